Context: an optimization exercise on an open-source flow, tuned for small area. The choices shown serve that exercise and are no tape-out recipe.
Only simulation tests tie the RTL to the original design; equivalence was not proved.
Order is by start time. A run may have started before the one above it ended, and the first run may already hold edits.
Not every run is shown, and edits may drop behaviour that the tests do not exercise.
Power is estimated from default activity; no workload was simulated. The clock port is modelled as an ideal driver; clocking choices that lean on that would not hold on a real chip.

`config.mk`:
```
export PLATFORM = sky130hd
export DESIGN_NAME = decodeExecute
export DESIGN_NICKNAME = decodeExecute
export VERILOG_FILES = /design/flow/design.v
export SDC_FILE = /design/flow/constraint.sdc
export NUM_CORES = 4
export LEC_CHECK = 0
export CAP_MARGIN = 10
export CORE_MARGIN = 2
export CORE_UTILIZATION = 50
export CTS_BUF_LIST = sky130_fd_sc_hd__clkbuf_16
export CTS_CLUSTER_DIAMETER = 100
export CTS_CLUSTER_SIZE = 30
export PLACE_DENSITY = 0.55
export SETUP_SLACK_MARGIN = 0.2
export SLEW_MARGIN = 10
export SYNTH_HIERARCHICAL = 1
export SYNTH_MINIMUM_KEEP_SIZE = 0
```
`constraint.sdc`:
```
create_clock -name core_clock -period 7.5 [get_ports {CLK}]
set_input_delay 1.5000 -clock core_clock [delete_from_list [all_inputs] [get_ports {CLK}]]
set_output_delay 1.5000 -clock core_clock [all_outputs]
set_load 0.01 [all_outputs]
```
`design.v`:
```
`timescale 1ns/1ps
`default_nettype none
package cpuTypesPkg;
  typedef logic [32-1:0] wordT;
  typedef enum logic [5:0] {
    OP_RTYPE = 6'h00,
    OP_J     = 6'h02,
    OP_BEQ   = 6'h04,
    OP_BNE   = 6'h05,
    OP_ADDI  = 6'h08,
    OP_ORI   = 6'h0D,
    OP_LUI   = 6'h0F
  } opcodeT;
  typedef enum logic [5:0] {
    FN_ADD = 6'h20,
    FN_SUB = 6'h22,
    FN_AND = 6'h24,
    FN_OR  = 6'h25,
    FN_SLT = 6'h2A
  } functT;
  typedef enum logic [2:0] {
    ALU_ADD   = 3'd0,    
    ALU_SUB   = 3'd1,
    ALU_AND   = 3'd2,
    ALU_OR    = 3'd3,
    ALU_SLT   = 3'd4,
    ALU_PASSB = 3'd5     
  } aluOpT;
  typedef struct packed {
    logic  valid;
    logic  regWrite;
    logic  aluSrc;    
    logic  branch;
    logic  bne;
    logic  jmp;
    aluOpT aluOp;
  } idExCtrlT;
endpackage
`default_nettype wire
module rfReadBit (
  input  logic [31:0] sel,
  input  logic [31:0] d,
  output logic [10:0] y
);
  for (genvar k = 0; k < 10; k++)
  begin : gAoi
    rfAoi3 u (.s(sel[3*k +: 3]), .d(d[3*k +: 3]), .y(y[k]));
  end
  rfAoi2 u2 (.s(sel[31:30]), .d(d[31:30]), .y(y[10]));
endmodule
module rfReadBit33 (
  input  logic [32:0] sel,
  input  logic [32:0] d,
  output logic [10:0] y
);
  for (genvar k = 0; k < 11; k++)
  begin : gAoi
    rfAoi3 u (.s(sel[3*k +: 3]), .d(d[3*k +: 3]), .y(y[k]));
  end
endmodule
module rfRowDrv (
  input  logic a,
  input  logic b,
  output logic y
);
  assign y = a & b;
endmodule
module rfAoi3 (
  input  logic [2:0] s,
  input  logic [2:0] d,
  output logic       y
);
  assign y = !((s[0] & d[0]) | (s[1] & d[1]) | (s[2] & d[2]));
endmodule
module rfAoi2 (
  input  logic [1:0] s,
  input  logic [1:0] d,
  output logic       y
);
  assign y = !((s[0] & d[0]) | (s[1] & d[1]));
endmodule
`timescale 1ns/1ps
`default_nettype none
module decodeExecute (
  input  logic        CLK,
  input  logic        nRST,
  input  logic        instrValid,
  input  logic [31:0] instr,
  input  logic [31:0] pc,
  output logic        instrReady,
  output logic        resValid,
  output logic [31:0] resData,
  output logic [4:0]  resDest,
  output logic [31:0] resPc,
  input  logic        resReady,
  output logic        redirectValid,
  output logic [31:0] redirectPc
);
  logic [31:1][31:0] regs;
  logic [31:1]       regValid;
  logic        exValid;
  logic [31:0] exA;         
  logic [31:0] exB;         
  logic [31:0] exPc;
  logic [4:0]  exDest;      
  logic        exTaken;     
  logic        exCin;       
  logic        exSelSum;    
  logic        exSelAnd;
  logic        exSelOr;
  logic        exSelSlt;
  logic enable;
  logic wbEn;
  logic [31:0] aluOut;
  logic [31:0] sum;
  assign enable        = !exValid || resReady;
  assign wbEn          = exValid && resReady;
  assign resValid      = exValid;
  assign redirectValid = exValid && exTaken;
  assign instrReady    = enable && !redirectValid;
  assign resPc         = exPc;
  assign resDest       = exDest;
  assign resData       = aluOut;
  assign redirectPc    = sum;    
  logic [5:0]  opcode;
  logic [5:0]  funct;
  logic [15:0] imm16;
  logic [4:0]  rsAddr;
  logic [4:0]  rtAddr;
  logic isR, isAdd, isSub, isAnd, isOr, isSlt;
  logic isAddi, isOri, isLui, isBeq, isBne, isJ, isBr, isBJ;
  logic aZero;   
  logic supported;
  logic immB;    
  assign opcode = instr[31:26];
  assign funct  = instr[5:0];
  assign imm16  = instr[15:0];
  assign rsAddr = instr[25:21];
  assign rtAddr = instr[20:16];
  assign isR    = opcode == 6'h00;
  assign isAdd  = isR && funct == 6'h20;
  assign isSub  = isR && funct == 6'h22;
  assign isAnd  = isR && funct == 6'h24;
  assign isOr   = isR && funct == 6'h25;
  assign isSlt  = isR && funct == 6'h2A;
  assign isAddi = opcode == 6'h08;
  assign isOri  = opcode == 6'h0D;
  assign isLui  = opcode == 6'h0F;
  assign isBeq  = opcode == 6'h04;
  assign isBne  = opcode == 6'h05;
  assign isJ    = opcode == 6'h02;
  assign isBr   = isBeq | isBne;
  assign isBJ   = isBr | isJ;
  assign aZero  = isLui | isJ;
  assign immB   = isAddi | isOri | isLui;
  assign supported = isAdd | isSub | isAnd | isOr | isSlt | isAddi | isOri | isLui | isBJ;
  logic [31:1] readOk;
  logic [1:0][32:0] sel1;    
  logic [1:0][32:0] sel2;
  logic [31:0][10:0] y1;
  logic [31:0][10:0] y2;
  logic [31:0] rdat1;
  logic [31:0] rdat2;
  logic [31:1] exDestDec;
  logic [1:0][31:1] wrEn;
  logic        byp1Hit;
  logic        byp2Hit;
  assign byp1Hit = (exDest == rsAddr) && (rsAddr != 5'd0) && !aZero;
  assign byp2Hit = (exDest == rtAddr) && (rtAddr != 5'd0) && !immB;
  always_comb
  begin
    for (int i = 1; i < 32; i++)
    begin
      exDestDec[i] = exDest == i[4:0];
      readOk[i]    = regValid[i] && !(exValid && exDestDec[i]);
    end
  end
  for (genvar h = 0; h < 2; h++)
  begin : gHalf
    rfRowDrv uByp1 (.a(exValid), .b(byp1Hit), .y(sel1[h][0]));
    rfRowDrv uByp2 (.a(exValid), .b(byp2Hit), .y(sel2[h][0]));
    rfRowDrv uImm (.a(immB), .b(immB), .y(sel2[h][32]));
    assign sel1[h][32] = 1'b0;
    for (genvar i = 1; i < 32; i++)
    begin : gRow
      rfRowDrv uSel1 (.a(readOk[i]), .b(rsAddr == i && !aZero), .y(sel1[h][i]));
      rfRowDrv uSel2 (.a(readOk[i]), .b(rtAddr == i && !immB), .y(sel2[h][i]));
      rfRowDrv uWe (.a(wbEn), .b(exDestDec[i]), .y(wrEn[h][i]));
    end
  end
  for (genvar b = 0; b < 32; b++)
  begin : gRead
    logic [32:0] d;
    assign d[0]  = aluOut[b];
    assign d[32] = (b < 16) ? (imm16[b % 16] & !isLui) :
                              ((imm16[b % 16] & isLui) | (imm16[15] & isAddi));
    for (genvar i = 1; i < 32; i++)
    begin : gCol
      assign d[i] = regs[i][b];
    end
    rfReadBit u1 (.sel(sel1[b / 16][31:0]), .d(d[31:0]), .y(y1[b]));
    rfReadBit33 u2 (.sel(sel2[b / 16]), .d(d), .y(y2[b]));
    assign rdat1[b] = !(&y1[b]);
    assign rdat2[b] = !(&y2[b]);
  end
  for (genvar i = 1; i < 32; i++)
  begin : gWrite
    always_ff @(posedge CLK)
    begin
      if (wrEn[0][i])
        regs[i][15:0] <= aluOut[15:0];
      if (wrEn[1][i])
        regs[i][31:16] <= aluOut[31:16];
    end
  end
  always_ff @(posedge CLK or negedge nRST)
  begin
    if (!nRST)
      regValid <= '0;
    else
      for (int i = 1; i < 32; i++)
        if (wrEn[0][i])
          regValid[i] <= 1'b1;
  end
  logic        eq;
  logic        taken;
  logic [3:0]  pcHi4;
  logic [31:0] target;
  logic [4:0]  dest;
  assign eq    = rdat1 == rdat2;
  assign taken = isJ | (isBeq & eq) | (isBne & !eq);
  assign pcHi4  = pc[31:28] + {3'd0, &pc[27:2]};
  assign target = isJ ? {pcHi4, instr[25:0], 2'b00} : {{14{imm16[15]}}, imm16, 2'b11};
  assign dest   = isR ? instr[15:11] : immB ? rtAddr : 5'd0;
  always_ff @(posedge CLK or negedge nRST)
  begin
    if (!nRST)
      exValid <= 1'b0;
    else if (enable)
      exValid <= instrValid && !redirectValid && supported;
  end
  always_ff @(posedge CLK)
  begin
    if (enable)
    begin
      exA      <= isBr ? pc : rdat1;
      exB      <= isBJ ? target : (isSub | isSlt) ? ~rdat2 : rdat2;
      exPc     <= pc;
      exDest   <= dest;
      exTaken  <= taken;
      exCin    <= isSub | isSlt | isBr;
      exSelSum <= isAdd | isSub | isAddi | isLui;
      exSelAnd <= isAnd;
      exSelOr  <= isOr | isOri;
      exSelSlt <= isSlt;
    end
  end
  logic [31:0] p;
  logic [31:0] g;
  logic [31:0] carry;
  logic        lt;
  assign p    = exA ^ exB;
  assign g    = exA & exB;
  always_comb
  begin
    logic [31:0] pp;
    logic [31:0] gg;
    pp    = p;
    gg    = g;
    gg[0] = g[0] | (p[0] & exCin);
    for (int l = 0; l < 5; l++)
      for (int j = 0; j < 32; j++)
        if (j % (2 << l) == (2 << l) - 1)
        begin
          gg[j] = gg[j] | (pp[j] & gg[j - (1 << l)]);
          pp[j] = pp[j] & pp[j - (1 << l)];
        end
    for (int l = 3; l >= 0; l--)
      for (int j = 0; j < 32; j++)
        if (j % (2 << l) == (1 << l) - 1 && j >= (2 << l))
        begin
          gg[j] = gg[j] | (pp[j] & gg[j - (1 << l)]);
          pp[j] = pp[j] & pp[j - (1 << l)];
        end
    carry = gg;
  end
  assign sum = p ^ {carry[30:0], exCin};
  assign lt  = (exA[31] == exB[31]) ? exA[31] : sum[31];
  assign aluOut = ({32{exSelSum}} & sum) | ({32{exSelAnd}} & g) | ({32{exSelOr}} & (p | g)) |
                  {31'd0, exSelSlt & lt};
endmodule
`default_nettype wire
```
`run.sh`:
```
#!/bin/bash
# synth_recipe.tcl (not shown) runs the flow's synth.tcl, then flattens the netlist and writes it again
# the make line also repeats each setting of config.mk as NAME=value (left out here)
make -C /OpenROAD-flow-scripts/flow DESIGN_CONFIG=/design/flow/config.mk WORK_HOME=/design/flow/orfs CLKGATE_MAP_FILE= SYNTH_SCRIPT=/design/flow/synth_recipe.tcl finish
```
==> run notes, run 1 <==
largest cells by area after synthesis=edfxtp_1 67%, a222oi_1 14%, and2_1 2.7%; Yosys cell types=55; area grow syn2layout=12.7%; Period minus WS final=around 7.3 ns; area leader, netlist=edfxtp_1; drt first pass iters=17; ANT nets after route=0; Die Y=about 320 microns; vias in the first global route=approximately 36000; Post-Syn Instances=3245; ys flop type=edfxtp_1; Commonest cells post-synth=1099 x edfxtp_1, 672 x a222oi_1, 211 x and2_1; CTS tree=done; first-pass GRT wire length=271000 microns; Final setup viols=0; final wirelength=approximately 200000 microns; Post-synth ARST share=between 2 and 3%; Synth Cell Area=~50000 sq um; Clock Path Buffers=3; sequential-to-total area share from yosys stat=68.1%; Arr. time, crit path=7.69 ns; Nets=3749; Yosys reg bits=1131; Hold Crit Class=reg -> reg; die width=~320 microns; # DRC=0; period utilization=97.4%; design area=between 50000 and 60000 sq um; Final Non-Filler Cells=approximately 4900; WL/cell=40.1 microns; CTS Hold Bufs=0; TritonCTS buffer count=45; Leak=around 18 nW; syn avg cell area=approximately 15 sq um; Overall Global Routing Usage=37.8%; outcome=no timing/DRC/antenna violations; RSZ-0062 raised after global routing=true; critical path class=reg -> reg; DR vias=roughly 38000; Max-Cap Viols=0; Reg clk slew, reported paths=around 0.11 ns; crit-path max FO=14; Worst VDD drop=between 200 and 250 uV; Detailed Place HPWL=between 100000 and 150000 microns; Row Count=115; Relative slew margins=13.1%; IO Count=approximately 170; vias per inst=between 7 and 8; Placed Area=between 50000 and 60000 sq um; most frequent cell after synthesis=edfxtp_1; placed insts=4836; largest stage delay on the critical path=between 0.7 and 0.8 ns; initial antenna violation count=10; Slowest cell on crit path=nor4_1; Initial Util=between 50% and 60%; critical path capture point type=flip-flop; Synth top area share=between 60% and 70%; max-slew violation count=0; Achievable Freq=approximately 140 MHz; GP Congestion=~1.0; syn nets=about 3400; yosys warns=7; CTS root buf=clkbuf_16; pin count of the biggest net entering global routing=just over 80; CP Launch Type=flip-flop; Post-synth EDFFs=roughly 1100; Worst-Margin Slew=1.30 ns; H-tree level count=2; core area=98400 sq um; drt initial violations=between 10000 and 15000; grt ovf=0; CP required=7.89 ns; DIE AREA=between 100000 and 150000 sq um; CTS sink count=approximately 1100; Hold Fails Final Rpt=0; Worst-Skew Late Latency=0.70 ns; share of layout cells above drive strength 1=between 10% and 20%; clock skew=roughly 0.031 ns; PD cells=192 nW/um^2; # port buffers=roughly 170
-- cells in the final DEF, fill, tap and decap left out, types with 48 or more instances in the layout --
cell / instances
clkdlybuf4s50_1: 170
nand3_1: 74
and2_1: 211
ha_1: 66
nand4_1: 143
edfxtp_1: 1099
nor2_1: 155
inv_1: 119
nor3_1: 78
buf_4: 217
clkbuf_16: 48
nand2_1: 99
a222oi_1: 672
-- sequential cells by signal (all words and copies together), names as in the netlist, 5 cells and up --
register	flops
exB	32
regs	992
exA	32
exPc	32
regValid	31
exDest	5
-- path summary, 6_finish.rpt --
kind	start	to	slack [ns]	cells past startpoint
setup reg to reg	exA[0]$_DFFE_PN_	exTaken$_DFFE_PN_	0.20	26
min in group asynchronous	nRST	regValid[29]$_DFFE_PN0P_	0.90	1
hold reg to reg	regValid[19]$_DFFE_PN0P_	regValid[19]$_DFFE_PN0P_	0.48	1
setup / recovery	exA[0]$_DFFE_PN_	exTaken$_DFFE_PN_	0.20	26
max in group asynchronous	nRST	exValid$_DFFE_PN0N_	6.00	1
hold / removal	regValid[19]$_DFFE_PN0P_	regValid[19]$_DFFE_PN0P_	0.48	1
-- worst max-delay path: cells and delay by family, from the launching register on --
| kind | cells | cell delay [ns] |
|---|---|---|
| flops | 1 | 0.42 |
| compound gates | 6 | 1.34 |
| buf+inv | 4 | 0.84 |
| fa+ha+maj | 3 | 1.05 |
| xor+xnor | 3 | 0.53 |
| simple gates | 10 | 2.80 |
-- logic make-up after synthesis --
kind of cell,Yosys count,synth area share [%]
AND/OR/NAND/NOR,861,9.27
flip-flops,1131,68.1
AO/OA/AOI/OAI,900,17.0
XOR/XNOR,89,1.57
buffers and inverters,181,1.64
adder cells (fa/ha/maj),83,2.35
-- power by group --
group	switching, mW	leakage [nW]	internal [mW]
Clock	1.96	0.775	1.20
Combinational	0.376	7.15	0.215
Sequential	0.0311	10.2	6.92
Total	2.37	18.1	8.34
-- per-layer routing --
| metal | track usage (%) | vias up | share of wire, % |
|---|---|---|---|
| li1 | - | 15000 | - |
| met1 | 52.7 | 18900 | 38 |
| met2 | 55.3 | 3460 | 42 |
| met3 | 14.7 | 457 | 17 |
| met4 | 10.0 | 14 | 3.6 |
| met5 | 0 | - | 0.13 |
-- Yosys stat by module, one instance, submodules excluded, excerpt --
module,flops+latches,cell area (sq um),copies in the design,cells
decodeExecute,1131,41300,1,2349
rfAoi2,0,12.5,32,1
rfAoi3,0,10.0,672,1
rfRowDrv,0,6.26,192,1
-- metrics by stage --
step	hold slack, ns	utilization [%]	total power, mW	worst slack (ns)	TNS, ns
global placement	0.443	55.3	7.66	-0.331	-0.331
finish	0.480	56.8	10.7	0.196	0
detailed placement	0.449	55.3	7.67	-0.355	-0.355
global route	0.491	56.8	11.0	0.186	0
CTS	0.474	56.7	10.7	0.280	0
floorplan	0.432	-	7.33	1.48	0
-- cell type report --
class | instances | area [sq um]
fillers | 7791 | 42500
multi-input cells | 1933 | 15300
clock inverters | 36 | 186
flip-flops and latches | 1131 | 33800
well taps | 1287 | 1610
diodes | 3 | 7.51
inverters | 94 | 353
clock buffers | 48 | 1200
repair buffers | 393 | 3410
-- timing repair --
action | in CTS | in global routing
gates resized for setup | 2 | 6
pin swaps | 0 | 1
setup buffers | 0 | 1
setup endpoints to repair | 1 | 4
==> inputs of run 2 (changes only) <==
==> flow/run.sh (new file) <==
#!/bin/bash
# The standard layout with two changes: plain buffers on the ports (still one per port, where the
# standard flow places them) instead of the delay cell the resizer picks by default, and clock
# tree synthesis without dummy loads. Everything else, synthesis included, is standard.sh.
set -euo pipefail
cts="-sink_clustering_enable -repair_clock_nets -sink_clustering_size 30"
cts="$cts -sink_clustering_max_diameter 100 -buf_list sky130_fd_sc_hd__clkbuf_16 -dont_use_dummy_load"
bash standard.sh 'BUFFER_PORTS_ARGS=-buffer_cell sky130_fd_sc_hd__buf_1' "CTS_ARGS=$cts" finish \
  > standard_flow.log 2>&1
==> standard.sh (new file) <==
#!/bin/bash
# synth_recipe.tcl (not shown) runs the flow's synth.tcl, then flattens the netlist and writes it again
# the make line also repeats each setting of config.mk as NAME=value (left out here)
make -C /OpenROAD-flow-scripts/flow DESIGN_CONFIG=/design/flow/config.mk WORK_HOME=/design/flow/orfs CLKGATE_MAP_FILE= SYNTH_SCRIPT=/design/flow/synth_recipe.tcl "${@:-finish}"
removed: run.sh
==> run 2 against run 1 <==
Compared with the run above: still clean on timing, DRC and antenna; area after synthesis did not move; total power fell by 2.0%; first-iteration DRC count rose by 6.6%; clock power fell by 4%; design area fell by 2.6%; combinational power fell by 13%; clock-buffer cell count fell by 2; critical path depth fell by 2; core utilization fell by 1.5 points; critical path type unchanged.
==> run notes, run 2 <==
largest cells by area after synthesis=edfxtp_1 67%, a222oi_1 14%, and2_1 2.7%; syn nets=3396 (unchanged); WL/cell=41.9 microns (+4.6%); Clock Path Buffers=3 (unchanged); CP Launch Type=flip-flop; Nets=3735 (-0.37%); Yosys reg bits=1131 (unchanged); DR vias=38200 (+0.88%); Worst-Margin Slew=1.36 ns (+0.0591 ns); Reg clk slew, reported paths=0.12 ns (about the same); Final setup viols=0 (unchanged); Slowest cell on crit path=nor3_1; CP required=7.88 ns (about the same); first-pass GRT wire length=278000 microns (+2.5%); placed insts=4819 (-0.35%); Arr. time, crit path=7.48 ns (-0.21 ns); FF-to-FF setup slack=0.40 ns (+0.20 ns); critical path capture point type=flip-flop; Post-synth ARST share=2.83% (unchanged); CP Cell Sequence=fa_1, inv_1, fa_1, nand2b_1, a21oi_1, buf_4, nor2_1, o21a_1, o21a_1, o21bai_1, a21oi_1, fa_1, xnor2_1, nand2_1, o211ai_1, a222oi_1, nand4_1, nor3_1, xor2_1, nor4_1, nand4_1, nor2_2, xnor2_1, o21ai_0; CTS sink count=1131 (unchanged); most frequent cell after synthesis=edfxtp_1; share of layout cells above drive strength 1=9.80% (-0.52 points); yosys warns=7 (unchanged); Post-Syn Instances=3245 (unchanged); drt initial violations=11100 (+6.6%); Overall Global Routing Usage=39.0% (+1.2 points); Post-synth EDFFs=1099 (unchanged); largest stage delay on the critical path=0.90 ns (+0.15 ns); GP Congestion=1.01 (-3.9%); area leader, netlist=edfxtp_1; max-slew violation count=0 (unchanged); fillers=7937 (+1.9%); max reg flops=992 (unchanged); ANT nets after route=0 (unchanged); IO Count=172 (unchanged); CTS Hold Bufs=0 (unchanged); Achievable Freq=141 MHz (+2.9%); clock skew=0.0554 ns (+0.0248 ns); Commonest cells post-synth=1099 x edfxtp_1, 672 x a222oi_1, 211 x and2_1; period utilization=94.7% (-2.7 points); Period minus WS final=7.10 ns (-0.204 ns); Max-Cap Viols=0 (unchanged); Die Y=319 microns (unchanged); Hold Crit Class=reg -> reg; Synth top area share=66.5% (unchanged); DIE AREA=102000 sq um (unchanged); die width=319 microns (unchanged); drt first pass iters=13 (-4); Yosys cell types=55 (unchanged); vias in the first global route=35800 (+0.53%); initial antenna violation count=9 (-1); crit-path max FO=4 (-10); commonest non-fill, non-tap cell in the layout=edfxtp_1; commonest non-fill, non-tap cells in the layout=1099 x edfxtp_1, 672 x a222oi_1, 211 x and2_1; CTS tree=done; Detailed Place HPWL=146000 microns (+2.2%); Multi-input gate area=15300 sq um (about the same); CTS root buf=clkbuf_16; design area=54500 sq um (-2.6%); overall power=10.5 mW (-2.0%); RSZ-0062 raised after global routing=false; syn avg cell area=15.3 sq um (unchanged); Sequential Area=33800 sq um (unchanged); Initial Util=50.4% (unchanged); Hold Fails Final Rpt=0 (unchanged); # port buffers=171 (unchanged); Row Count=115 (unchanged); PD cells=193 nW/um^2 (+0.59%); TritonCTS buffer count=46 (+2.2%); CP most frequent cell=fa_1; outcome=no timing/DRC/antenna violations; final wirelength=204000 microns (+3.5%); ys flop type=edfxtp_1; core area=98400 sq um (unchanged); area grow syn2layout=9.79%; grt ovf=0 (unchanged); Relative slew margins=9.49% (-3.6 points); vias per inst=7.84 (+1.9%); Hold WS=0.472 ns (-0.00788 ns); Synth Cell Area=49600 sq um (unchanged); Most flops, register=regs; Worst VDD drop=244 uV (+13%); # DRC=0 (unchanged); pin count of the biggest net entering global routing=63 (-24%); Leak=17.4 nW (-4.1%); Placed Area=53200 sq um (-2.2%); Final Non-Filler Cells=4874 (-1.0%); critical path class=reg -> reg; sequential-to-total area share from yosys stat=68.1% (unchanged); Worst-Skew Late Latency=0.71 ns (about the same); H-tree level count=2 (unchanged)
## run 2: cell type report
class,instances,area share [%]
Tap cell,1287,2.96
Sequential cell,1131,62.1
Inverter,94,0.648
Timing Repair Buffer,378,4.03
Multi-Input combinational cell,1933,28.2
Antenna cell,5,0.0230
Clock buffer,46,2.11
## run 2: per-layer routing
metal	up-vias	track usage, %	part of all wire (%)
li1	15000	-	-
met1	19200	55.3	38
met2	3575	55.5	41
met3	408	15.4	17
met4	10	11.5	3.6
met5	-	0	0.042
## run 2: repair_timing
item / in CTS / in global routing
endpoints found under the setup margin: 1 / 1
pin swaps: 0 / 1
resized for setup: 3 / 6
setup buffers: 0 / 1
## run 2: Yosys stat by module (local to each module, per instance), excerpt
module,copies in the design,flops+latches,cells inside,cell area (sq um)
rfAoi2,32,0,1,12.5
rfRowDrv,192,0,1,6.26
rfAoi3,672,0,1,10.0
decodeExecute,1,1131,2349,41300
## run 2: per-stage QoR
step	setup slack, ns	utilization (%)	TNS, ns
finish	0.401	55.3	0
global route	0.269	55.3	0
floorplan	1.48	-	0
detailed placement	-0.181	54.1	-0.181
global placement	-0.0871	54.1	-0.0871
CTS	0.228	55.3	0
## run 2: worst max-delay path, delay by kind of cell, from the launching register on
family                   cells  cell delay, ns
flip-flops                   1            0.44
buffers and inverters        2            0.28
adder cells (fa/ha/maj)      3            1.08
XOR/XNOR                     3            0.67
AND/OR/NAND/NOR              8            2.52
AO/OA/AOI/OAI                8            1.75
## run 2: kinds of logic after synthesis
kind of cell | synth area share [%]
xor gates and xnor gates | 1.57
AOI/OAI and AO/OA | 17.0
DFF | 68.1
adders and majority gates | 2.35
and+or+nand+nor | 9.27
buffers and inverters | 1.64
## run 2: worst paths after layout
path | start | endpoint | cells after the start
hold reg to reg | regValid[20]$_DFFE_PN0P_ | regValid[20]$_DFFE_PN0P_ | 1
hold / removal | regValid[20]$_DFFE_PN0P_ | regValid[20]$_DFFE_PN0P_ | 1
max in group asynchronous | nRST | regValid[8]$_DFFE_PN0P_ | 1
min in group asynchronous | nRST | regValid[18]$_DFFE_PN0P_ | 1
setup reg to reg | exA[0]$_DFFE_PN_ | exTaken$_DFFE_PN_ | 24
setup / recovery | exA[0]$_DFFE_PN_ | exTaken$_DFFE_PN_ | 24
## run 2: power breakdown
group | total (mW) | leakage [nW] | switching, mW | internal (mW)
sequential | 6.95 | 10.2 | 0.0300 | 6.92
clock | 3.02 | 0.567 | 1.92 | 1.11
combinational | 0.516 | 6.61 | 0.381 | 0.136
==> inputs of run 3 (changes only) <==
--- a/design.v
+++ b/design.v
@@ -47,16 +47,6 @@
     rfAoi3 u (.s(sel[3*k +: 3]), .d(d[3*k +: 3]), .y(y[k]));
   end
   rfAoi2 u2 (.s(sel[31:30]), .d(d[31:30]), .y(y[10]));
-endmodule
-module rfReadBit33 (
-  input  logic [32:0] sel,
-  input  logic [32:0] d,
-  output logic [10:0] y
-);
-  for (genvar k = 0; k < 11; k++)
-  begin : gAoi
-    rfAoi3 u (.s(sel[3*k +: 3]), .d(d[3*k +: 3]), .y(y[k]));
-  end
 endmodule
 module rfRowDrv (
   input  logic a,
@@ -155,8 +145,8 @@
   assign immB   = isAddi | isOri | isLui;
   assign supported = isAdd | isSub | isAnd | isOr | isSlt | isAddi | isOri | isLui | isBJ;
   logic [31:1] readOk;
-  logic [1:0][32:0] sel1;    
-  logic [1:0][32:0] sel2;
+  logic [1:0][31:0] sel1;    
+  logic [1:0][31:0] sel2;
   logic [31:0][10:0] y1;
   logic [31:0][10:0] y2;
   logic [31:0] rdat1;
@@ -165,8 +155,8 @@
   logic [1:0][31:1] wrEn;
   logic        byp1Hit;
   logic        byp2Hit;
-  assign byp1Hit = (exDest == rsAddr) && (rsAddr != 5'd0) && !aZero;
-  assign byp2Hit = (exDest == rtAddr) && (rtAddr != 5'd0) && !immB;
+  assign byp1Hit = (exDest == rsAddr) && (rsAddr != 5'd0);
+  assign byp2Hit = (exDest == rtAddr) && (rtAddr != 5'd0);
   always_comb
   begin
     for (int i = 1; i < 32; i++)
@@ -179,27 +169,23 @@
   begin : gHalf
     rfRowDrv uByp1 (.a(exValid), .b(byp1Hit), .y(sel1[h][0]));
     rfRowDrv uByp2 (.a(exValid), .b(byp2Hit), .y(sel2[h][0]));
-    rfRowDrv uImm (.a(immB), .b(immB), .y(sel2[h][32]));
-    assign sel1[h][32] = 1'b0;
     for (genvar i = 1; i < 32; i++)
     begin : gRow
-      rfRowDrv uSel1 (.a(readOk[i]), .b(rsAddr == i && !aZero), .y(sel1[h][i]));
-      rfRowDrv uSel2 (.a(readOk[i]), .b(rtAddr == i && !immB), .y(sel2[h][i]));
+      rfRowDrv uSel1 (.a(readOk[i]), .b(rsAddr == i), .y(sel1[h][i]));
+      rfRowDrv uSel2 (.a(readOk[i]), .b(rtAddr == i), .y(sel2[h][i]));
       rfRowDrv uWe (.a(wbEn), .b(exDestDec[i]), .y(wrEn[h][i]));
     end
   end
   for (genvar b = 0; b < 32; b++)
   begin : gRead
-    logic [32:0] d;
+    logic [31:0] d;
     assign d[0]  = aluOut[b];
-    assign d[32] = (b < 16) ? (imm16[b % 16] & !isLui) :
-                              ((imm16[b % 16] & isLui) | (imm16[15] & isAddi));
     for (genvar i = 1; i < 32; i++)
     begin : gCol
       assign d[i] = regs[i][b];
     end
-    rfReadBit u1 (.sel(sel1[b / 16][31:0]), .d(d[31:0]), .y(y1[b]));
-    rfReadBit33 u2 (.sel(sel2[b / 16]), .d(d), .y(y2[b]));
+    rfReadBit u1 (.sel(sel1[b / 16]), .d(d), .y(y1[b]));
+    rfReadBit u2 (.sel(sel2[b / 16]), .d(d), .y(y2[b]));
     assign rdat1[b] = !(&y1[b]);
     assign rdat2[b] = !(&y2[b]);
   end
@@ -227,11 +213,13 @@
   logic [3:0]  pcHi4;
   logic [31:0] target;
   logic [4:0]  dest;
+  logic [31:0] immExt;
   assign eq    = rdat1 == rdat2;
   assign taken = isJ | (isBeq & eq) | (isBne & !eq);
   assign pcHi4  = pc[31:28] + {3'd0, &pc[27:2]};
   assign target = isJ ? {pcHi4, instr[25:0], 2'b00} : {{14{imm16[15]}}, imm16, 2'b11};
   assign dest   = isR ? instr[15:11] : immB ? rtAddr : 5'd0;
+  assign immExt = isLui ? {imm16, 16'h0000} : {{16{imm16[15] & isAddi}}, imm16};
   always_ff @(posedge CLK or negedge nRST)
   begin
     if (!nRST)
@@ -243,8 +231,8 @@
   begin
     if (enable)
     begin
-      exA      <= isBr ? pc : rdat1;
-      exB      <= isBJ ? target : (isSub | isSlt) ? ~rdat2 : rdat2;
+      exA      <= isBr ? pc : aZero ? 32'd0 : rdat1;
+      exB      <= isBJ ? target : immB ? immExt : (isSub | isSlt) ? ~rdat2 : rdat2;
       exPc     <= pc;
       exDest   <= dest;
       exTaken  <= taken;
--- a/config.mk
+++ b/config.mk
@@ -12,7 +12,7 @@
 export CTS_CLUSTER_DIAMETER = 100
 export CTS_CLUSTER_SIZE = 30
 export PLACE_DENSITY = 0.55
-export SETUP_SLACK_MARGIN = 0.2
+export SETUP_SLACK_MARGIN = 0.25
 export SLEW_MARGIN = 10
 export SYNTH_HIERARCHICAL = 1
 export SYNTH_MINIMUM_KEEP_SIZE = 0
==> run 3 against run 2 <==
Compared with the run above: critical path depth grew 1; worst setup slack gained 0.078 ns; register-to-register slack gained 0.08 ns; via count is essentially flat; largest cell class unchanged; die area grew 0.59%; wire length grew 3.6%; largest power group unchanged; highest routed layer unchanged; still clean on timing, DRC and antenna.
==> run notes, run 3 <==
outcome=no timing/DRC/antenna violations; Post-Syn Instances=3227 (-0.55%); syn avg cell area=15.5 sq um (+1.2%); share of layout cells above drive strength 1=11.2% (+1.4 points); Slowest cell on crit path=nor3_1; Final setup viols=0 (unchanged); crit-path max FO=4 (unchanged); critical path class=reg -> reg; final setup TNS=0 ns (unchanged); area grow syn2layout=9.27%; Placed Area=53400 sq um (+0.24%); largest family of logic cells by synthesized area=compound AO/OA/AOI/OAI gates; Synth top area share=66.1% (-0.40 points); Yosys cell types=63 (+15%); Clock Path Buffers=3 (unchanged); PD cells=194 nW/um^2 (+0.60%); critical path capture point type=flip-flop; ys flop type=edfxtp_1; clock skew=0.0791 ns (+0.0238 ns); post-synthesis simple-gate area fraction=8.94% (-0.34 points); DR vias=38200 (+0.060%); DIE AREA=102000 sq um (+0.59%); Die Y=320 microns (+0.29%); ANT nets after route=0 (unchanged); Synth Cell Area=49900 sq um (+0.60%); Hold Fails Final Rpt=0 (unchanged); Relative slew margins=6.19% (-3.3 points); Worst-Skew Late Latency=0.72 ns (about the same); largest stage delay on the critical path=1.10 ns (+0.20 ns); Period minus WS final=7.02 ns (-0.0776 ns); die width=320 microns (+0.29%); post-synthesis mux area share=0% (unchanged); TritonCTS buffer count=45 (-2.2%); Compound-Gate Fraction of Synth Area=17.6% (+0.53 points); max reg flops=992 (unchanged); Worst-Margin Slew=1.40 ns (+0.0388 ns); vias per inst=7.91 (+0.91%); Reg clk slew, reported paths=0.12 ns (about the same); area leader, netlist=edfxtp_1; CTS root buf=clkbuf_16; first-pass GRT wire length=288000 microns (+3.5%); syn nets=3378 (-0.53%); most frequent cell after synthesis=edfxtp_1; WL/cell=43.8 microns (+4.5%); Post-synth ARST share=2.83% (unchanged); Overall Global Routing Usage=40.5% (+1.5 points); sequential-to-total area share from yosys stat=67.7% (-0.40 points); Row Count=115 (unchanged); pin count of the biggest net entering global routing=76 (+21%); Nets=3695 (-1.1%); Worst VDD drop=223 uV (-8.9%); period utilization=93.6% (-1.0 points); CTS tree=done; largest cells by area after synthesis=edfxtp_1 66%, a222oi_1 13%, and2_1 2.5%; Most flops, register=regs; CP required=7.94 ns (+0.06 ns); vias in the first global route=36500 (+2.0%); Detailed Place HPWL=146000 microns (-0.11%); # port buffers=171 (unchanged); yosys warns=7 (unchanged); Yosys reg bits=1131 (unchanged); drt first pass iters=15 (+2); grt ovf=0 (unchanged); CP Launch Type=flip-flop; final wirelength=212000 microns (+3.6%); Achievable Freq=142 MHz (+1.1%); commonest non-fill, non-tap cell in the layout=edfxtp_1; Arr. time, crit path=7.46 ns (-0.02 ns); H-tree level count=2 (unchanged); xor and xnor area share after synthesis=1.71% (+0.14 points); Initial Util=50.6% (+0.15 points); CTS sink count=1131 (unchanged); Max-Cap Viols=0 (unchanged); initial antenna violation count=12 (+3); core area=98700 sq um (+0.29%); adder-cell share of the synthesized area=2.34% (-0.014 points); commonest non-fill, non-tap cells in the layout=1099 x edfxtp_1, 640 x a222oi_1, 191 x and2_1; IO Count=172 (unchanged); drt initial violations=10700 (-3.8%); GP Congestion=1.02 (+1.3%); Commonest cells post-synth=1099 x edfxtp_1, 640 x a222oi_1, 196 x and2_1; Post-synth EDFFs=1099 (unchanged); RSZ-0062 raised after global routing=false; Hold Crit Class=reg -> reg; # DRC=0 (unchanged); design area=54500 sq um (+0.12%); max-slew violation count=0 (unchanged); Leak=17.7 nW (+1.9%)
[run 3: changes by cell type after synthesis, sizes merged, moves of 16 or more]
cell    delta
a222oi    -32
xnor2     +28
o21ai     +20
nand2     +16
a221oi    +30
a22oi     +32
xor2      -27
a21oi     -30
[run 3: repair_timing]
action,4_1_cts,5_1_grt
gates resized for setup,0,2
hold endpoints to repair,0,0
setup buffers,0,1
setup endpoints to repair,0,3
hold buffers,0,0
[run 3: worst max-delay path: cells and delay by family (launching register included)]
| family | cells | cell delay [ns] |
|---|---|---|
| buf+inv | 2 | 0.28 |
| xor+xnor | 3 | 0.50 |
| flops | 1 | 0.46 |
| simple gates | 8 | 2.14 |
| compound gates | 9 | 2.41 |
| fa+ha+maj | 3 | 0.99 |
[run 3: stage by stage]
step	setup WS [ns]	hold WS (ns)	std cells	total power [mW]	utilization, %
floorplan	1.89	0.432	3227	7.41	-
global placement	0.313	0.445	4782	7.71	54.0
detailed placement	0.438	0.449	4782	7.72	54.1
CTS	0.279	0.475	4827	10.6	55.2
global route	0.285	0.494	4830	10.8	55.2
finish	0.478	0.475	4833	10.6	55.2
[run 3: area by class of cell]
cell class              instances  area [sq um]
flip-flops and latches       1131         33800
multi-input cells            1914         15600
diodes                          4          10.0
clock buffers                  45          1130
repair buffers                360          2070
inverters                      92           348
fillers                      7938         44200
well taps                    1287          1610
[run 3: where the power goes]
part           internal [mW]  switching [mW]
registers               6.94          0.0412
clock network           1.09            1.89
logic                  0.169           0.440
total                   8.20            2.37
[run 3: routing by layer]
metal	vias to the layer above	global-route usage [%]	routed length, microns
li1	14900	-	-
met1	19200	51.2	72300
met2	3491	62.0	93300
met3	685	12.5	30600
met4	16	23.4	15500
met5	-	0	99
[run 3: cells by family (layout without fill, tap and decap cells)]
kind of cell,count (synthesis),after routing
AOI/OAI and AO/OA,907,907
xor gates and xnor gates,90,90
adders and majority gates,83,83
buffers and inverters,182,497
DFF,1131,1131
other,0,4
and+or+nand+nor,834,834
[run 3: final timing paths]
check,startpoint,end,slack (ns),cells past startpoint
min in group asynchronous,nRST,regValid[9]$_DFFE_PN0P_,0.97,1
worst max register to register,exA[0]$_DFFE_PN_,exTaken$_DFFE_PN_,0.48,25
max in group asynchronous,nRST,regValid[28]$_DFFE_PN0P_,5.78,1
worst min register to register,regValid[4]$_DFFE_PN0P_,regValid[4]$_DFFE_PN0P_,0.47,1
worst min-delay path,regValid[4]$_DFFE_PN0P_,regValid[4]$_DFFE_PN0P_,0.47,1
worst max-delay path,exA[0]$_DFFE_PN_,exTaken$_DFFE_PN_,0.48,25
[run 3: modules after synthesis (local to each module, per instance), excerpt]
module,flops+latches,cell area [sq um]
rfAoi3,0,10.0
rfRowDrv,0,6.26
rfAoi2,0,12.5
decodeExecute,1131,41500
==> inputs of run 4 (changes only) <==
--- a/config.mk
+++ b/config.mk
@@ -11,8 +11,9 @@
 export CTS_BUF_LIST = sky130_fd_sc_hd__clkbuf_16
 export CTS_CLUSTER_DIAMETER = 100
 export CTS_CLUSTER_SIZE = 30
+export GPL_TIMING_DRIVEN = 0
 export PLACE_DENSITY = 0.55
-export SETUP_SLACK_MARGIN = 0.25
+export SETUP_SLACK_MARGIN = 0.3
 export SLEW_MARGIN = 10
 export SYNTH_HIERARCHICAL = 1
 export SYNTH_MINIMUM_KEEP_SIZE = 0
==> run 4 against run 3 <==
Compared with the run above: global-route usage shrank 5.3 points; wire length shrank 12%; non-clock buffer count shrank 40; final cell count shrank 0.81%; fmax shrank 3.5%; sequential share of layout area grew 0.088 points; via count shrank 5.3%; area after synthesis is the same; clock skew grew 0.0047 ns; first-iteration DRC count shrank 21%; largest power group unchanged; highest routed layer is now met4.
==> run notes, run 4 <==
# DRC=0 (unchanged); outcome=no timing/DRC/antenna violations; Post-synth ARST share=2.83% (unchanged); Slowest cell on crit path=nor3_1; Reg clk slew, reported paths=0.09 ns (-0.03 ns); GP Congestion=0.916 (-10%); area grow syn2layout=9.12%; fillers=8057 (+1.5%); Hold Crit Class=reg -> reg; critical path capture point type=flip-flop; CTS tree=done; Period minus WS final=7.27 ns (+0.252 ns); yosys warns=7 (unchanged); Worst-Skew Late Latency=0.71 ns (about the same); Hold Fails Final Rpt=0 (unchanged); initial antenna violation count=2 (-10); DR vias=36200 (-5.3%); period utilization=97.0% (+3.4 points); first-pass GRT wire length=256000 microns (-11%); adder-cell share of the synthesized area=2.34% (unchanged); drt first pass iters=13 (-2); Relative slew margins=13.2% (+7.0 points); grt ovf=0 (unchanged); CP Launch Type=flip-flop; Clock Path Buffers=3 (unchanged); pin count of the biggest net entering global routing=93 (+22%); CTS sink count=1131 (unchanged); ANT nets after route=0 (unchanged); commonest non-fill, non-tap cells in the layout=1099 x edfxtp_1, 640 x a222oi_1, 190 x and2_1; Worst-Margin Slew=1.30 ns (-0.0942 ns); CTS Hold Bufs=0 (unchanged); final setup TNS=0 ns (unchanged); TritonCTS buffer count=47 (+4.4%); max-slew violation count=0 (unchanged); # port buffers=167 (-2.3%); critical path class=reg -> reg; Setup WS post-layout=0.226 ns (-0.252 ns); Post-Syn Instances=3227 (unchanged); Most flops, register=regs; final wirelength=186000 microns (-12%); largest family of logic cells by synthesized area=compound AO/OA/AOI/OAI gates; pre-CTS WS=0.175 ns (-0.263 ns); Nets=3657 (-1.0%); RR Startpoint=exB[0]$_DFFE_PN_; kind of cell adding the most delay to the critical path=simple AND/OR/NAND/NOR gates; Yosys cell types=63 (unchanged); ys flop type=edfxtp_1; CP required=7.90 ns (-0.04 ns); vias per inst=7.55 (-4.5%); Initial Util=50.6% (unchanged); CP Buf/Inv Count=3 (+1); commonest non-fill, non-tap cell in the layout=edfxtp_1; die width=320 microns (unchanged); Overall Global Routing Usage=35.2% (-5.3 points); WL/cell=38.7 microns (-12%); Reg2Reg Depth=24 (-4.0%); share of layout cells above drive strength 1=9.22% (-1.9 points); Max-Cap Viols=0 (unchanged); CP endpoint=exTaken$_DFFE_PN_; largest cells by area after synthesis=edfxtp_1 66%, a222oi_1 13%, and2_1 2.5%; post-synthesis simple-gate area fraction=8.94% (unchanged); drt initial violations=8415 (-21%); IO Count=172 (unchanged); Sequential Area=33800 sq um (unchanged); Final setup viols=0 (unchanged); max reg flops=992 (unchanged); sequential-to-total area share from yosys stat=67.7% (unchanged); DIE AREA=102000 sq um (unchanged); xor and xnor area share after synthesis=1.71% (unchanged); CTS root buf=clkbuf_16; syn nets=3378 (unchanged); crit-path max FO=16 (+12); Setup crit start=exB[0]$_DFFE_PN_; Detailed Place HPWL=126000 microns (-13%); post-synthesis mux area share=0% (unchanged); Yosys reg bits=1131 (unchanged); Achievable Freq=137 MHz (-3.5%); clock skew=0.0838 ns (+0.00470 ns); CP Depth=24 (-4.0%); Worst VDD drop=185 uV (-17%); Synth top area share=66.1% (unchanged); Synth Cell Area=49900 sq um (unchanged); PD cells=195 nW/um^2 (+0.50%); Worst R2R End=exTaken$_DFFE_PN_; FF-to-FF setup slack=0.23 ns (-0.25 ns); vias in the first global route=34800 (-4.7%); Arr. time, crit path=7.68 ns (+0.22 ns); largest stage delay on the critical path=0.75 ns (-0.35 ns); overall power=10.6 mW (+0.36%); Commonest cells post-synth=1099 x edfxtp_1, 640 x a222oi_1, 196 x and2_1; Multi-input gate area=15600 sq um (+0.29%); Die Y=320 microns (unchanged); Row Count=115 (unchanged); Compound-Gate Fraction of Synth Area=17.6% (unchanged); syn avg cell area=15.5 sq um (unchanged); area leader, netlist=edfxtp_1; core area=98700 sq um (unchanged); RSZ-0062 raised after global routing=true; H-tree level count=2 (unchanged); Hold Path Origin=regValid[17]$_DFFE_PN0P_; CP Cell Sequence=fa_1, inv_1, fa_1, nand2b_1, a21oi_1, o21ai_0, and2_1, nor2b_1, a41oi_1, fa_1, xnor2_1, nand2_1, o211ai_1, buf_4, buf_4, a222oi_1, nand4_1, nor3_1, xnor2_1, nand4_1, nor4_1, nand2_1, xnor2_1, a21o_1; Leak=17.5 nW (-1.3%); most frequent cell after synthesis=edfxtp_1; Post-synth EDFFs=1099 (unchanged)
## run 4: area by class of cell
class                           count  share of cell area [%]
Sequential cell                  1131                    62.1
Multi-Input combinational cell   1914                    28.7
Tap cell                         1287                    2.96
Timing Repair Buffer              230                    2.55
Clock buffer                       47                    2.16
Buffer                             90                   0.947
Inverter                           92                   0.643
Antenna cell                        3                  0.0138
## run 4: worst min-delay path by stage
stage                                           to  slack, ns  cells after the start
after floorplan           regValid[10]$_DFFE_PN0P_       0.43                      1
after global placement    regValid[28]$_DFFE_PN0P_       0.44                      1
after detailed placement   regValid[8]$_DFFE_PN0P_       0.45                      1
after CTS                 regValid[17]$_DFFE_PN0P_       0.47                      1
after global routing      regValid[18]$_DFFE_PN0P_       0.48                      1
final                     regValid[17]$_DFFE_PN0P_       0.47                      1
## run 4: routing by layer
metal	vias up	wire, microns	GRT usage [%]	share of wire [%]
li1	14800	-	-	-
met1	18500	67800	46.8	37
met2	2593	86200	55.7	46
met3	376	20400	6.31	11
met4	0	11100	18.4	6.0
met5	-	0	0	0
## run 4: power by group
part / internal (mW) / total [mW] / switching [mW]
clock: 1.13 / 3.01 / 1.88
combinational: 0.187 / 0.620 / 0.433
sequential: 6.94 / 6.97 / 0.0312
total: 8.26 / 10.6 / 2.35
## run 4: timing repair
item                       in CTS  in global routing
resized for setup               5                 10
pin swaps                       0                  3
setup endpoints to repair       2                  3
setup buffers                   0                  3
## run 4: logic make-up after synthesis
family,Yosys count
compound gates,907
flops,1131
xor+xnor,90
simple gates,834
fa+ha+maj,83
buf+inv,182
## run 4: through the flow
step / hold slack, ns / util (%) / cell area (sq um) / instances
after detailed placement: 0.450 / 53.9 / 53200 / 4741
after global routing: 0.478 / 55.2 / 54500 / 4792
after floorplan: 0.432 / - / 49900 / 3227
after global placement: 0.444 / 52.8 / 52100 / 4681
after CTS: 0.471 / 55.1 / 54400 / 4788
final: 0.468 / 55.2 / 54500 / 4794
## run 4: worst register-to-register path, stage by stage, from the launching register on
cell      delay [ns]
edfxtp_1        0.43
fa_1            0.23
inv_1           0.07
fa_1            0.43
nand2b_1        0.19
a21oi_1         0.34
o21ai_0         0.27
and2_1          0.24
nor2b_1         0.29
a41oi_1         0.20
fa_1            0.41
xnor2_1         0.17
nand2_1         0.09
o211ai_1        0.39
buf_4           0.38
buf_4           0.21
a222oi_1        0.39
nand4_1         0.40
nor3_1          0.75
xnor2_1         0.25
nand4_1         0.12
nor4_1          0.29
nand2_1         0.12
xnor2_1         0.14
a21o_1          0.20
## run 4: modules after synthesis, one instance, submodules excluded, excerpt
module / area [sq um] / times used / flip-flops and latches / cells
decodeExecute: 41500 / 1 / 1131 / 2333
rfAoi2: 12.5 / 64 / 0 / 1
rfAoi3: 10.0 / 640 / 0 / 1
rfRowDrv: 6.26 / 190 / 0 / 1
==> inputs of run 5 (changes only) <==
--- a/config.mk
+++ b/config.mk
@@ -6,14 +6,14 @@
 export NUM_CORES = 4
 export LEC_CHECK = 0
 export CAP_MARGIN = 10
+export CELL_PAD_IN_SITES_DETAIL_PLACEMENT = 1
 export CORE_MARGIN = 2
-export CORE_UTILIZATION = 50
+export CORE_UTILIZATION = 56
 export CTS_BUF_LIST = sky130_fd_sc_hd__clkbuf_16
 export CTS_CLUSTER_DIAMETER = 100
 export CTS_CLUSTER_SIZE = 30
-export GPL_TIMING_DRIVEN = 0
-export PLACE_DENSITY = 0.55
-export SETUP_SLACK_MARGIN = 0.3
+export PLACE_DENSITY = 0.62
+export SETUP_SLACK_MARGIN = 0.25
 export SLEW_MARGIN = 10
 export SYNTH_HIERARCHICAL = 1
 export SYNTH_MINIMUM_KEEP_SIZE = 0
==> run 5 against run 4 <==
Compared with the run above: fmax up 6.7%; hold slack better by 0.016 ns; via count up 8.3%; sequential cell count unchanged; clock power down 2%; total power down 0.44%.
==> run notes, run 5 <==
Worst-Skew Late Latency=0.67 ns (-0.04 ns); Achievable Freq=147 MHz (+6.7%); largest stage delay on the critical path=1.10 ns (+0.35 ns); outcome=no timing/DRC/antenna violations; Resize count post-CTS=0 (-5); CP Buf/Inv Count=1 (-2); most frequent cell after synthesis=edfxtp_1; DR vias=39200 (+8.3%); Period minus WS final=6.82 ns (-0.456 ns); Commonest cells post-synth=1099 x edfxtp_1, 640 x a222oi_1, 196 x and2_1; CTS root buf=clkbuf_16; CP required=7.91 ns (about the same); final setup TNS=0 ns (unchanged); post-synthesis simple-gate area fraction=8.94% (unchanged); Max-Cap Viols=0 (unchanged); syn nets=3378 (unchanged); largest cells by area after synthesis=edfxtp_1 66%, a222oi_1 13%, and2_1 2.5%; NetSw=2.36 mW (+0.41%); H-tree level count=2 (unchanged); vias per inst=8.32 (+10%); Post-Syn Instances=3227 (unchanged); grt ovf=0 (unchanged); die width=303 microns (-5.4%); Seq pwr share=66.1% (+0.4 points); yosys warns=7 (unchanged); largest family of logic cells by synthesized area=compound AO/OA/AOI/OAI gates; Synth Cell Area=49900 sq um (unchanged); post-synthesis mux area share=0% (unchanged); ANT nets after route=0 (unchanged); Worst-Margin Slew=1.39 ns (+0.0862 ns); CP Depth=22 (-8.3%); commonest non-fill, non-tap cell in the layout=edfxtp_1; # port buffers=171 (+2.4%); CTS tree=done; Clock Path Buffers=3 (unchanged); Most flops, register=regs; first-pass GRT wire length=293000 microns (+15%); Worst VDD drop=213 uV (+15%); switch share=22.3% (+0.19 points); CTS Hold Bufs=0 (unchanged); initial antenna violation count=9 (+7); RSZ-0062 raised after global routing=false; Reg clk slew, reported paths=0.12 ns (+0.03 ns); sequential-to-total area share from yosys stat=67.7% (unchanged); Post-synth ARST share=2.83% (unchanged); Hold Crit Class=reg -> reg; Arr. time, crit path=7.23 ns (-0.45 ns); overall power=10.6 mW (-0.44%); Nets=3696 (+1.1%); # DRC=0 (unchanged); Yosys reg bits=1131 (unchanged); drt first pass iters=15 (+2); WL/cell=45.2 microns (+17%); Compound-Gate Fraction of Synth Area=17.6% (unchanged); commonest non-fill, non-tap cells in the layout=1099 x edfxtp_1, 640 x a222oi_1, 189 x and2_1, 189 x buf_4, 170 x buf_1; drt initial violations=10900 (+29%); post-CTS setup repair buffer count=0 (unchanged); critical path class=reg -> reg; Final setup viols=0 (unchanged); period utilization=90.9% (-6.1 points); CP Cell Sequence=fa_1, inv_1, fa_1, nand2b_1, a21oi_1, o21ai_0, and2_1, nor2b_1, a41oi_1, fa_1, xnor2_1, nand2_1, o211ai_1, a222oi_1, nand4_1, nor3_1, xnor2_1, nand4_1, nor4_1, nand2_1, xnor2_1, a21o_1; final wirelength=213000 microns (+15%); pin count of the biggest net entering global routing=63 (-32%); area grow syn2layout=8.99%; Overall Global Routing Usage=45.8% (+11 points); Hold Path Stages=1 (unchanged); area leader, netlist=edfxtp_1; Leak=17.7 nW (+1.3%); Reg2Reg Depth=22 (-8.3%); Detailed Place HPWL=146000 microns (+16%); max reg flops=992 (unchanged); core area=88400 sq um (-10%); Hold Fails Final Rpt=0 (unchanged); vias in the first global route=38200 (+9.8%); combinational fraction of design power=5.9% (about the same); clock skew=0.0753 ns (-0.00854 ns); Relative slew margins=6.73% (-6.5 points); Synth top area share=66.1% (unchanged); DIE AREA=91500 sq um (-11%); CTS sink count=1131 (unchanged); ys flop type=edfxtp_1; Initial Util=56.5% (+5.9 points); cell internal pwr=8.20 mW (-0.68%); IO Count=172 (unchanged); xor and xnor area share after synthesis=1.71% (unchanged); Slowest cell on crit path=nor3_1; max-slew violation count=0 (unchanged); kind of cell adding the most delay to the critical path=simple AND/OR/NAND/NOR gates; TritonCTS buffer count=45 (-4.3%); Post-synth EDFFs=1099 (unchanged); syn avg cell area=15.5 sq um (unchanged); Row Count=109 (-5.2%); share of layout cells above drive strength 1=11.1% (+1.9 points); GP Congestion=1.03 (+13%); Clk pwr share=28.0% (-0.4 points); crit-path max FO=6 (-10); critical path capture point type=flip-flop; Yosys cell types=63 (unchanged); PD cells=194 nW/um^2 (-0.32%); CP Launch Type=flip-flop; adder-cell share of the synthesized area=2.34% (unchanged); Die Y=303 microns (-5.4%)
## run 5: worst paths after layout
path | startpoint | to | slack [ns]
worst max-delay path | exB[0]$_DFFE_PN_ | exTaken$_DFFE_PN_ | 0.68
worst min-delay path | regValid[1]$_DFFE_PN0P_ | regValid[1]$_DFFE_PN0P_ | 0.48
worst max register to register | exB[0]$_DFFE_PN_ | exTaken$_DFFE_PN_ | 0.68
worst min register to register | regValid[1]$_DFFE_PN0P_ | regValid[1]$_DFFE_PN0P_ | 0.48
max in group asynchronous | nRST | regValid[30]$_DFFE_PN0P_ | 5.88
min in group asynchronous | nRST | regValid[6]$_DFFE_PN0P_ | 0.96
## run 5: per-module statistics from Yosys, one instance, submodules excluded, excerpt
module / cells / copies in the design / flops+latches / cell area (sq um)
rfRowDrv: 1 / 190 / 0 / 6.26
rfAoi3: 1 / 640 / 0 / 10.0
decodeExecute: 2333 / 1 / 1131 / 41500
rfAoi2: 1 / 64 / 0 / 12.5
## run 5: final cells by class
cell class / count / area (sq um)
Inverter: 92 / 348
Fill cell: 8166 / 34000
Antenna cell: 5 / 12.5
Multi-Input combinational cell: 1914 / 15600
Sequential cell: 1131 / 33800
Clock buffer: 45 / 1130
Timing Repair Buffer: 361 / 2090
Tap cell: 1165 / 1460
## run 5: cell families after synthesis
family	count (synthesis)
AOI/OAI and AO/OA	907
adders and majority gates	83
DFF	1131
xor gates and xnor gates	90
buffers and inverters	182
and+or+nand+nor	834
## run 5: power groups by stage
stage / logic [mW] / registers (mW) / clock network (mW)
after floorplan: 0.294 / 7.12 / 0
final: 0.620 / 6.98 / 2.96
after global placement: 0.577 / 7.12 / 0
after CTS: 0.598 / 6.98 / 2.94
after global routing: 0.643 / 6.99 / 3.11
after detailed placement: 0.596 / 7.12 / 0
## run 5: metal layers
metal,GRT usage [%],vias up,wire length (microns)
li1,-,14900,-
met5,0,-,238
met2,68.2,3934,91900
met1,58.2,19500,68700
met3,13.0,930,32400
met4,32.3,14,19700
## run 5: through the flow
stage / instance area, sq um / hold WS (ns) / util, % / std cells / setup WS [ns]
after global placement: 53200 / 0.444 / 60.2 / 4662 / 1.06
after floorplan: 49900 / 0.432 / - / 3227 / 1.89
after detailed placement: 53200 / 0.452 / 60.2 / 4662 / 1.06
after global routing: 54400 / 0.497 / 61.5 / 4708 / 0.555
after CTS: 54300 / 0.483 / 61.5 / 4707 / 0.841
final: 54400 / 0.485 / 61.5 / 4713 / 0.683
==> inputs of run 6 (changes only) <==
--- a/design.v
+++ b/design.v
@@ -38,15 +38,14 @@
 endpackage
 `default_nettype wire
 module rfReadBit (
-  input  logic [31:0] sel,
-  input  logic [31:0] d,
-  output logic [10:0] y
+  input  logic [29:0] sel,
+  input  logic [29:0] d,
+  output logic [9:0]  y
 );
   for (genvar k = 0; k < 10; k++)
   begin : gAoi
     rfAoi3 u (.s(sel[3*k +: 3]), .d(d[3*k +: 3]), .y(y[k]));
   end
-  rfAoi2 u2 (.s(sel[31:30]), .d(d[31:30]), .y(y[10]));
 endmodule
 module rfRowDrv (
   input  logic a,
@@ -61,13 +60,6 @@
   output logic       y
 );
   assign y = !((s[0] & d[0]) | (s[1] & d[1]) | (s[2] & d[2]));
-endmodule
-module rfAoi2 (
-  input  logic [1:0] s,
-  input  logic [1:0] d,
-  output logic       y
-);
-  assign y = !((s[0] & d[0]) | (s[1] & d[1]));
 endmodule
 `timescale 1ns/1ps
 `default_nettype none
@@ -147,8 +139,8 @@
   logic [31:1] readOk;
   logic [1:0][31:0] sel1;    
   logic [1:0][31:0] sel2;
-  logic [31:0][10:0] y1;
-  logic [31:0][10:0] y2;
+  logic [31:0][9:0] y1;
+  logic [31:0][9:0] y2;
   logic [31:0] rdat1;
   logic [31:0] rdat2;
   logic [31:1] exDestDec;
@@ -184,10 +176,10 @@
     begin : gCol
       assign d[i] = regs[i][b];
     end
-    rfReadBit u1 (.sel(sel1[b / 16]), .d(d), .y(y1[b]));
-    rfReadBit u2 (.sel(sel2[b / 16]), .d(d), .y(y2[b]));
-    assign rdat1[b] = !(&y1[b]);
-    assign rdat2[b] = !(&y2[b]);
+    rfReadBit u1 (.sel(sel1[b / 16][29:0]), .d(d[29:0]), .y(y1[b]));
+    rfReadBit u2 (.sel(sel2[b / 16][29:0]), .d(d[29:0]), .y(y2[b]));
+    assign rdat1[b] = !(&y1[b]) | (sel1[b / 16][30] & d[30]) | (sel1[b / 16][31] & d[31]);
+    assign rdat2[b] = !(&y2[b]) | (sel2[b / 16][30] & d[30]) | (sel2[b / 16][31] & d[31]);
   end
   for (genvar i = 1; i < 32; i++)
   begin : gWrite
==> config.mk (replaced) <==
export PLATFORM = sky130hd
export DESIGN_NAME = decodeExecute
export DESIGN_NICKNAME = decodeExecute
export VERILOG_FILES = /design/flow/design.v
export SDC_FILE = /design/flow/constraint.sdc
export NUM_CORES = 4
export LEC_CHECK = 0
export CAP_MARGIN = 10
export CORE_MARGIN = 2
export CORE_UTILIZATION = 50
export CTS_BUF_LIST = sky130_fd_sc_hd__clkbuf_16
export CTS_CLUSTER_DIAMETER = 100
export CTS_CLUSTER_SIZE = 30
export GPL_TIMING_DRIVEN = 0
export PLACE_DENSITY = 0.55
export SETUP_SLACK_MARGIN = 0.3
export SLEW_MARGIN = 10
export SYNTH_HIERARCHICAL = 1
export SYNTH_MINIMUM_KEEP_SIZE = 0
==> run 6 against run 5 <==
Compared with the run above: first-iteration DRC count decreased by 22%; final cell count increased by 3.3%; hold slack got worse by 0.017 ns; die area rose by 11%; synthesized cell count rose by 2.3%; register-to-register slack got worse by 0.22 ns; fmax is 3.2% lower; core utilization is 6.4 points lower; via count fell by 5.5%; clock power increased by 1%; total power decreased by 0.45%.
==> run notes, run 6 <==
Yosys cell types=53 (-16%); WL/cell=38.7 microns (-14%); TritonCTS buffer count=47 (+4.4%); CTS sink count=1131 (unchanged); hold path endpoint=regValid[20]$_DFFE_PN0P_; Worst-Skew Late Latency=0.70 ns (+0.03 ns); DR vias=37100 (-5.5%); Most flops, register=regs; core area=98400 sq um (+11%); Worst VDD drop=219 uV (+2.8%); Worst R2R End=exTaken$_DFFE_PN_; share of layout cells above drive strength 1=6.84% (-4.3 points); grt ovf=0 (unchanged); Achievable Freq=142 MHz (-3.2%); first-pass GRT wire length=259000 microns (-12%); # DRC=0 (unchanged); CP Launch Type=flip-flop; Max-Cap Viols=0 (unchanged); period utilization=93.9% (+3.0 points); Row Count=115 (+5.5%); Commonest cells post-synth=1099 x edfxtp_1, 640 x a222oi_1, 209 x nand2_1; fillers=8088 (-0.96%); Leak=17.9 nW (+1.3%); syn avg cell area=15.1 sq um (-2.5%); kind of cell adding the most delay to the critical path=compound AO/OA/AOI/OAI gates; Post-synth ARST share=2.83% (unchanged); pin count of the biggest net entering global routing=65 (+3.2%); critical path class=reg -> reg; Synth top area share=66.4% (+0.23 points); syn nets=3451 (+2.2%); CTS tree=done; CTS root buf=clkbuf_16; Initial Util=50.5% (-5.9 points); Multi-input gate area=15500 sq um (-0.59%); area leader, netlist=edfxtp_1; # port buffers=167 (-2.3%); max reg flops=992 (unchanged); commonest non-fill, non-tap cell in the layout=edfxtp_1; GP Congestion=0.962 (-6.9%); Final setup viols=0 (unchanged); Reg clk slew, reported paths=0.11 ns (about the same); Post-Syn Instances=3300 (+2.3%); Post-synth EDFFs=1099 (unchanged); Hold Path Origin=regValid[20]$_DFFE_PN0P_; Period minus WS final=7.04 ns (+0.223 ns); Slowest cell on crit path=nor4_4; final wirelength=188000 microns (-12%); max-slew violation count=0 (unchanged); commonest non-fill, non-tap cells in the layout=1099 x edfxtp_1, 640 x a222oi_1, 209 x nand2_1; Reg2Reg Depth=26 (+18%); clock skew=0.0781 ns (+0.00277 ns); Yosys reg bits=1131 (unchanged); H-tree level count=2 (unchanged); drt initial violations=8481 (-22%); ys flop type=edfxtp_1; die width=319 microns (+5.6%); Hold WS=0.468 ns (-0.0171 ns); vias per inst=7.62 (-8.5%); FF-to-FF setup slack=0.46 ns (-0.22 ns); Relative slew margins=8.07% (+1.3 points); largest stage delay on the critical path=0.58 ns (-0.52 ns); DIE AREA=102000 sq um (+11%); yosys warns=7 (unchanged); CP required=7.95 ns (+0.04 ns); final setup TNS=0 ns (unchanged); Hold Path Stages=1 (unchanged); IO Count=172 (unchanged); Worst-Margin Slew=1.38 ns (-0.00944 ns); Detailed Place HPWL=128000 microns (-12%); Hold Fails Final Rpt=0 (unchanged); ant diodes=0 (-5); outcome=no timing/DRC/antenna violations; most frequent cell after synthesis=edfxtp_1; sequential-to-total area share from yosys stat=68.0% (+0.23 points); Synth Cell Area=49700 sq um (-0.34%); largest cells by area after synthesis=edfxtp_1 66%, a222oi_1 13%, and2_1 2.4%; vias in the first global route=35500 (-6.9%); PD cells=194 nW/um^2 (-0.31%); Hold Crit Class=reg -> reg; Overall Global Routing Usage=35.7% (-10 points); Arr. time, crit path=7.49 ns (+0.26 ns); initial antenna violation count=3 (-6); CP Buf/Inv Count=3 (+2); Nets=3734 (+1.0%); RSZ-0062 raised after global routing=false; ANT nets after route=0 (unchanged); area grow syn2layout=9.21%; Clock Path Buffers=3 (unchanged); Die Y=319 microns (+5.6%); crit-path max FO=14 (+8); RR Startpoint=exA[0]$_DFFE_PN_; Sequential Area=33800 sq um (unchanged); drt first pass iters=12 (-3); critical path capture point type=flip-flop
run 6: cell type report:
type	instances	area share [%]
flip-flops and latches	1131	62.2
multi-input cells	1971	28.5
well taps	1287	2.96
repair buffers	234	2.54
clock buffers	47	2.17
plain buffers	105	0.986
inverters	93	0.643
run 6: power breakdown:
group          internal (mW)  switching (mW)  total [mW]
clock network           1.13            1.87        3.00
logic                  0.164           0.388       0.552
registers               6.93          0.0291        6.96
total                   8.23            2.28        10.5
run 6: through the flow:
stage	power (mW)	instance area [sq um]	util, %	setup WS [ns]	cells
floorplan	7.37	49700	-	1.46	3300
global route	10.8	54300	55.2	0.305	4868
detailed placement	7.65	53100	53.9	0.201	4820
finish	10.5	54300	55.2	0.460	4868
CTS	10.5	54300	55.1	0.376	4867
global placement	7.59	52000	52.8	-1.31	4754
run 6: worst max path at each step:
stage | startpoint | endpoint | slack [ns] | cells past startpoint
detailed placement | exA[0]$_DFFE_PN_ | exTaken$_DFFE_PN_ | 0.20 | 24
CTS | exA[0]$_DFFE_PN_ | exTaken$_DFFE_PN_ | 0.38 | 26
global placement | exA[0]$_DFFE_PN_ | exTaken$_DFFE_PN_ | -1.31 | 22
floorplan | resReady | instrReady | 1.46 | 2
finish | exA[0]$_DFFE_PN_ | exTaken$_DFFE_PN_ | 0.46 | 26
global route | exA[0]$_DFFE_PN_ | exTaken$_DFFE_PN_ | 0.30 | 26
run 6: logic make-up (layout without fill, tap and decap cells):
family	after synthesis	in the layout	synth area share (%)
AND/OR/NAND/NOR	913	913	9.88
buffers and inverters	198	479	1.77
AO/OA/AOI/OAI	915	915	17.0
adder cells (fa/ha/maj)	83	83	2.34
flip-flops	1131	1131	68.0
XOR/XNOR	60	60	1.06
run 6: per-module statistics from Yosys, one instance, submodules excluded, a selection:
module / cell area (sq um) / flip-flops and latches / copies in the design / cells inside
decodeExecute: 42100 / 1131 / 1 / 2470
rfAoi3: 10.0 / 0 / 640 / 1
rfRowDrv: 6.26 / 0 / 190 / 1
run 6: per-layer routing:
metal | GRT usage, % | vias to the layer above | routed length, microns
met5 | 0 | - | 40
met4 | 21.9 | 6 | 13300
met3 | 6.74 | 476 | 21700
met2 | 55.8 | 2840 | 85800
met1 | 46.5 | 18700 | 67300
li1 | - | 15100 | -
run 6: timing repair:
item / CTS / global route
gates resized for setup: 4 / 5
endpoints found under the setup margin: 2 / 2
pin swaps: 0 / 1
hold buffers: 0 / 0
setup buffers: 0 / 0
==> inputs of run 7 (changes only) <==
--- a/design.v
+++ b/design.v
@@ -181,14 +181,24 @@
     assign rdat1[b] = !(&y1[b]) | (sel1[b / 16][30] & d[30]) | (sel1[b / 16][31] & d[31]);
     assign rdat2[b] = !(&y2[b]) | (sel2[b / 16][30] & d[30]) | (sel2[b / 16][31] & d[31]);
   end
+  logic [1:0]        wbEnRows;
+  logic [1:0][31:0]  wrData;
+  for (genvar r = 0; r < 2; r++)
+  begin : gWrData
+    rfRowDrv uEn (.a(exValid), .b(resReady), .y(wbEnRows[r]));
+    for (genvar b = 0; b < 32; b++)
+    begin : gBit
+      rfRowDrv uData (.a(aluOut[b]), .b(wbEnRows[r]), .y(wrData[r][b]));
+    end
+  end
   for (genvar i = 1; i < 32; i++)
   begin : gWrite
     always_ff @(posedge CLK)
     begin
       if (wrEn[0][i])
-        regs[i][15:0] <= aluOut[15:0];
+        regs[i][15:0] <= wrData[i / 16][15:0];
       if (wrEn[1][i])
-        regs[i][31:16] <= aluOut[31:16];
+        regs[i][31:16] <= wrData[i / 16][31:16];
     end
   end
   always_ff @(posedge CLK or negedge nRST)
==> run 7 against run 6 <==
Compared with the run above: sequential cell count unchanged; clock-buffer cell count did not move; final cell count up 0.33%; sequential power decreased by 0.7%; non-clock buffer count fell by 61; design area down 0.96%; worst setup slack worse by 0.099 ns; area after synthesis rose by 0.83%; critical endpoint unchanged; hold slack better by 0.0081 ns.
==> run notes, run 7 <==
core area=99700 sq um (+1.3%); Clock Path Buffers=3 (unchanged); NetSw=2.22 mW (-2.6%); Yosys cell types=53 (unchanged); CTS sink count=1131 (unchanged); grt ovf=0 (unchanged); GP Congestion=0.997 (+3.6%); share of layout cells above drive strength 1=4.46% (-2.4 points); Worst VDD drop=161 uV (-27%); Period minus WS final=7.14 ns (+0.0990 ns); most frequent cell after synthesis=edfxtp_1; commonest non-fill, non-tap cells in the layout=1099 x edfxtp_1, 640 x a222oi_1, 257 x and2_1; sequential-to-total area share from yosys stat=67.4% (-0.56 points); initial antenna violation count=4 (+1); area grow syn2layout=7.27%; critical path capture point type=flip-flop; CTS Hold Bufs=0 (unchanged); period utilization=95.2% (+1.3 points); IO Count=172 (unchanged); commonest non-fill, non-tap cell in the layout=edfxtp_1; Final setup viols=0 (unchanged); pin count of the biggest net entering global routing=61 (-6.2%); Core Util, Final=54.0% (-1.2 points); vias per inst=7.68 (+0.85%); Post-synth ARST share=2.83% (unchanged); max-slew violation count=0 (unchanged); Nets=3739 (+0.13%); CTS root buf=clkbuf_16; Commonest cells post-synth=1099 x edfxtp_1, 640 x a222oi_1, 260 x and2_1; crit-path max FO=16 (+2); Post-synth EDFFs=1099 (unchanged); Most flops, register=regs; DR vias=37500 (+1.2%); Post-Syn Instances=3366 (+2.0%); Reg clk slew, reported paths=0.12 ns (about the same); Worst-Margin Slew=1.33 ns (-0.0451 ns); area leader, netlist=edfxtp_1; Initial Util=50.3% (-0.24 points); Synth top area share=65.8% (-0.55 points); drt initial violations=9434 (+11%); Die Y=321 microns (+0.41%); yosys warns=7 (unchanged); Setup WS post-layout=0.361 ns (-0.0990 ns); vias in the first global route=34900 (-1.9%); combinational fraction of design power=4.4% (-0.8 points); ant diodes=0 (unchanged); cell internal pwr=8.14 mW (-1.1%); DIE AREA=103000 sq um (+0.82%); Yosys reg bits=1131 (unchanged); Overall Global Routing Usage=36.5% (+0.76 points); CP Launch Type=flip-flop; Max-Cap Viols=0 (unchanged); Seq pwr share=66.7% (+0.5 points); Synth Cell Area=50100 sq um (+0.83%); Hold Fails Final Rpt=0 (unchanged); # DRC=0 (unchanged); Row Count=116 (+0.87%); Relative slew margins=11.1% (+3.0 points); first-pass GRT wire length=263000 microns (+1.4%); Arr. time, crit path=7.56 ns (+0.07 ns); syn nets=3517 (+1.9%); outcome=no timing/DRC/antenna violations; RSZ-0062 raised after global routing=false; Clk pwr share=29.0% (+0.5 points); Worst-Skew Late Latency=0.72 ns (+0.02 ns); PD cells=193 nW/um^2 (-0.45%); CTS tree=done; pre-CTS WS=-0.190 ns (-0.391 ns); die width=321 microns (+0.41%); Hold Crit Class=reg -> reg; ys flop type=edfxtp_1; WL/cell=39.7 microns (+2.6%); max reg flops=992 (unchanged); ANT nets after route=0 (unchanged); switch share=21.5% (-0.27 points); largest cells by area after synthesis=edfxtp_1 66%, a222oi_1 13%, and2_1 3.2%; Achievable Freq=140 MHz (-1.4%); Leak=16.2 nW (-9.7%); clock skew=0.0857 ns (+0.00763 ns); drt first pass iters=14 (+2); TritonCTS buffer count=47 (unchanged); final wirelength=194000 microns (+3.0%); critical path class=reg -> reg; syn avg cell area=14.9 sq um (-1.1%); # port buffers=167 (unchanged); fillers=8204 (+1.4%); Detailed Place HPWL=131000 microns (+2.4%); H-tree level count=2 (unchanged); CP required=7.92 ns (-0.03 ns)
-- run 7: cell count changes after synthesis --
| cell | previous run | this run |
|---|---|---|
| and2_1 | 194 | 260 |
-- run 7: critical path, cell delays in order (launching register included) --
cell and delay [ns]:
dfrtp_1 0.67, clkbuf_1 0.52, inv_1 0.17, nor4_1 1.00, a21boi_0 0.47, and2_1 0.60, a222oi_1 0.51, nand4_1 0.30
nor4_1 0.94, or4_1 0.25, nand4_1 0.39, nor4_2 0.52, nand4_1 0.24, xor2_1 0.22, o21bai_2 0.07
-- run 7: routing by layer --
layer	share of wire, %	vias up	global-route usage (%)	wire length (microns)
li1	-	15200	-	-
met2	45	3033	56.7	87600
met5	0.013	-	0	25
met4	6.7	4	20.7	13000
met1	36	18900	49.6	70100
met3	12	427	5.19	23100
-- run 7: metrics by stage --
step                      instances  TNS [ns]  cell area, sq um  hold slack [ns]  total power, mW
after floorplan                3366         0             50100            0.432             7.28
after global routing           4884         0             53800            0.491             10.6
after CTS                      4882         0             53700            0.474             10.4
final                          4884         0             53800            0.476             10.4
after global placement         4831    -0.470             52400            0.446             7.48
after detailed placement       4835    -0.190             52500            0.447             7.49
-- run 7: what timing repair did --
| action | 4_1_cts | 5_1_grt |
|---|---|---|
| endpoints found under the hold margin | 0 | 0 |
| setup buffers | 0 | 2 |
| cloned | 0 | 0 |
| pin swaps | 0 | 3 |
| setup endpoints to repair | 2 | 5 |
| resized for setup | 5 | 9 |
-- run 7: layout make-up --
cell class	count	area (sq um)	share of cell area, %
flip-flops and latches	1131	33800	62.8
multi-input cells	2037	15600	29.0
well taps	1298	1620	3.02
clock buffers	47	1180	2.19
repair buffers	173	716	1.33
plain buffers	105	533	0.991
inverters	93	349	0.649
-- run 7: final timing paths --
| kind | slack (ns) | from | to | cells after the start |
|---|---|---|---|---|
| min in group asynchronous | 0.72 | nRST | regValid[21]$_DFFE_PN0P_ | 2 |
| max in group asynchronous | 6.49 | nRST | regValid[3]$_DFFE_PN0P_ | 2 |
| setup / recovery | 0.36 | exValid$_DFFE_PN0N_ | exTaken$_DFFE_PN_ | 14 |
| hold / removal | 0.48 | regValid[5]$_DFFE_PN0P_ | regValid[5]$_DFFE_PN0P_ | 1 |
| hold reg to reg | 0.48 | regValid[5]$_DFFE_PN0P_ | regValid[5]$_DFFE_PN0P_ | 1 |
| setup reg to reg | 0.36 | exValid$_DFFE_PN0N_ | exTaken$_DFFE_PN_ | 14 |
-- run 7: power groups by stage --
stage,sequential (mW),clock [mW],combinational [mW]
2_1_floorplan,7.05,0,0.232
6_report,6.91,3.00,0.453
3_3_place_gp,7.05,0,0.428
4_1_cts,6.91,3.04,0.442
3_5_place_dp,7.05,0,0.439
5_1_grt,6.92,3.23,0.482
-- run 7: cells by family after synthesis --
logic type	Yosys count	share of synthesized area [%]
compound gates	915	16.8
xor+xnor	60	1.05
fa+ha+maj	83	2.33
buf+inv	198	1.76
flops	1131	67.4
simple gates	979	10.6
-- run 7: per-module statistics from Yosys (local to each module, per instance), a selection --
module	times used	cells
rfRowDrv	256	1
rfAoi3	640	1
decodeExecute	1	2470

static timing again, ports no longer ideal:
The flow's constraints put no driver on any port. The routed layouts listed below were extracted and timed again, unchanged, in two steps.
Step 1 assumes that a clkbuf_16 drives the clock port and a buf_2 every other input.
Step 2 moves the port delays by t, midway between the first and last clock arrival at a register: inputs arrive t later, outputs are due t later. That takes back most of the time a late clock gives input paths.
Slacks: ideal / step 1 / step 2; pairs: ideal / step 1.
run	t, ns	setup WS [ns]	hold WS [ns]
run 1	0.755	0.196 / 0.196 / -0.335	0.480 / 0.480 / 0.480
run 2	0.756	0.401 / 0.401 / -0.185	0.472 / 0.472 / 0.472
run 3	0.744	0.478 / 0.426 / 0.478	0.475 / 0.475 / 0.475
run 4	0.741	0.226 / 0.226 / 0.226	0.468 / 0.468 / 0.468
run 5	0.701	0.683 / 0.683 / 0.683	0.485 / 0.485 / 0.485
run 6	0.741	0.460 / 0.403 / 0.176	0.468 / 0.468 / 0.468
run 7	0.747	0.361 / 0.361 / 0.153	0.476 / 0.476 / 0.476
Met with ideal ports but missed after step 2: setup timing in run 1 and run 2. The setup slack of run 2, which loses most, moves by 0.000 ns with the drivers and by -0.586 ns with both steps.
